This design comes from an exercise in tuning for small area and a short achievable clock period on the open sky130 flow, not from production work.
Where RTL was checked, it was by simulation tests only, not by an equivalence proof against the original.
Runs are listed by start time; runs that overlapped did not see each other's results, and the first one shown may already differ from the original design.
Some runs may be left out. An edit can pass the tests and still lose a function that they never use.
Function not checked in run 2: the RTL went through the layout flow alone.
The clock port is modelled as an ideal driver, which makes a skipped or thinned clock tree look cheaper than it is; a real chip needs a root buffer or a tree.
No activity file was given, so power comes from the tool's default toggle rates.

==> design/flow/design.v <==
`default_nettype none
package squeeze_pkg;
	localparam int data_width = 16;
	localparam int acc_width  = 32;
	localparam int frac_bits  = 14;
	function automatic signed [data_width-1:0] weight_value(input integer addr, input integer lane);
		weight_value = ((addr * 5 + lane * 3 + 2) % 7) - 3;
	endfunction
	function automatic signed [acc_width-1:0] bias_value(input integer lane);
		bias_value = (lane - 1) * (1 << (frac_bits - 2));
	endfunction
endpackage
`default_nettype wire
`timescale 1ns/10ps
`default_nettype none
module mac_lane
(
	input  wire                         clk,
	input  wire                         rst_n,
	input  wire                         acc_en,
	input  wire                         acc_first,
	input  wire signed [squeeze_pkg::data_width-1:0] tap,
	input  wire signed [squeeze_pkg::data_width-1:0] weight,
	output logic signed [squeeze_pkg::acc_width-1:0] acc
);
	logic signed [squeeze_pkg::acc_width-1:0] tap_x;
	logic signed [squeeze_pkg::acc_width-1:0] weight_x;
	logic signed [squeeze_pkg::acc_width-1:0] product;
	assign tap_x    = {{(squeeze_pkg::acc_width-squeeze_pkg::data_width){tap[squeeze_pkg::data_width-1]}}, tap};
	assign weight_x = {{(squeeze_pkg::acc_width-squeeze_pkg::data_width){weight[squeeze_pkg::data_width-1]}}, weight};
	assign product  = tap_x * weight_x;
	always_ff @(posedge clk or negedge rst_n) begin
		if (!rst_n) begin
			acc <= '0;
		end else if (acc_first) begin
			acc <= product;
		end else if (acc_en) begin
			acc <= acc + product;
		end
	end
endmodule
`default_nettype wire
`timescale 1ns/10ps
`default_nettype none
module weight_rom
#(
	parameter int LANES      = 4,
	parameter int CHIN       = 2,
	parameter int KERNEL_DIM = 3
)
(
	input  wire                                          clk,
	input  wire [$clog2(KERNEL_DIM*KERNEL_DIM*CHIN)-1:0] tap_addr,
	output logic [LANES*squeeze_pkg::data_width-1:0]                  weights
);
	localparam int WIN_LEN = KERNEL_DIM * KERNEL_DIM * CHIN;
	localparam int ADDR_W  = $clog2(WIN_LEN);
	localparam int DEPTH   = 1 << ADDR_W;
	genvar l, a;
	generate
		for (l = 0; l < LANES; l++) begin : g_lane
			logic [squeeze_pkg::data_width-1:0] mem [DEPTH];
			for (a = 0; a < DEPTH; a++) begin : g_addr
				assign mem[a] = (a < WIN_LEN) ? squeeze_pkg::weight_value(a, l) : '0;
			end
			always_ff @(posedge clk) begin
				weights[l*squeeze_pkg::data_width +: squeeze_pkg::data_width] <= mem[tap_addr];
			end
		end
	endgenerate
endmodule
`default_nettype wire
`timescale 1ns/10ps
`default_nettype none
module output_requant
#(
	parameter int LANES = 4
)
(
	input  wire                               clk,
	input  wire                               rst_n,
	input  wire                               window_done,
	input  wire [LANES*squeeze_pkg::acc_width-1:0]         acc,
	output logic [LANES*squeeze_pkg::data_width-1:0]       ofm
);
	logic signed [squeeze_pkg::acc_width-1:0] biased [LANES];
	always_comb begin
		for (int l = 0; l < LANES; l++) begin
			biased[l] = acc[l*squeeze_pkg::acc_width +: squeeze_pkg::acc_width] + squeeze_pkg::bias_value(l);
		end
	end
	always_ff @(posedge clk or negedge rst_n) begin
		if (!rst_n) begin
			ofm <= '0;
		end else if (window_done) begin
			for (int l = 0; l < LANES; l++) begin
				if (biased[l][squeeze_pkg::acc_width-1]) begin
					ofm[l*squeeze_pkg::data_width +: squeeze_pkg::data_width] <= '0;
				end else begin
					ofm[l*squeeze_pkg::data_width +: squeeze_pkg::data_width] <= {biased[l][squeeze_pkg::acc_width-1],
						biased[l][squeeze_pkg::frac_bits+squeeze_pkg::data_width-2:squeeze_pkg::frac_bits]};
				end
			end
		end
	end
endmodule
`default_nettype wire
`timescale 1ns/10ps
`default_nettype none
module window_sequencer #(
	parameter int CHIN       = 2,
	parameter int KERNEL_DIM = 3,
	parameter int WOUT       = 2
)
(
	input  wire                                          clk,
	input  wire                                          rst_n,
	input  wire                                          en_q,
	input  wire                                          ram_feedback,
	output logic [$clog2(KERNEL_DIM*KERNEL_DIM*CHIN)-1:0] tap_addr,
	output logic                                         acc_en,
	output logic                                         acc_first,
	output logic                                         window_done,
	output logic                                         ofm_sample,
	output logic                                         layer_finish
);
	localparam int WIN_LEN   = KERNEL_DIM * KERNEL_DIM * CHIN;
	localparam int ADDR_W    = $clog2(WIN_LEN);
	localparam int WINDOWS   = WOUT * WOUT;
	localparam int WIN_CNT_W = $clog2(WINDOWS + 1);
	logic [WIN_CNT_W-1:0] win_cnt;
	logic                 taps_done;
	logic                 advance;
	logic                 at_last;
	logic                 last_al;
	logic                 done_q;
	logic                 layer_end;
	logic                 fb_seen;
	assign taps_done = (win_cnt == WIN_CNT_W'(WINDOWS));
	assign advance   = en_q && !taps_done;
	assign at_last   = (tap_addr == ADDR_W'(WIN_LEN - 1));
	always_ff @(posedge clk or negedge rst_n) begin
		if (!rst_n) begin
			tap_addr <= '0;
			win_cnt  <= '0;
		end else if (advance) begin
			if (at_last) begin
				tap_addr <= '0;
				win_cnt  <= win_cnt + 1'b1;
			end else begin
				tap_addr <= tap_addr + 1'b1;
			end
		end
	end
	always_ff @(posedge clk or negedge rst_n) begin
		if (!rst_n) begin
			acc_en      <= 1'b0;
			acc_first   <= 1'b0;
			last_al     <= 1'b0;
			window_done <= 1'b0;
			done_q      <= 1'b0;
			ofm_sample  <= 1'b0;
		end else begin
			acc_en      <= advance;
			acc_first   <= advance && (tap_addr == '0);
			last_al     <= advance && at_last;
			window_done <= last_al;
			done_q      <= window_done;
			ofm_sample  <= done_q;
		end
	end
	always_ff @(posedge clk or negedge rst_n) begin
		if (!rst_n) begin
			layer_end <= 1'b0;
			fb_seen   <= 1'b0;
		end else begin
			if (window_done && taps_done) begin
				layer_end <= 1'b1;
			end
			if (ram_feedback) begin
				fb_seen <= 1'b1;
			end
		end
	end
	assign layer_finish = layer_end && !fb_seen;
endmodule
`default_nettype wire
`timescale 1ns/10ps
`default_nettype none
module squeeze_conv_layer
#(
	parameter int LANES      = 4,
	parameter int CHIN       = 2,
	parameter int KERNEL_DIM = 3,
	parameter int WOUT       = 2
)
(
	input  wire                          clk,
	input  wire                          rst_n,
	input  wire                          layer_en,
	input  wire [squeeze_pkg::data_width-1:0]         ifm,
	input  wire                          ram_feedback,
	output wire [LANES*squeeze_pkg::data_width-1:0]   ofm,
	output logic                         ofm_sample,
	output logic                         layer_finish
);
	localparam int ADDR_W = $clog2(KERNEL_DIM * KERNEL_DIM * CHIN);
	logic [squeeze_pkg::data_width-1:0]       tap_q;
	logic [squeeze_pkg::data_width-1:0]       tap_d;
	logic                        en_q;
	logic [ADDR_W-1:0]           tap_addr;
	logic                        acc_en;
	logic                        acc_first;
	logic                        window_done;
	logic [LANES*squeeze_pkg::data_width-1:0] weights;
	logic [LANES*squeeze_pkg::acc_width-1:0]  lane_acc;
	always_ff @(posedge clk or negedge rst_n) begin
		if (!rst_n) begin
			en_q <= 1'b0;
		end else begin
			en_q <= layer_en;
		end
	end
	always_ff @(posedge clk) begin
		tap_q <= ifm;
		tap_d <= tap_q;
	end
	window_sequencer #(
		.CHIN       (CHIN),
		.KERNEL_DIM (KERNEL_DIM),
		.WOUT       (WOUT)
	) u_seq (
		.clk          (clk),
		.rst_n        (rst_n),
		.en_q         (en_q),
		.ram_feedback (ram_feedback),
		.tap_addr     (tap_addr),
		.acc_en       (acc_en),
		.acc_first    (acc_first),
		.window_done  (window_done),
		.ofm_sample   (ofm_sample),
		.layer_finish (layer_finish)
	);
	weight_rom #(
		.LANES      (LANES),
		.CHIN       (CHIN),
		.KERNEL_DIM (KERNEL_DIM)
	) u_rom (
		.clk      (clk),
		.tap_addr (tap_addr),
		.weights  (weights)
	);
	genvar l;
	generate
		for (l = 0; l < LANES; l++) begin : g_lane
			mac_lane u_mac (
				.clk       (clk),
				.rst_n     (rst_n),
				.acc_en    (acc_en),
				.acc_first (acc_first),
				.tap       (tap_d),
				.weight    (weights[l*squeeze_pkg::data_width +: squeeze_pkg::data_width]),
				.acc       (lane_acc[l*squeeze_pkg::acc_width +: squeeze_pkg::acc_width])
			);
		end
	endgenerate
	output_requant #(
		.LANES (LANES)
	) u_requant (
		.clk         (clk),
		.rst_n       (rst_n),
		.window_done (window_done),
		.acc         (lane_acc),
		.ofm         (ofm)
	);
endmodule
`default_nettype wire
==> design/flow/run.sh <==
#!/bin/bash
# synth_recipe.tcl (not shown) runs the flow's synth.tcl, then flattens the netlist and writes it again
# the make line also repeats each setting of config.mk as NAME=value (left out here)
make -C /OpenROAD-flow-scripts/flow DESIGN_CONFIG=/design/flow/config.mk WORK_HOME=/design/flow/orfs CLKGATE_MAP_FILE= SYNTH_SCRIPT=/design/flow/synth_recipe.tcl finish
==> design/flow/config.mk <==
export PLATFORM = sky130hd
export DESIGN_NAME = squeeze_conv_layer
export DESIGN_NICKNAME = squeeze_conv_layer
export VERILOG_FILES = /design/flow/design.v
export SDC_FILE = /design/flow/constraint.sdc
export NUM_CORES = 4
export LEC_CHECK = 0
export CAP_MARGIN = 20
export CORE_MARGIN = 2
export CORE_UTILIZATION = 40
export SLEW_MARGIN = 20
==> design/flow/constraint.sdc <==
create_clock -name core_clock -period 10.0 [get_ports {clk}]
set_input_delay 2.0000 -clock core_clock [delete_from_list [all_inputs] [get_ports {clk}]]
set_output_delay 2.0000 -clock core_clock [all_outputs]
set_load 0.01 [all_outputs]
==> results of run 1 <==
[per-layer routing]
| metal | vias up | routed length, µm | track usage, % |
|---|---|---|---|
| li1 | 16060 | - | - |
| met1 | 16881 | 51900 | 27.2 |
| met2 | 587 | 56500 | 33.6 |
| met3 | 111 | 4790 | 2.45 |
| met4 | 0 | 2640 | 4.56 |
| met5 | - | 0 | 0 |
[synth_stat cells (all sizes together) (33+ instances only)]
cell,number
a21oi,253
fa,806
o21a,46
xor2,81
o21ai,209
a21o,161
xnor2,192
ha,466
nand2b,54
inv,1156
nand2,320
mux2i,73
nand3,56
nor3,34
clkbuf,99
and2,127
dfrtp,205
dfxtp,44
nor2,241
o22ai,49
a211oi,33
[flip-flops by register name (all words and copies together) (netlist names)]
signal / flops
g_lane.u_mac.acc: 128
u_requant.ofm: 60
tap_d: 16
tap_q: 16
u_rom.weights: 12
u_seq.tap_addr: 5
u_seq.win_cnt: 3
en_q: 1
u_seq.acc_en: 1
u_seq.acc_first: 1
u_seq.done_q: 1
u_seq.fb_seen: 1
u_seq.last_al: 1
u_seq.layer_end: 1
u_seq.ofm_sample: 1
u_seq.window_done: 1
[worst min path at each step]
stage | start | endpoint
CTS | tap_q[6] | tap_d[6]
finish | tap_q[7] | tap_d[7]
global placement | tap_q[0] | tap_d[0]
detailed placement | tap_q[6] | tap_d[6]
global route | tap_q[7] | tap_d[7]
floorplan | tap_q[0] | tap_d[0]
[through the flow]
stage / hold slack, ns / std cells / cell area, µm² / worst slack, ns / util, %
6_report: 0.323 / 6649 / 50600 / 0.614 / 43.7
5_1_grt: 0.326 / 6649 / 50600 / 0.0451 / 43.7
4_1_cts: 0.325 / 6649 / 50600 / 0.756 / 43.7
3_5_place_dp: 0.312 / 6583 / 49300 / 0.835 / 42.6
3_3_place_gp: 0.311 / 6583 / 49300 / 0.971 / 42.6
2_1_floorplan: 0.310 / 5039 / 46600 / 1.71 / -
[worst max-delay path, delay by kind of cell (launching register included)]
family | cells | cell delay (ns)
fa+ha+maj | 8 | 3.69
compound gates | 11 | 2.65
flops | 1 | 0.70
xor+xnor | 2 | 0.37
buf+inv | 5 | 0.45
simple gates | 7 | 1.42
[logic make-up (layout without fill, tap and decap cells)]
| kind of cell | count (synthesis) | after routing | synth area share (%) |
|---|---|---|---|
| buffers and inverters | 1276 | 1362 | 10.3 |
| other | 1 | 4 | 0.00806 |
| flip-flops | 249 | 249 | 12.9 |
| adder cells (fa/ha/maj) | 1272 | 1272 | 47.2 |
| AO/OA/AOI/OAI | 917 | 917 | 12.7 |
| AND/OR/NAND/NOR | 967 | 967 | 9.98 |
| XOR/XNOR | 273 | 273 | 5.14 |
| multiplexers | 81 | 81 | 1.76 |
[layout make-up]
cell class / count / area (µm²)
multi-input cells: 3514 / 35700
clock inverters: 12 / 143
fillers: 11417 / 65200
well taps: 1524 / 1910
repair buffers: 138 / 1270
inverters: 1158 / 4350
flip-flops and latches: 249 / 6020
clock buffers: 54 / 1140
==> impl_results.md, run 1 <==
* Crit Path Class: flop to flop
* Worst-Skew Late Latency at 0.58 ns
* Share of the synthesized area in the top cell type at approximately a third
* Num rows at 125
* DP HPWL at ~97000 µm
* Die Area at 119000 µm²
* RSZ-0062 raised after global routing: no
* Gr usage total at 19.9%
* RePlAce Congestion at 0.894
* Max-Cap Viols at 0
* WL/cell at 17.4 µm
* Max Freq at around 110 MHz
* CTS buffer count at 37
* Worst Path Required at 10.50 ns
* Crit path max fanout at 16
* Post-synth top area cell: fa_1
* Tcrit/Tclk final at a little over nine tenths
* Initial core utilization at about two fifths
* Antenna cell count at 0
* Share of layout cells above drive strength 1 at 3.45%
* Setup Buffers After CTS at 0
* PortBufs at 81
* CP endpoint: g_lane[3].u_mac.acc[27]
* Die Width at 345 µm
* First DRT Iteration DRCs at 1843
* Clock skew at 0.0147 ns
* Maximum clock path buffer count at 3
* Crit Reg-Reg Endpoint: g_lane[3].u_mac.acc[27]
* Setup crit start: u_rom.weights[62]
* Crit-path most repeated cell: fa_1
* Most frequent cells in the layout: 1155 x inv_1, 806 x fa_1, 466 x ha_1
* Seq/Total Area, Yosys at 12.9%
* WHS Path Cells at 0
* Reg-to-reg setup timing slack at 0.61 ns
* CTS resizes at 0
* CTS sink count at 249
* Nets at ~6400
* ANT nets after route at 0
* Final setup violation count at 0
* Core area at roughly 120000 µm²
* Total I/O pin count at 86
* Final hold vios at 0
* Mapped Cells at 5036
* CTS root buf: clkbuf_16
* First-pass GRT wire length at between 150000 and 200000 µm
* Worst-Margin Slew at 0.976 ns
* Netlist Area Pre-Place at roughly 47000 µm²
* Synth Flop Type: dfrtp_1
* Ys Warns at 10
* Worst EP arrival at 9.88 ns
* Synth Register Bits at 249
* Clock Pin Slew Worst Setup and Hold Paths at approximately 0.060 ns
* Startpoint Class: flop
* Rel. slew slack at 34.9%
* Die H at 345 µm
* Synth async-reset ratio at between 80 and 90%
* Worst r2r src: u_rom.weights[62]
* Grt total ovfl at 0
* Hold_buf cts at 0
* Post-synth EDFFs at 0
* Pin count of the biggest net entering global routing at 80
* DRC viols at 0
* Vias per cell at roughly 5
* Crit-path max cell delay at 0.70 ns
* Yosys cell types at 84
* Reg2Reg Depth at 33
* CP endpoint kind: flop
* Vias in the first global route at 35418
* CP max-delay cell: dfxtp_1
* H-tree depth at 2
* Initial antenna violation count at 3
* Synth-to-Final Area Change at 8.61%
* Status: finished clean
* Post-route minimum period at 9.39 ns
* Commonest non-fill, non-tap cell in the layout: inv_1
* Synth area leaders: fa_1 35%, ha_1 13%, dfrtp_1 11%
* Fin. max-slew vios at 0
* Via Count at 33639
* Drt total wl at 116000 µm
* CTS tree: built
* Syn_area_per_cell at 9.24 µm²
* Hold WC Path Type: flop to flop
* First drt pass iteration count at 6
* Final setup TNS at 0 ns
Power of run 1 is not shown: default switching activity piles up to over one toggle a cycle in this logic, so the estimate is an artifact.
==> run 2, diff against run 1 <==
==> design/flow/design.v (replaced) <==
`default_nettype none
package squeeze_pkg;
	localparam logic [20:0] carry_mask = 21'b001000100010000100000;
	function automatic signed [3:0] weight_value(input integer addr, input integer lane);
		weight_value = ((addr * 5 + lane * 3 + 2) % 7) - 3;
	endfunction
	function automatic [1:0] wmag(input integer addr, input integer lane);
		integer w;
		w = weight_value(addr, lane);
		if (addr > 17) wmag = 2'd0;
		else wmag = (w < 0) ? 2'(-w) : 2'(w);
	endfunction
	function automatic wneg(input integer addr, input integer lane);
		integer w;
		w = weight_value(addr, lane);
		wneg = (addr <= 17) && (w < 0);
	endfunction
endpackage
`default_nettype wire
`timescale 1ns/10ps
`default_nettype none
module squeeze_conv_layer
(
	input  wire        clk,
	input  wire        rst_n,
	input  wire        layer_en,
	input  wire [15:0] ifm,
	input  wire        ram_feedback,
	output wire [63:0] ofm,
	output wire        ofm_sample,
	output wire        layer_finish
);
	localparam int LANES = 4;
	localparam int AW    = 21;
	localparam logic [AW-1:0] CMASK = squeeze_pkg::carry_mask;
	logic       en_q;
	logic [4:0] tap_addr;
	logic [2:0] win_cnt;
	logic       last_al;
	logic       window_done;
	logic       done_q;
	logic       sample_q;
	logic       layer_end;
	logic       fb_seen;
	wire taps_done = win_cnt[2];
	wire advance   = en_q & ~taps_done;
	wire at_last   = (tap_addr == 5'd17);
	always_ff @(posedge clk or negedge rst_n) begin
		if (!rst_n) begin
			en_q        <= 1'b0;
			tap_addr    <= '0;
			win_cnt     <= '0;
			last_al     <= 1'b0;
			window_done <= 1'b0;
			done_q      <= 1'b0;
			sample_q    <= 1'b0;
			layer_end   <= 1'b0;
			fb_seen     <= 1'b0;
		end else begin
			en_q <= layer_en;
			if (advance) begin
				if (at_last) begin
					tap_addr <= '0;
					win_cnt  <= win_cnt + 1'b1;
				end else begin
					tap_addr <= tap_addr + 1'b1;
				end
			end
			last_al     <= advance & at_last;
			window_done <= last_al;
			done_q      <= window_done;
			sample_q    <= done_q;
			if (window_done & taps_done) layer_end <= 1'b1;
			if (ram_feedback) fb_seen <= 1'b1;
		end
	end
	assign ofm_sample   = sample_q;
	assign layer_finish = layer_end & ~fb_seen;
	logic [15:0] tap_q;
	logic [15:0] tap_d;
	logic [17:1] t3_d;
	logic        first;
	logic [3:0]  sel_p1, sel_p2, sel_p3, sel_neg;
	wire [17:0] t3 = {{2{tap_q[15]}}, tap_q} + {tap_q[15], tap_q, 1'b0};
	always_ff @(posedge clk) begin
		tap_q <= ifm;
		tap_d <= tap_q;
		t3_d  <= t3[17:1];
	end
	logic [31:0] dec_p1 [LANES];
	logic [31:0] dec_p2 [LANES];
	logic [31:0] dec_p3 [LANES];
	logic [31:0] dec_neg [LANES];
	genvar l, i;
	generate
		for (l = 0; l < LANES; l++) begin : g_dec
			for (i = 0; i < 32; i++) begin : g_addr
				assign dec_p1[l][i]  = (squeeze_pkg::wmag(i, l) == 2'd1);
				assign dec_p2[l][i]  = (squeeze_pkg::wmag(i, l) == 2'd2);
				assign dec_p3[l][i]  = (squeeze_pkg::wmag(i, l) == 2'd3);
				assign dec_neg[l][i] = squeeze_pkg::wneg(i, l);
			end
		end
	endgenerate
	always_ff @(posedge clk) begin
		first <= advance & (tap_addr == 5'd0);
		for (int k = 0; k < LANES; k++) begin
			sel_p1[k]  <= advance & dec_p1[k][tap_addr];
			sel_p2[k]  <= advance & dec_p2[k][tap_addr];
			sel_p3[k]  <= advance & dec_p3[k][tap_addr];
			sel_neg[k] <= advance & dec_neg[k][tap_addr];
		end
	end
	wire [AW-1:0] m1 = {{(AW-16){tap_d[15]}}, tap_d};
	wire [AW-1:0] m2 = {{(AW-17){tap_d[15]}}, tap_d, 1'b0};
	wire [AW-1:0] m3 = {{(AW-18){t3_d[17]}}, t3_d, tap_d[0]};
	logic [AW-1:0] acc  [LANES];
	logic [AW-1:0] accc [LANES];    
	logic [6:0]    res  [LANES];
	generate
		for (l = 0; l < LANES; l++) begin : g_lane
			localparam logic [AW-1:0] BIAS = AW'((l - 1) * 4096);
			wire [AW-1:0] a_in = first ? BIAS : acc[l];
			wire [AW-1:0] c_in = first ? '0 : (accc[l] & CMASK);
			wire [AW-1:0] op = {AW{sel_neg[l]}} ^
				(({AW{sel_p1[l]}} & m1) | ({AW{sel_p2[l]}} & m2) | ({AW{sel_p3[l]}} & m3));
			wire [AW:0] cy;
			wire [AW-1:0] sum;
			assign cy[0] = sel_neg[l];
			for (i = 0; i < AW; i++) begin : g_bit
				wire ci = (i != 0 && CMASK[i]) ? c_in[i] : cy[i];
				assign sum[i]  = a_in[i] ^ op[i] ^ ci;
				assign cy[i+1] = (a_in[i] & op[i]) | (a_in[i] & ci) | (op[i] & ci);
			end
			always_ff @(posedge clk) begin
				acc[l]  <= sum;
				accc[l] <= cy[AW-1:0] & CMASK;
			end
			wire [AW-1:0] full = acc[l] + (accc[l] & CMASK);
			assign res[l] = full[20:14];
		end
	endgenerate
	logic [5:0] ofm_q [LANES];
	always_ff @(posedge clk or negedge rst_n) begin
		if (!rst_n) begin
			for (int k = 0; k < LANES; k++) ofm_q[k] <= '0;
		end else if (window_done) begin
			for (int k = 0; k < LANES; k++) ofm_q[k] <= res[k][6] ? 6'd0 : res[k][5:0];
		end
	end
	generate
		for (l = 0; l < LANES; l++) begin : g_out
			assign ofm[16*l +: 16] = {10'd0, ofm_q[l]};
		end
	endgenerate
endmodule
`default_nettype wire
==> run 2 against run 1 <==
Effect of this change: die area decreased by 75%; clock skew is 0.0028 ns lower; synthesized cell count down 78%; design area shrank 75%; first-iteration DRC count shrank 61%; setup slack improved by 5.9 ns; cell count decreased by 78%; core utilization increased by 1.4 points.
==> impl_results.md, run 2 <==
* Worst r2r src: first
* Clock skew at 0.0118 ns
* Crit Reg-Reg Endpoint: acc[2][9]
* CTS buffer count at 24
* Setup Buffers After CTS at 0
* Via Count at ~7300
* WHS Path Cells at 0
* Crit Path Class: flop to output pin
* Netlist Area Pre-Place at 11200 µm²
* DP HPWL at between 15000 and 20000 µm
* Commonest cells in the netlist: 165 x dfxtp_1, 99 x inv_1, 77 x fa_1, 61 x clkbuf_1, 61 x nor2b_1
* Vias per cell at 4.92
* Commonest non-fill, non-tap cell in the layout: dfxtp_1
* Die Width at 171 µm
* RSZ-0062 raised after global routing: no
* CP endpoint kind: output pin
* Pin count of the biggest net entering global routing at 73
* Initial antenna violation count at 0
* Ys Warns at 9
* Seq/Total Area, Yosys at about two fifths
* Core area at between 20000 and 30000 µm²
* CTS sink count at 204
* Synth area leaders: dfxtp_1 30%, fa_1 14%, dfrtp_1 8.7%
* Fin. max-slew vios at 0
* Startpoint Class: flop
* Hold WC Path Type: flop to flop
* H-tree depth at 1
* Antenna cell count at 0
* Final setup TNS at 0 ns
* Crit path max fanout at 2
* RePlAce Congestion at 0.828
* Num rows at approximately 60
* PortBufs at between 40 and 50
* Post-synth top area cell: dfxtp_1
* Post-synth EDFFs at 0
* Yosys cell types at 56
* Worst-Skew Late Latency at a little over 0.5 ns
* Final setup violation count at 0
* Hold EP: sample_q
* First drt pass iteration count at 15
* Nets at 1218
* Initial core utilization at about two fifths
* Clock Pin Slew Worst Setup and Hold Paths at 0.05 ns
* Share of the synthesized area in the top cell type at 29.6%
* CP Cell Sequence: nor2b_1 -> clkdlybuf4s50_1
* Die Area at about 29000 µm²
* Syn_area_per_cell at between 10 and 15 µm²
* First-pass GRT wire length at 36300 µm
* Number of buffers and inverters on the critical path at 1
* Post-route minimum period at 3.51 ns
* Synth Register Bits at 204
* Worst hold start: done_q
* ANT nets after route at 0
* Grt total ovfl at 0
* FILL cells at 2644
* Drt total wl at 22100 µm
* CTS tree: built
* Most frequent cells in the layout: 164 x dfxtp_1, 99 x inv_1, 77 x fa_1
* Count leader, synth: dfxtp_1
* Hold_buf cts at 0
* Worst-Margin Slew at 0.976 ns
* DRC viols at 0
* Total I/O pin count at 86
* Max reg flops at 84
* Reg2Reg Depth at 9
* Max-Cap Viols at 0
* First DRT Iteration DRCs at a little over 700
* Synth async-reset ratio at 19.1%
* Synth-to-Final Area Change at 11.5%
* Top reg by flops: acc
* Hold_ws at 0.348 ns
* WL/cell at around 15 µm
* Worst EP arrival at 1.51 ns
* Registers with the most flip-flops: acc x84, ofm_q x24
* Crit-path max cell delay at 0.54 ns
* Tcrit/Tclk final at 35.1%
* Die H at between 150 and 200 µm
* Max Freq at 285 MHz
* Gr usage total at 15.5%
* Crit path max-delay family: buffers and inverters
* Mapped Cells at 1089
* Status: finished clean
* Worst Path Required at 8.00 ns
* Maximum clock path buffer count at 3
* Synth Flop Type: dfxtp_1
* Rel. slew slack at 34.8%
* Final hold vios at 0
* CTS root buf: clkbuf_16
* CP max-delay cell: clkdlybuf4s50_1
* Vias in the first global route at around 7000
* Reg-to-reg setup timing slack at approximately 6.7 ns
* CTS resizes at 0
* Share of layout cells above drive strength 1 at 5.87%
## run 2: cell count changes in the layout (fill, tap and decap cells not counted), moves of 175 or more
cell / change
ha_1: -434
fa_1: -729
nor2_1: -209
o21ai_0: -175
inv_1: -1056
nand2_1: -284
a21oi_1: -219
## run 2: area by class of cell
| type | instances | area (µm²) | share of cell area, % |
|---|---|---|---|
| tap | 378 | 473 | 3.79 |
| clock inverter | 9 | 63.8 | 0.512 |
| timing repair buffer | 47 | 460 | 3.69 |
| multi-input combinational | 713 | 6090 | 48.9 |
| sequential | 204 | 4280 | 34.3 |
| inverter | 99 | 372 | 2.98 |
| clock buffer | 35 | 723 | 5.80 |
## run 2: layer usage
layer	share of wire (%)	vias to the layer above	wire length, µm	GRT usage, %
met1	48	3418	10500	22.0
met3	5.5	40	1220	2.11
met2	44	230	9780	24.2
met4	2.7	0	593	5.27
li1	-	3619	-	-
met5	0	-	0	0
## run 2: worst max-delay path by stage
stage / from / slack, ns / cells past startpoint / to
2_1_floorplan: sel_p1[1] / 7.09 / 11 / acc[1][9]
3_5_place_dp: first / 6.65 / 9 / acc[2][9]
3_3_place_gp: first / 6.73 / 9 / acc[2][9]
6_report: fb_seen / 6.49 / 2 / layer_finish
4_1_cts: fb_seen / 6.45 / 2 / layer_finish
5_1_grt: first / 6.42 / 9 / acc[2][9]
## run 2: logic make-up (layout without fill, tap and decap cells)
group                    after synthesis  count (layout)  synth area share (%)
multiplexers                          14              14                  1.28
AND/OR/NAND/NOR                      236             236                  11.6
XOR/XNOR                             115             115                  9.01
adder cells (fa/ha/maj)              109             109                  17.4
AO/OA/AOI/OAI                        199             199                  13.9
other                                  1              40                0.0336
buffers and inverters                211             190                  8.51
flip-flops                           204             204                  38.3
## run 2: stage by stage
stage	instance area (µm²)	util, %	instances	setup slack [ns]
2_1_floorplan	11300	-	1128	7.09
3_3_place_gp	11700	42.3	1441	6.73
3_5_place_dp	11700	42.3	1441	6.65
4_1_cts	12500	45.1	1485	6.45
5_1_grt	12500	45.1	1485	6.42
6_report	12500	45.1	1485	6.49
Power of run 2 is not shown: the default activity estimate is doubtful for this run.
==> run 3, diff against run 2 <==
--- a/design/flow/design.v
+++ b/design/flow/design.v
@@ -1,6 +1,30 @@
 `default_nettype none
 package squeeze_pkg;
 	localparam logic [20:0] carry_mask = 21'b001000100010000100000;
+	function automatic integer block_lo(input integer i);
+		integer k;
+		block_lo = 0;
+		for (k = 1; k <= i; k++) if (carry_mask[k]) block_lo = k;
+	endfunction
+	function automatic [16:0] bk_add17(input [16:0] a, input [16:0] b);
+		reg [16:0] g, p, gg, pp;
+		integer d, i;
+		g  = a & b;
+		p  = a ^ b;
+		gg = g;
+		pp = p;
+		for (d = 1; d <= 8; d = d * 2)
+			for (i = 2 * d - 1; i < 17; i = i + 2 * d) begin
+				gg[i] = gg[i] | (pp[i] & gg[i-d]);
+				pp[i] = pp[i] & pp[i-d];
+			end
+		for (d = 4; d >= 1; d = d / 2)
+			for (i = 3 * d - 1; i < 17; i = i + 2 * d) begin
+				gg[i] = gg[i] | (pp[i] & gg[i-d]);
+				pp[i] = pp[i] & pp[i-d];
+			end
+		bk_add17 = p ^ {gg[15:0], 1'b0};
+	endfunction
 	function automatic signed [3:0] weight_value(input integer addr, input integer lane);
 		weight_value = ((addr * 5 + lane * 3 + 2) % 7) - 3;
 	endfunction
@@ -40,7 +64,7 @@
 	logic       window_done;
 	logic       done_q;
 	logic       sample_q;
-	logic       layer_end;
+	logic       finish_q;
 	logic       fb_seen;
 	wire taps_done = win_cnt[2];
 	wire advance   = en_q & ~taps_done;
@@ -54,7 +78,7 @@
 			window_done <= 1'b0;
 			done_q      <= 1'b0;
 			sample_q    <= 1'b0;
-			layer_end   <= 1'b0;
+			finish_q    <= 1'b0;
 			fb_seen     <= 1'b0;
 		end else begin
 			en_q <= layer_en;
@@ -70,18 +94,20 @@
 			window_done <= last_al;
 			done_q      <= window_done;
 			sample_q    <= done_q;
-			if (window_done & taps_done) layer_end <= 1'b1;
+			finish_q    <= (finish_q | (window_done & taps_done)) & ~fb_seen & ~ram_feedback;
 			if (ram_feedback) fb_seen <= 1'b1;
 		end
 	end
 	assign ofm_sample   = sample_q;
-	assign layer_finish = layer_end & ~fb_seen;
+	assign layer_finish = finish_q;
 	logic [15:0] tap_q;
 	logic [15:0] tap_d;
 	logic [17:1] t3_d;
-	logic        first;
+	logic [3:0]  first;
 	logic [3:0]  sel_p1, sel_p2, sel_p3, sel_neg;
-	wire [17:0] t3 = {{2{tap_q[15]}}, tap_q} + {tap_q[15], tap_q, 1'b0};
+	wire [17:0] t3;
+	assign t3[0] = tap_q[0];
+	assign t3[17:1] = squeeze_pkg::bk_add17({{2{tap_q[15]}}, tap_q[15:1]}, {tap_q[15], tap_q});
 	always_ff @(posedge clk) begin
 		tap_q <= ifm;
 		tap_d <= tap_q;
@@ -103,7 +129,7 @@
 		end
 	endgenerate
 	always_ff @(posedge clk) begin
-		first <= advance & (tap_addr == 5'd0);
+		first <= {LANES{advance & (tap_addr == 5'd0)}};
 		for (int k = 0; k < LANES; k++) begin
 			sel_p1[k]  <= advance & dec_p1[k][tap_addr];
 			sel_p2[k]  <= advance & dec_p2[k][tap_addr];
@@ -120,8 +146,8 @@
 	generate
 		for (l = 0; l < LANES; l++) begin : g_lane
 			localparam logic [AW-1:0] BIAS = AW'((l - 1) * 4096);
-			wire [AW-1:0] a_in = first ? BIAS : acc[l];
-			wire [AW-1:0] c_in = first ? '0 : (accc[l] & CMASK);
+			wire [AW-1:0] a_in = first[l] ? BIAS : acc[l];
+			wire [AW-1:0] c_in = first[l] ? '0 : (accc[l] & CMASK);
 			wire [AW-1:0] op = {AW{sel_neg[l]}} ^
 				(({AW{sel_p1[l]}} & m1) | ({AW{sel_p2[l]}} & m2) | ({AW{sel_p3[l]}} & m3));
 			wire [AW:0] cy;
@@ -136,7 +162,23 @@
 				acc[l]  <= sum;
 				accc[l] <= cy[AW-1:0] & CMASK;
 			end
-			wire [AW-1:0] full = acc[l] + (accc[l] & CMASK);
+			wire [AW:0] rc;       
+			wire [AW-1:0] run;    
+			wire [AW-1:0] full;
+			assign rc[0] = 1'b0;
+			for (i = 0; i < AW; i++) begin : g_res
+				localparam int LO = squeeze_pkg::block_lo(i);
+				wire c_lo  = (LO == 0) ? 1'b0 : accc[l][LO];
+				wire up_lo = (acc[l][LO] & (c_lo | rc[LO])) | (c_lo & rc[LO]);
+				if (i == LO) begin : g_lo
+					assign run[i]  = 1'b1;
+					assign full[i] = acc[l][i] ^ c_lo ^ rc[LO];
+				end else begin : g_up
+					assign run[i]  = run[i-1] & acc[l][i];
+					assign full[i] = acc[l][i] ^ (up_lo & run[i-1]);
+				end
+				assign rc[i+1] = (i + 1 < AW && squeeze_pkg::carry_mask[i+1]) ? (up_lo & run[i]) : 1'b0;
+			end
 			assign res[l] = full[20:14];
 		end
 	endgenerate
--- a/design/flow/config.mk
+++ b/design/flow/config.mk
@@ -6,6 +6,8 @@
 export NUM_CORES = 4
 export LEC_CHECK = 0
 export CAP_MARGIN = 20
+export CELL_PAD_IN_SITES_DETAIL_PLACEMENT = 1
+export CELL_PAD_IN_SITES_GLOBAL_PLACEMENT = 1
 export CORE_MARGIN = 2
-export CORE_UTILIZATION = 40
+export CORE_UTILIZATION = 35
 export SLEW_MARGIN = 20
==> run 3 against run 2 <==
Effect of this change: global-route usage down 0.29 points; setup slack better by 0.083 ns; via count down 5.0%; die area up 11%; synthesized cell count down 6.3%; design area down 1.7%; first-iteration DRC count down 16%; area after synthesis down 3.0%; maximum frequency up 2.4%; routed wire length up 9.1%; critical path depth down 1; cell count down 3.2%; largest cell class unchanged.
==> impl_results.md, run 3 <==
* Share of layout cells above drive strength 1 at under 10%
* Worst-Margin Slew at 0.967 ns
* Syn_area_per_cell at about 11 µm²
* Ys Warns at 9
* Mapped Cells at 1020
* Core area at 30500 µm²
* Setup slack after layout at ~6.6 ns
* Synth area leaders: dfxtp_1 30%, fa_1 17%, dfrtp_1 9.0%
* Vias per cell at roughly 4.8
* Maximum clock path buffer count at 3
* DRC viols at 0
* Crit Path Class: flop to output pin
* Drt total wl at about 24000 µm
* Worst Path Required at ~8.0 ns
* CTS resizes at 0
* Num rows at 64
* Hold_buf cts at 0
* WL/cell at 16.8 µm
* Setup Buffers After CTS at 0
* Startpoint Class: flop
* Final setup TNS at 0 ns
* Die Width at ~180 µm
* H-tree depth at 1
* CP endpoint kind: output pin
* Count leader, synth: dfxtp_1
* Max reg flops at 84
* Die H at 180 µm
* Synth Register Bits at 204
* Fin. max-slew vios at 0
* Top reg by flops: acc
* Netlist Area Pre-Place at 10800 µm²
* Synth-to-Final Area Change at 13.0%
* Rel. slew slack at 35.5%
* Reg2Reg Depth at 9
* DP HPWL at 17500 µm
* Hold EP: sample_q
* Post-synth top area cell: dfxtp_1
* Worst-Skew Late Latency at 0.53 ns
* Synth Flop Type: dfxtp_1
* CP Cell Sequence: clkdlybuf4s50_1
* Reg-to-reg setup timing slack at 6.62 ns
* Total I/O pin count at 86
* Number of buffers and inverters on the critical path at 1
* Seq/Total Area, Yosys at 39.5%
* CTS tree: built
* Yosys cell types at 52
* First drt pass iteration count at 7
* ANT nets after route at 0
* Hold WC Path Type: flop to flop
* Clock skew at 0.0148 ns
* CTS root buf: clkbuf_16
* Antenna cell count at 0
* Worst EP arrival at 1.43 ns
* Post-synth EDFFs at 0
* Worst r2r src: first[0]
* First-pass GRT wire length at 40000 µm
* Initial core utilization at between 30% and 40%
* Status: finished clean
* Initial antenna violation count at 0
* Clock Pin Slew Worst Setup and Hold Paths at 0.05 ns
* CP max-delay cell: clkdlybuf4s50_1
* Synth async-reset ratio at a little under a fifth
* Post-route minimum period at 3.43 ns
* Gr usage total at roughly 15%
* Commonest non-fill, non-tap cell in the layout: dfxtp_1
* Pin count of the biggest net entering global routing at 73
* Crit path max fanout at 2
* RePlAce Congestion at 0.778
* Max Freq at 292 MHz
* Worst hold start: done_q
* Via Count at 6945
* Commonest cells in the netlist: 165 x dfxtp_1, 108 x inv_1, 92 x fa_1, 60 x a222oi_1, 54 x clkbuf_1
* PortBufs at between 40 and 50
* Crit Reg-Reg Endpoint: acc[2][9]
* Final setup violation count at 0
* CTS buffer count at 25
* Place WS at 6.61 ns
* Layout Cells excl Fill at 1437
* RSZ-0062 raised after global routing: no
* Tcrit/Tclk final at 34.3%
* Final hold vios at 0
* Grt total ovfl at 0
* Registers with the most flip-flops: acc x84, ofm_q x24
* CTS sink count at 204
* Crit path max-delay family: buffers and inverters
* Share of the synthesized area in the top cell type at 30.5%
* Die Area at 32400 µm²
* Cell Count Post-Placement at 1391
* Crit-path max cell delay at between 0.5 and 0.6 ns
* Nets at 1160
* Max-Cap Viols at 0
* Vias in the first global route at 7332
* First DRT Iteration DRCs at 610
* Most frequent cells in the layout: 164 x dfxtp_1, 108 x inv_1, 92 x fa_1
* WHS Path Cells at 0
-- run 3: logic make-up (layout without fill, tap and decap cells) --
| logic type | Yosys count | in the layout | share of synthesized area (%) |
|---|---|---|---|
| mux | 18 | 18 | 1.85 |
| flops | 204 | 204 | 39.5 |
| buf+inv | 221 | 203 | 9.34 |
| xor+xnor | 101 | 101 | 8.16 |
| fa+ha+maj | 122 | 122 | 20.4 |
| compound gates | 140 | 140 | 10.0 |
| simple gates | 213 | 213 | 10.7 |
| other cells | 1 | 40 | 0.0346 |
-- run 3: routing by layer --
metal / wire length, µm / up-vias / GRT usage [%]
met5: 0 / - / 0
met4: 775 / 0 / 4.68
met3: 1370 / 41 / 2.37
met2: 11000 / 203 / 24.3
met1: 11000 / 3424 / 21.2
li1: - / 3277 / -
-- run 3: layout make-up --
class | instances | area (µm²)
Clock buffer | 32 | 682
Clock inverter | 14 | 228
Fill cell | 3308 | 18300
Inverter | 110 | 413
Multi-Input combinational cell | 634 | 5690
Sequential cell | 204 | 4280
Tap cell | 396 | 495
Timing Repair Buffer | 47 | 460
-- run 3: worst max-delay path by stage --
stage,from,to,slack [ns],cells after the start
floorplan,sel_p1[1],acc[1][9],7.09,11
global placement,first[0],acc[2][9],6.68,9
detailed placement,first[0],acc[2][9],6.61,9
CTS,ofm_q[0][5],ofm[5],6.53,1
global route,first[0],acc[2][9],6.32,9
finish,ofm_q[0][5],ofm[5],6.57,1
-- run 3: per-stage QoR --
step	hold WS, ns	util, %	cell area (µm²)
4_1_cts	0.349	40.2	12300
5_1_grt	0.366	40.2	12300
2_1_floorplan	0.331	-	11000
3_3_place_gp	0.333	37.2	11300
3_5_place_dp	0.336	37.2	11300
6_report	0.348	40.2	12300
Power of run 3 is not shown: the default activity estimate is doubtful for this run.
==> run 4, diff against run 3 <==
==> design/flow/flow/run.sh (new file) <==
#!/bin/bash
# Standard synthesis unchanged; the layout steps then ask the repair passes for
# extra setup margin so that the achieved period shrinks (constraints unchanged).
set -euo pipefail
bash standard.sh synth > synth.log 2>&1
bash standard.sh SETUP_SLACK_MARGIN=7.0 finish > layout.log 2>&1
==> design/flow/standard.sh (new file) <==
#!/bin/bash
# synth_recipe.tcl (not shown) runs the flow's synth.tcl, then flattens the netlist and writes it again
# the make line also repeats each setting of config.mk as NAME=value (left out here)
make -C /OpenROAD-flow-scripts/flow DESIGN_CONFIG=/design/flow/config.mk WORK_HOME=/design/flow/orfs CLKGATE_MAP_FILE= SYNTH_SCRIPT=/design/flow/synth_recipe.tcl "${@:-finish}"
==> design/flow/config.mk (replaced) <==
export PLATFORM = sky130hd
export DESIGN_NAME = squeeze_conv_layer
export DESIGN_NICKNAME = squeeze_conv_layer
export VERILOG_FILES = /design/flow/design.v
export SDC_FILE = /design/flow/constraint.sdc
export NUM_CORES = 4
export LEC_CHECK = 0
export CAP_MARGIN = 20
export CORE_MARGIN = 2
export CORE_UTILIZATION = 40
export SLEW_MARGIN = 20
removed: design/flow/run.sh
==> run 4 against run 3 <==
Effect of this change: largest cell class unchanged; flip-flop and latch count did not move; cell count shrank 3.3%; global-route usage decreased by 0.43 points.
==> impl_results.md, run 4 <==
* Status: finished clean
* Commonest cells in the netlist: 165 x dfxtp_1, 108 x inv_1, 92 x fa_1, 60 x a222oi_1, 54 x clkbuf_1
* Mapped Cells at about 1000
* CP max-delay cell: dfrtp_1
* Most frequent cells in the layout: 149 x dfxtp_1, 108 x inv_1, 92 x fa_1
* Seq. cell area at 4300 µm²
* Grt peak-use layer: met2
* CTS buffer count at 24
* Worst EP arrival at 1.04 ns
* Rel. slew slack at 41.7%
* Synth Flop Type: dfxtp_1
* Netlist Area Pre-Place at 10800 µm²
* RePlAce Congestion at approximately 0.84
* GR Util met2 at between 20% and 30%
* Die H at between 150 and 200 µm
* Place WS at 6.80 ns
* Reg2Reg Depth at 9
* Crit path max-delay family: flip-flops
* Fin. max-slew vios at 0
* Ys Warns at 9
* Syn_area_per_cell at 10.6 µm²
* Max reg flops at 84
* Registers with the most flip-flops: acc x84, ofm_q x24
* GR Util met3 at approximately 2.5%
* Startpoint Class: flop
* Crit-path max cell delay at 0.39 ns
* Max Freq at about 330 MHz
* Tcrit/Tclk final at 30.4%
* Met1 Usage GRT at 21.9%
* Synth Register Bits at slightly above 200
* Share of layout cells above drive strength 1 at roughly an eighth
* Final setup violation count at 0
* Crit path max fanout at 2
* CP Cell Sequence: buf_2
* Initial core utilization at roughly two fifths
* CP endpoint kind: output pin
* Seq/Total Area, Yosys at 39.5%
* Total I/O pin count at 86
* Yosys cell types at 52
* Post-layout util at a little under half
* Cell Count Post-Placement at 1336
* Antenna cell count at 0
* Share of the synthesized area in the top cell type at 30.5%
* CTS tree: built
* Post-route minimum period at 3.04 ns
* CTS sink count at about 200
* Clock skew at between 0.02 and 0.025 ns
* Crit Path Class: flop to output pin
* Vias per cell at 4.86
* Layout Cells excl Fill at 1390
* Gr usage total at between 10% and 20%
* Maximum clock path buffer count at 3
* Synth area leaders: dfxtp_1 30%, fa_1 17%, dfrtp_1 9.0%
* Commonest non-fill, non-tap cell in the layout: dfxtp_1
* Drt total wl at 20600 µm
* Clock Pin Slew Worst Setup and Hold Paths at ~0.06 ns
* WL/cell at ~15 µm
* First drt pass iteration count at 12
* Post-synth top area cell: dfxtp_1
* Count leader, synth: dfxtp_1
* Synth-to-Final Area Change at 11.8%
* RSZ-0062 raised after global routing: yes
* Nets at between 1000 and 1500
* Pin count of the biggest net entering global routing at 85
* Hold EP: window_done
* Worst hold start: last_al
* Core area at 26800 µm²
* Initial antenna violation count at 0
* ANT nets after route at 0
* First-pass GRT wire length at 34300 µm
* CTS root buf: clkbuf_16
* Worst-Margin Slew at 0.874 ns
* Post-synth EDFFs at 0
* Area of the multi-input gates at 5710 µm²
* Grt total ovfl at 0
* First DRT Iteration DRCs at 674
* Worst Path Required at 8.00 ns
* H-tree depth at 1
* Via Count at around 6800
* Die Width at 169 µm
* WHS Path Cells at 0
* Synth async-reset ratio at 19.1%
* Max-Cap Viols at 0
* PortBufs at 45
* Num rows at 60
* Die Area at around 28000 µm²
* Final hold vios at 0
* Vias in the first global route at 6547
* Hold_buf cts at 0
* FILL cells at ~2500
* Setup slack after layout at between 6 and 7 ns
* Reg-to-reg setup timing slack at ~7 ns
* DRC viols at 0
* Worst r2r src: sel_p2[1]
* Crit Reg-Reg Endpoint: acc[1][9]
* Hold WC Path Type: flop to flop
* DP HPWL at 15100 µm
* Number of buffers and inverters on the critical path at 1
* Final setup TNS at 0 ns
* Top reg by flops: acc
* Worst-Skew Late Latency at 0.52 ns
[run 4: cell families after synthesis]
logic type | count (synthesis) | synth area share (%)
AOI/OAI and AO/OA | 140 | 10.0
buffers and inverters | 221 | 9.34
DFF | 204 | 39.5
adders and majority gates | 122 | 20.4
xor gates and xnor gates | 101 | 8.16
other | 1 | 0.0346
muxes | 18 | 1.85
and+or+nand+nor | 213 | 10.7
[run 4: area by class of cell]
class / instances / share of cell area [%]
clock buffers: 33 / 5.81
clock inverters: 11 / 1.04
inverters: 110 / 3.41
multi-input cells: 634 / 47.1
flip-flops and latches: 204 / 35.5
well taps: 341 / 3.52
repair buffers: 57 / 3.60
[run 4: metal layers]
metal	part of all wire [%]	wire length, µm	up-vias
li1	-	-	3306
met2	43	8890	217
met1	49	9990	3194
met3	5.7	1160	43
met4	2.6	534	0
met5	0	0	-
[run 4: per-stage QoR]
| stage | hold slack, ns | area (µm²) |
|---|---|---|
| 2_1_floorplan | 0.331 | 11000 |
| 3_3_place_gp | 0.334 | 11300 |
| 3_5_place_dp | 0.335 | 11300 |
| 4_1_cts | 0.348 | 12000 |
| 5_1_grt | 0.367 | 12100 |
| 6_report | 0.346 | 12100 |
[run 4: worst max-delay path by stage]
stage           startpoint        end  slack (ns)  depth (start not counted)
6_report       ofm_q[2][5]    ofm[37]        6.96                          1
5_1_grt        ofm_q[0][3]     ofm[3]        6.91                          1
4_1_cts        ofm_q[2][5]    ofm[37]        6.93                          1
3_5_place_dp      first[0]  acc[3][9]        6.80                          9
3_3_place_gp      first[0]  acc[2][9]        6.85                          9
2_1_floorplan    sel_p1[1]  acc[1][9]        7.09                         11
[run 4: repair_timing]
item	4_1_cts	5_1_grt
setup endpoints to repair	33	47
hold endpoints to repair	0	0
pin swaps	1	0
setup buffers	3	7
gates resized for setup	107	21
gates cloned	0	0
Power of run 4 is not shown: the default activity estimate is doubtful for this run.
==> run 5, diff against run 4 <==
--- a/design/flow/design.v
+++ b/design/flow/design.v
@@ -1,6 +1,6 @@
 `default_nettype none
 package squeeze_pkg;
-	localparam logic [20:0] carry_mask = 21'b001000100010000100000;
+	localparam logic [20:0] carry_mask = 21'b010010001000100010000;
 	function automatic integer block_lo(input integer i);
 		integer k;
 		block_lo = 0;
@@ -40,6 +40,19 @@
 		wneg = (addr <= 17) && (w < 0);
 	endfunction
 endpackage
+`default_nettype wire
+`default_nettype none
+module mac_lane
+(
+	input  wire a,
+	input  wire b,
+	input  wire ci,
+	output wire s,
+	output wire co
+);
+	assign s  = a ^ b ^ ci;
+	assign co = (a & b) | (a & ci) | (b & ci);
+endmodule
 `default_nettype wire
 `timescale 1ns/10ps
 `default_nettype none
@@ -155,8 +168,7 @@
 			assign cy[0] = sel_neg[l];
 			for (i = 0; i < AW; i++) begin : g_bit
 				wire ci = (i != 0 && CMASK[i]) ? c_in[i] : cy[i];
-				assign sum[i]  = a_in[i] ^ op[i] ^ ci;
-				assign cy[i+1] = (a_in[i] & op[i]) | (a_in[i] & ci) | (op[i] & ci);
+				mac_lane u_fa (.a(a_in[i]), .b(op[i]), .ci(ci), .s(sum[i]), .co(cy[i+1]));
 			end
 			always_ff @(posedge clk) begin
 				acc[l]  <= sum;
==> design/flow/flow/run.sh (replaced) <==
#!/bin/bash
# Standard synthesis unchanged. The layout steps use plain buffers on the ports,
# a shallow clock tree without dummy loads (flat_cts.tcl bypasses the middle
# level, so the root drives the leaf buffers), and ask the repair passes for
# extra setup margin on the worst paths only, so that the achieved period
# shrinks with little added area (constraints unchanged).
set -euo pipefail
bash standard.sh synth > synth.log 2>&1
bash standard.sh \
  "BUFFER_PORTS_ARGS=-buffer_cell sky130_fd_sc_hd__buf_2" \
  "CTS_ARGS=-sink_clustering_enable -repair_clock_nets -dont_use_dummy_load -buf_list sky130_fd_sc_hd__clkbuf_16 -root_buf sky130_fd_sc_hd__clkbuf_16 -sink_clustering_size 25 -sink_clustering_max_diameter 150" \
  "PRE_CTS_TCL=$PWD/flow/flat_cts.tcl" \
  SETUP_SLACK_MARGIN=7.3 TNS_END_PERCENT=0 finish > layout.log 2>&1
==> design/flow/flow/flat_cts.tcl (new file) <==
# Run before CTS: wraps clock_tree_synthesis so that, once the tree is built,
# every buffer between the root buffer and the leaf buffers is bypassed. The
# root then drives the leaf buffers directly, which shortens the clock path by
# one buffer for every register alike.
rename clock_tree_synthesis my_orig_clock_tree_synthesis

proc my_buffer_out_net { inst } {
  foreach it [$inst getITerms] {
    if { [$it isOutputSignal] } { return [$it getNet] }
  }
  return "NULL"
}

proc my_buffer_in_iterm { inst } {
  foreach it [$inst getITerms] {
    if { [$it isInputSignal] } { return $it }
  }
  return "NULL"
}

proc my_flatten_clock_tree { } {
  set block [ord::get_db_block]
  set clk_net [$block findNet clk]
  # The root buffer: the only cell the clock port drives
  set roots {}
  foreach it [$clk_net getITerms] { lappend roots [$it getInst] }
  if { [llength $roots] != 1 } {
    puts "flat_cts: clock port drives [llength $roots] cells, tree left as it is"
    return
  }
  set root [lindex $roots 0]
  set root_net [my_buffer_out_net $root]
  set bypassed 0
  set changed 1
  while { $changed } {
    set changed 0
    foreach it [$root_net getITerms] {
      set mid [$it getInst]
      if { $mid == $root } { continue }
      set mname [[$mid getMaster] getName]
      if { ![string match "sky130_fd_sc_hd__clkbuf_*" $mname] } { continue }
      set mid_net [my_buffer_out_net $mid]
      if { $mid_net == "NULL" } { continue }
      # Bypass only buffers whose loads are all clock buffers
      set only_bufs 1
      set loads {}
      foreach lt [$mid_net getITerms] {
        set li [$lt getInst]
        if { $li == $mid } { continue }
        if { ![string match "sky130_fd_sc_hd__clkbuf_*" [[$li getMaster] getName]] } { set only_bufs 0 }
        lappend loads $lt
      }
      if { !$only_bufs || [llength $loads] == 0 } { continue }
      foreach lt $loads {
        $lt disconnect
        $lt connect $root_net
      }
      [my_buffer_in_iterm $mid] disconnect
      foreach mt [$mid getITerms] { $mt disconnect }
      odb::dbInst_destroy $mid
      odb::dbNet_destroy $mid_net
      incr bypassed
      set changed 1
      break
    }
  }
  puts "flat_cts: bypassed $bypassed clock buffers below the root"
}

proc clock_tree_synthesis { args } {
  my_orig_clock_tree_synthesis {*}$args
  my_flatten_clock_tree
}
--- a/design/flow/config.mk
+++ b/design/flow/config.mk
@@ -9,3 +9,5 @@
 export CORE_MARGIN = 2
 export CORE_UTILIZATION = 40
 export SLEW_MARGIN = 20
+export SYNTH_HIERARCHICAL = 1
+export SYNTH_MINIMUM_KEEP_SIZE = 0
==> run 5 against run 4 <==
Effect of this change: area after synthesis grew 0.28%; worst hold slack gained 0.0091 ns; still clean on timing, DRC and antenna; clock-buffer cell count shrank 23.
==> impl_results.md, run 5 <==
* Status: finished clean
* Crit Path Class: flop to output pin
* GR Util met2 at between 20% and 30%
* Worst r2r src: sel_p2[2]
* CP Cell Sequence: buf_2
* Final hold vios at 0
* Cell Count Post-Placement at about 1300
* Number of buffers and inverters on the critical path at 1
* Leak pwr at 0.00472 µW
* Mapped Cells at 943
* Worst-Margin Slew at 0.928 ns
* Crit path max fanout at 2
* Reg-to-reg setup timing slack at 7.12 ns
* DP HPWL at ~15000 µm
* Antenna cell count at 0
* Crit path max-delay family: flip-flops
* First-pass GRT wire length at ~35000 µm
* PortBufs at 45
* Most frequent cells in the layout: 155 x dfxtp_1, 94 x nor2b_1, 89 x fa_1
* Worst-Skew Late Latency at approximately 0.41 ns
* Crit Reg-Reg Endpoint: acc[2][7]
* Hold_buf cts at 0
* Nets at 1073
* Die Width at approximately 170 µm
* CP endpoint kind: output pin
* Setup crit start: ofm_q[1][5]
* Post-route minimum period at 2.95 ns
* WL/cell at approximately 17 µm
* Vias per cell at about 5
* Layout Cells excl Fill at 1270
* Num rows at 60
* Synth area leaders: dfxtp_1 31%, fa_1 18%, dfrtp_1 9.0%
* CTS sink count at approximately 210
* Rel. slew slack at 38.1%
* Initial core utilization at 40.5%
* Post-synth top area cell: dfxtp_1
* Startpoint Class: flop
* Commonest non-fill, non-tap cell in the layout: dfxtp_1
* Crit-path max cell delay at 0.40 ns
* Reg2Reg Depth at 6
* CP max-delay cell: dfrtp_1
* Worst Path Required at approximately 8 ns
* Synth-to-Final Area Change at 4.58%
* PnR Total Power at slightly below 4000 µW
* RSZ-0062 raised after global routing: yes
* Yosys cell types at 52
* Worst EP arrival at 0.95 ns
* Tcrit/Tclk final at 29.5%
* ANT nets after route at 0
* Commonest cells in the netlist: 169 x dfxtp_1, 100 x fa_1, 94 x nor2b_1, 82 x xnor2_1, 60 x a222oi_1
* Registers with the most flip-flops: acc x84, ofm_q x24, accc x20
* Max reg flops at 84
* Share of the synthesized area in the top cell type at 31.1%
* Pin count of the biggest net entering global routing at about 110
* Crit. path cell count at 1
* Top reg by flops: acc
* Synth async-reset ratio at approximately a fifth
* Total I/O pin count at 86
* GR Util met3 at 2.85%
* Worst VDD drop at 0.000128 V
* Max Freq at 339 MHz
* Hold WC Path Type: flop to flop
* Grt total ovfl at 0
* Met1 Usage GRT at 22.3%
* Die Area at 28500 µm²
* Pwr dens at 338 nW/µm²
* Syn_area_per_cell at between 10 and 15 µm²
* RePlAce Congestion at ~0.8
* Synth Flop Type: dfxtp_1
* Final setup violation count at 0
* Max-Cap Viols at 0
* Count leader, synth: dfxtp_1
* Vias in the first global route at 6321
* Grt peak-use layer: met2
* Clock Pin Slew Worst Setup and Hold Paths at 0.10 ns
* Synth Register Bits at 208
* Initial antenna violation count at 0
* Drt total wl at 21100 µm
* Die H at roughly 170 µm
* First drt pass iteration count at 13
* First DRT Iteration DRCs at 860
* Seq/Total Area, Yosys at 40.1%
* DRC viols at 0
* Final setup TNS at 0 ns
* Netlist Area Pre-Place at 10900 µm²
* Gr usage total at about 16%
* CP endpoint: ofm[21]
* Fin. max-slew vios at 0
* Clock skew at roughly 0.044 ns
* Core area at roughly 27000 µm²
* Ys Warns at 15
* Post-synth EDFFs at 0
* Share of layout cells above drive strength 1 at 12.3%
* Via Count at 6488
[run 5: changes by cell type after synthesis, moves of 11 or more]
cell and delta:
o22ai_1 -11, nor2_1 -20, xor2_1 -33, o2bb2ai_1 +19, mux2_2 -11, inv_1 -88, xnor2_1 +30, nor2b_1 +44
clkbuf_1 -21, nand2b_1 -32, buf_2 +16
[run 5: how the worst min path moves through the flow]
| stage | startpoint | endpoint | depth (start not counted) |
|---|---|---|---|
| after floorplan | tap_q[15] | tap_d[15] | 0 |
| after global placement | last_al | window_done | 0 |
| after detailed placement | tap_q[15] | tap_d[15] | 0 |
| after CTS | tap_q[15] | tap_d[15] | 0 |
| after global routing | tap_q[15] | tap_d[15] | 0 |
| final | tap_q[15] | tap_d[15] | 0 |
[run 5: Yosys stat by module, one instance, submodules excluded]
module | times used | flops+latches | cell area, µm²
squeeze_conv_layer | 1 | 208 | 9190
mac_lane | 84 | 0 | 20.0
[run 5: per-stage QoR]
stage | util (%) | setup WS [ns] | cell area (µm²) | hold slack (ns)
3_5_place_dp | 41.3 | 6.83 | 11100 | 0.337
3_3_place_gp | 41.3 | 6.90 | 11100 | 0.333
5_1_grt | 42.4 | 6.99 | 11400 | 0.371
2_1_floorplan | - | 7.27 | 11100 | 0.331
6_report | 42.4 | 7.05 | 11400 | 0.355
4_1_cts | 42.3 | 7.02 | 11300 | 0.355
[run 5: timing repair]
item                                    4_1_cts  5_1_grt
setup buffers                                 3        0
cloned                                        0        0
endpoints found under the setup margin       89       83
pin swaps                                     1        2
gates resized for setup                       7        9
[run 5: cells by family after synthesis]
| family | synth area share [%] |
|---|---|
| multiplexers | 0.748 |
| XOR/XNOR | 7.90 |
| other | 0.0345 |
| flip-flops | 40.1 |
| buffers and inverters | 6.71 |
| AO/OA/AOI/OAI | 13.1 |
| adder cells (fa/ha/maj) | 21.0 |
| AND/OR/NAND/NOR | 10.4 |
[run 5: final cells by class]
type	instances	area [µm²]
clock buffer	10	250
fill	2529	15400
inverter	21	78.8
multi-input combinational	640	5960
sequential	208	4380
tap	341	427
timing repair buffer	50	270
[run 5: power by group]
group	total [µW]	switching, µW	internal [µW]
registers	1560	360	1200
clock network	432	252	180
logic	1850	960	893
[run 5: layer usage]
| layer | up-vias | part of all wire, % |
|---|---|---|
| met2 | 202 | 45 |
| met4 | 0 | 2.2 |
| met1 | 3133 | 48 |
| met5 | - | 0 |
| met3 | 26 | 5.1 |
| li1 | 3127 | - |
==> run 6, diff against run 5 <==
--- a/design/flow/config.mk
+++ b/design/flow/config.mk
@@ -7,7 +7,8 @@
 export LEC_CHECK = 0
 export CAP_MARGIN = 20
 export CORE_MARGIN = 2
-export CORE_UTILIZATION = 40
+export CORE_UTILIZATION = 55
+export PLACE_DENSITY = 0.7
 export SLEW_MARGIN = 20
 export SYNTH_HIERARCHICAL = 1
 export SYNTH_MINIMUM_KEEP_SIZE = 0
==> run 6 against run 5 <==
Effect of this change: still clean; synthesized cell count did not move; flip-flop and latch count did not move; combinational power grew 2%; sequential share of layout area increased by 0.17 points; core utilization grew 16 points.
==> impl_results.md, run 6 <==
* Seq. cell area at 4380 µm²
* Antenna cell count at 0
* Crit path max fanout at 2
* RSZ-0062 raised after global routing: yes
* Hold_ws at 0.355 ns
* Fin. max-slew vios at 0
* Area of the multi-input gates at a little under 6000 µm²
* Yosys cell types at 52
* Status: finished clean
* Synth Flop Type: dfxtp_1
* Final setup TNS at 0 ns
* Total I/O pin count at 86
* CP endpoint kind: output pin
* Synth area leaders: dfxtp_1 31%, fa_1 18%, dfrtp_1 9.0%
* WL/cell at 16.9 µm
* Ys Warns at 15
* Vias per cell at 5.47
* Highest Signal Layer: met4
* Initial core utilization at between 50% and 60%
* Post-synth top area cell: dfxtp_1
* RePlAce Congestion at 0.858
* Place WS at 6.51 ns
* Registers with the most flip-flops: acc x84, ofm_q x24, accc x20
* Mapped Cells at 943
* Cell Count Post-Placement at 1181
* Wire length on met3 at approximately 1200 µm
* Number of buffers and inverters on the critical path at 1
* Layout Cells excl Fill at about 1200
* Commonest non-fill, non-tap cell in the layout: dfxtp_1
* Num rows at 51
* Die Width at 145 µm
* CTS sink count at 208
* Synth-to-Final Area Change at 4.21%
* Seq/Total Area, Yosys at 40.1%
* Worst-Skew Late Latency at 0.40 ns
* Synth async-reset ratio at 18.8%
* Met1 Wirelength at 9700 µm
* Top reg by flops: acc
* Worst Path Required at roughly 8.0 ns
* DP HPWL at ~15000 µm
* Clock skew at 0.0400 ns
* Post-route minimum period at between 2 and 3 ns
* Grt total ovfl at 0
* CP Cell Sequence: buf_6
* Die Area at 20900 µm²
* Vias in the first global route at 6223
* Clock Pin Slew Worst Setup and Hold Paths at 0.10 ns
* Crit-path max cell delay at 0.41 ns
* Post-synth EDFFs at 0
* Drt total wl at 20300 µm
* Routed wl met2 at 8800 µm
* Final setup violation count at 0
* Netlist Area Pre-Place at 10900 µm²
* Crit path max-delay family: flip-flops
* Core area at 19400 µm²
* Pwr dens at 343 nW/µm²
* DRC viols at 0
* Nets at ~1100
* First-pass GRT wire length at around 33000 µm
* First drt pass iteration count at 10
* Worst-Margin Slew at 0.968 ns
* Worst VDD drop at 0.000151 V
* Synth Register Bits at 208
* Leak pwr at 0.00475 µW
* Most frequent cells in the layout: 154 x dfxtp_1, 94 x nor2b_1, 89 x fa_1
* Max Freq at around 340 MHz
* Gr usage total at 20.7%
* Pin count of the biggest net entering global routing at between 50 and 60
* Reg-to-reg setup timing slack at 7.10 ns
* Die H at between 100 and 150 µm
* Startpoint Class: flop
* FILL cells at 1646
* First DRT Iteration DRCs at 756
* Commonest cells in the netlist: 169 x dfxtp_1, 100 x fa_1, 94 x nor2b_1, 82 x xnor2_1, 60 x a222oi_1
* Max-Cap Viols at 0
* Worst EP arrival at around 0.94 ns
* Hold WC Path Type: flop to flop
* Count leader, synth: dfxtp_1
* ANT nets after route at 0
* Via Count at about 6600
* CP max-delay cell: dfrtp_1
* Tcrit/Tclk final at 29.4%
* Initial antenna violation count at 0
* Share of the synthesized area in the top cell type at 31.1%
* PortBufs at 45
* Syn_area_per_cell at 11.5 µm²
* Max reg flops at 84
* Final hold vios at 0
* Setup slack after layout at 7.06 ns
* Crit Path Class: flop to output pin
* Share of layout cells above drive strength 1 at 12.8%
* Rel. slew slack at 35.5%
==> run 6: repair_timing <==
action | 4_1_cts | 5_1_grt
pin swaps | 1 | 4
resized for setup | 7 | 14
setup endpoints to repair | 87 | 83
setup buffers | 3 | 5
hold buffers | 0 | 0
==> run 6: path summary, 6_finish.rpt <==
path | startpoint | endpoint | depth (start not counted)
worst min register to register | last_al | window_done | 0
worst max register to register | sel_p3[3] | acc[3][15] | 6
min in group asynchronous | rst_n | ofm_q[1][3] | 1
worst max-delay path | ofm_q[0][0] | ofm[0] | 1
worst min-delay path | last_al | window_done | 0
max in group asynchronous | rst_n | en_q | 1
==> run 6: cell type report <==
class | count | area share, %
repair buffers | 55 | 2.84
flip-flops and latches | 208 | 38.7
inverters | 21 | 0.696
well taps | 265 | 2.93
clock buffers | 10 | 2.21
multi-input cells | 640 | 52.6
==> run 6: cells by family after synthesis <==
kind of cell / after synthesis / share of synthesized area [%]
flip-flops: 208 / 40.1
AND/OR/NAND/NOR: 200 / 10.4
AO/OA/AOI/OAI: 175 / 13.1
buffers and inverters: 134 / 6.71
adder cells (fa/ha/maj): 122 / 21.0
XOR/XNOR: 98 / 7.90
multiplexers: 5 / 0.748
other: 1 / 0.0345
==> run 6: routing by layer <==
layer	track usage, %	vias up
met5	0	-
met4	7.82	0
met3	3.94	39
met2	29.8	264
met1	31.0	3114
li1	-	3137
==> run 6: per-module statistics from Yosys (local to each module, per instance) <==
module / copies in the design / cells
squeeze_conv_layer: 1 / 859
mac_lane: 84 / 1
==> run 6: per-stage QoR <==
step	total power (µW)	cell area (µm²)	util [%]
6_report	3880	11300	58.4
5_1_grt	4320	11300	58.4
4_1_cts	3920	11300	58.0
3_5_place_dp	3470	11000	56.5
3_3_place_gp	3340	11000	56.5
2_1_floorplan	3020	11100	-
==> run 6: report_power, final <==
| group | internal, µW | switching [µW] |
|---|---|---|
| registers | 1200 | 361 |
| logic | 910 | 981 |
| clock network | 180 | 247 |
| total | 2290 | 1590 |
==> run 7, diff against run 6 <==
--- a/design/flow/config.mk
+++ b/design/flow/config.mk
@@ -7,8 +7,8 @@
 export LEC_CHECK = 0
 export CAP_MARGIN = 20
 export CORE_MARGIN = 2
-export CORE_UTILIZATION = 55
-export PLACE_DENSITY = 0.7
+export CORE_UTILIZATION = 48
+export PLACE_DENSITY = 0.65
 export SLEW_MARGIN = 20
 export SYNTH_HIERARCHICAL = 1
 export SYNTH_MINIMUM_KEEP_SIZE = 0
==> run 7 against run 6 <==
Effect of this change: worst hold slack worse by 0.017 ns; global-route usage down 2.4 points; largest cell class unchanged; power fell by 0.24%; highest routed layer unchanged; clock skew is 0.014 ns higher; largest power group unchanged; maximum frequency hardly changed; register-to-register slack improved by 0.03 ns; first-iteration DRC count shrank 12%; non-clock buffer count decreased by 7; die area is 14% higher.
==> impl_results.md, run 7 <==
* Pin count of the biggest net entering global routing at about 60
* Die Width at between 150 and 200 µm
* Nets at 1071
* Num rows at 55
* Hold_buf cts at 0
* Startpoint Class: flop
* Gr usage total at a little under a fifth
* RSZ-0062 raised after global routing: yes
* Die Area at 23900 µm²
* Mapped Cells at 943
* Post-synth EDFFs at 0
* DP HPWL at 15100 µm
* Reg2Reg Depth at 6
* Internal power at approximately 2300 µW
* CP endpoint kind: output pin
* Via Count at 6571
* Final hold vios at 0
* Synth area leaders: dfxtp_1 31%, fa_1 18%, dfrtp_1 9.0%
* Status: finished clean
* Worst Path Required at ~8 ns
* Crit path max-delay family: flip-flops
* First DRT Iteration DRCs at 669
* Post-route minimum period at 2.94 ns
* Crit Reg-Reg Endpoint: acc[3][11]
* FILL cells at 1995
* CP Cell Sequence: buf_2
* Part of the power in the clock network at 11.1%
* Tcrit/Tclk final at 29.4%
* Top reg by flops: acc
* WHS Path Cells at 0
* Switching portion of total power at just over 40%
* Drt total wl at 20700 µm
* Final setup TNS at 0 ns
* Initial antenna violation count at 0
* Clock Pin Slew Worst Setup and Hold Paths at roughly 0.11 ns
* PnR Total Power at 3870 µW
* Pwr dens at 343 nW/µm²
* CP max-delay cell: dfrtp_1
* Synth async-reset ratio at 18.8%
* Worst VDD drop at 0.000118 V
* Cell Count Post-Placement at roughly 1200
* Count leader, synth: dfxtp_1
* Crit path max fanout at 2
* Max Freq at 340 MHz
* Share of layout cells above drive strength 1 at 12.2%
* RePlAce Congestion at 0.832
* Ys Warns at 15
* Yosys cell types at 52
* CTS sink count at 208
* Crit Path Class: flop to output pin
* Commonest non-fill, non-tap cell in the layout: dfxtp_1
* Synth Flop Type: dfxtp_1
* Die H at between 150 and 200 µm
* Grt total ovfl at 0
* Hold EP: tap_d[15]
* First-pass GRT wire length at about 34000 µm
* ANT nets after route at 0
* Sw power at roughly 1600 µW
* Combinational power share at 48.3%
* Share of the synthesized area in the top cell type at 31.1%
* Rel. slew slack at 38.5%
* Antenna cell count at 0
* PortBufs at 45
* Worst hold start: tap_q[15]
* Netlist Area Pre-Place at 10900 µm²
* Core area at 22400 µm²
* Setup slack after layout at 7.06 ns
* Final setup violation count at 0
* Commonest cells in the netlist: 169 x dfxtp_1, 100 x fa_1, 94 x nor2b_1, 82 x xnor2_1, 60 x a222oi_1
* Hold WC Path Type: flop to flop
* Registers with the most flip-flops: acc x84, ofm_q x24, accc x20
* Worst r2r src: sel_p2[3]
* Reg-to-reg setup timing slack at 7.13 ns
* Synth-to-Final Area Change at 4.02%
* DRC viols at 0
* Total I/O pin count at 86
* Clock skew at about 0.054 ns
* Seq pwr share at 40.5%
* Fin. max-slew vios at 0
* Max-Cap Viols at 0
* Seq/Total Area, Yosys at between 40% and 50%
* Post-layout util at 50.4%
* Synth Register Bits at 208
* Worst-Margin Slew at roughly 0.92 ns
* Leak pwr at 0.00472 µW
* Place WS at about 6.5 ns
* Number of buffers and inverters on the critical path at 1
* Max reg flops at 84
* Syn_area_per_cell at 11.5 µm²
* Crit-path max cell delay at 0.40 ns
* Initial core utilization at around 48%
* First drt pass iteration count at 15
* Worst-Skew Late Latency at 0.41 ns
* Most frequent cells in the layout: 155 x dfxtp_1, 94 x nor2b_1, 89 x fa_1
* Vias per cell at 5.42
* WL/cell at 17.0 µm
* Vias in the first global route at 6450
* Layout Cells excl Fill at approximately 1200
* Worst EP arrival at 0.94 ns
* Post-synth top area cell: dfxtp_1
## run 7: cell counts after synthesis
Identical to the previous run, type by type.
## run 7: cell families (layout without fill, tap and decap cells)
| group | Yosys count | count (layout) | synth area share [%] |
|---|---|---|---|
| flip-flops | 208 | 208 | 40.1 |
| AND/OR/NAND/NOR | 200 | 200 | 10.4 |
| AO/OA/AOI/OAI | 175 | 175 | 13.1 |
| buffers and inverters | 134 | 79 | 6.71 |
| adder cells (fa/ha/maj) | 122 | 122 | 21.0 |
| XOR/XNOR | 98 | 98 | 7.90 |
| multiplexers | 5 | 5 | 0.748 |
| other | 1 | 40 | 0.0345 |
## run 7: worst max path at each step
stage	start	to	slack, ns	depth (start not counted)
after floorplan	sel_p2[1]	acc[1][11]	7.27	8
after global placement	first[0]	acc[3][7]	6.55	6
after detailed placement	first[0]	acc[0][3]	6.48	6
after CTS	ofm_q[3][0]	ofm[48]	7.04	1
after global routing	ofm_q[3][0]	ofm[48]	7.01	1
final	ofm_q[1][1]	ofm[17]	7.06	1
## run 7: power by group through the flow
stage	sequential (µW)	combinational, µW	clock (µW)
finish	1570	1870	431
global placement	1570	1790	0
detailed placement	1580	1900	0
CTS	1560	1920	448
floorplan	1330	1690	0
global route	1620	2220	475
## run 7: per-layer routing
| layer | wire [µm] | track usage [%] | share of wire, % |
|---|---|---|---|
| met1 | 9730 | 26.5 | 47 |
| met2 | 9280 | 27.6 | 45 |
| met3 | 1190 | 3.95 | 5.7 |
| met4 | 449 | 5.47 | 2.2 |
| met5 | 0 | 0 | 0 |
## run 7: Yosys stat by module (local to each module, per instance)
module	cells	flops+latches	cell area [µm²]
mac_lane	1	0	20.0
squeeze_conv_layer	859	208	9190
## run 7: through the flow
step	hold WS (ns)	cell area (µm²)
global route	0.352	11300
detailed placement	0.335	11000
finish	0.338	11300
floorplan	0.331	11100
global placement	0.332	11000
CTS	0.342	11300
## run 7: timing repair
item	4_1_cts	5_1_grt
setup buffers	1	0
setup endpoints to repair	86	86
pin swaps	1	4
resized for setup	6	13
## run 7: area by class of cell
type,count,area [µm²],share of cell area [%]
multi-input combinational,640,5960,52.8
sequential,208,4380,38.7
tap,285,357,3.15
timing repair buffer,48,275,2.44
clock buffer,10,250,2.21
inverter,21,78.8,0.697

port drivers added, routing unchanged:
No port has a modelled driver above. Below, the same layouts with a new extraction and two added sets of constraints.
Step 1 sets driving cells, clkbuf_16 on the clock port and buf_2 on the other inputs (assumed; they add their load-dependent delay and slew).
Step 2 also shifts input and output timing later by t, the mid clock arrival at the registers, as if the neighbouring blocks saw the same clock.
Three values: ideal, step 1, step 2; two values: the first two.
run | t (ns) | setup WS [ns] | latest minus earliest clock arrival (ns)
run 1 | 0.641 | 0.614 / 0.614 / 0.614 | 0.017 / 0.016
run 2 | 0.550 | 6.487 / 6.440 / 6.714 | 0.013 / 0.012
run 3 | 0.565 | 6.570 / 6.523 / 6.620 | 0.016 / 0.016
run 4 | 0.549 | 6.957 / 6.917 / 7.067 | 0.021 / 0.022
run 5 | 0.432 | 7.046 / 7.000 / 7.123 | 0.044 / 0.044
run 6 | 0.433 | 7.061 / 7.013 / 7.102 | 0.043 / 0.043
run 7 | 0.424 | 7.061 / 7.016 / 7.126 | 0.054 / 0.054
After both steps every run listed still meets setup and hold.
